This design comes from an exercise in tuning for small area on the open sky130 flow, not from production work. In this exercise RTL edits were held to simulation tests only and were not proved equivalent to the original. The runs stand in the order in which they began. Some may have run side by side, so a run need not build on the results above it, and the first need not be the original design. Some runs may be left out. An edit can pass the tests and still lose a function that they never use. Power and IR drop assume default switching activity.

<file path="design/flow/run.sh">
#!/bin/bash
# synth_recipe.tcl (not shown) runs the flow's synth.tcl, then flattens the netlist and writes it again
# the make line also repeats each setting of config.mk as NAME=value (left out here)
make -C /OpenROAD-flow-scripts/flow DESIGN_CONFIG=/design/flow/config.mk WORK_HOME=/design/flow/orfs CLKGATE_MAP_FILE= SYNTH_SCRIPT=/design/flow/synth_recipe.tcl finish
</file>
<file path="design/flow/config.mk">
export PLATFORM = sky130hd
export DESIGN_NAME = pkt_match_top
export DESIGN_NICKNAME = pkt_match_top
export VERILOG_FILES = /design/flow/design.v
export SDC_FILE = /design/flow/constraint.sdc
export NUM_CORES = 4
export LEC_CHECK = 0
export CAP_MARGIN = 20
export CORE_MARGIN = 2
export CORE_UTILIZATION = 40
export SLEW_MARGIN = 20
</file>
<file path="design/flow/constraint.sdc">
create_clock -name core_clock -period 5.0 [get_ports {clk_net}]
set_input_delay 1.0000 -clock core_clock [delete_from_list [all_inputs] [get_ports {clk_net}]]
set_output_delay 1.0000 -clock core_clock [all_outputs]
set_load 0.01 [all_outputs]
</file>
<file path="design/flow/design.v">
`default_nettype none
package pkt_match_pkg;
  localparam int WORD_BYTES = 8;
  localparam int TYPE_BYTES = 4;
  localparam int TYPE_MAX_OFF = WORD_BYTES - TYPE_BYTES;
  typedef logic [8*WORD_BYTES-1:0] data_t;
  typedef logic [$clog2(WORD_BYTES)-1:0] last_byte_t;
  typedef logic [$clog2(WORD_BYTES)-1:0] byte_off_t;
  typedef logic [3:0] word_off_t;
  typedef logic [15:0] buffer_t;
  typedef logic [8*TYPE_BYTES-1:0] type_pat_t;
  typedef struct packed {
    logic       sop;
    logic       eop;
    last_byte_t last_byte;
    data_t      data;
  } pkt_word_t;
  typedef struct packed {
    word_off_t word;
    byte_off_t off;
  } type_sel_t;
  typedef struct packed {
    logic      valid;
    word_off_t off;
    data_t     pattern;
    buffer_t   buffer;
  } sym_match_t;
  localparam int SYM_BITS = 1 + 4 + 8*WORD_BYTES + 16;
  typedef struct packed {
    pkt_word_t word;
    buffer_t   buffer;
  } out_word_t;
  typedef struct packed {
    pkt_word_t word;
    logic      first;
    logic      type_found;
    logic      sym_found;
    buffer_t   sym_buffer;
  } cmp_word_t;
  typedef enum logic [0:0] {
    IDLE      = 1'b0,
    IN_PACKET = 1'b1
  } pkt_state_t;
  function automatic logic [WORD_BYTES-1:0] last_byte_mask(last_byte_t last_byte);
    logic [WORD_BYTES-1:0] mask;
    for (int i = 0; i < WORD_BYTES; i++) begin
      mask[i] = (i <= last_byte);
    end
    last_byte_mask = mask;
  endfunction
endpackage
`default_nettype wire
`timescale 1ns/1ps
`default_nettype none
module pkt_ingress
#(
  parameter int N_SYMBOLS = 1
) (
  input  logic                         clk_net,
  input  logic                         rst_net,
  input  logic                         in_vld,
  input  pkt_match_pkg::pkt_word_t                    in_word,
  input  pkt_match_pkg::type_sel_t                    type_sel,
  input  pkt_match_pkg::type_pat_t                    type_pat,
  input  logic [N_SYMBOLS-1:0][pkt_match_pkg::SYM_BITS-1:0]   symbols,
  output logic                         ing_vld,
  output pkt_match_pkg::pkt_word_t                    ing_word,
  output logic                         ing_first,
  output pkt_match_pkg::word_off_t                    ing_off,
  output pkt_match_pkg::type_sel_t                    lat_type_sel,
  output pkt_match_pkg::type_pat_t                    lat_type_pat,
  output logic [N_SYMBOLS-1:0][pkt_match_pkg::SYM_BITS-1:0]   lat_symbols
);
  pkt_match_pkg::pkt_state_t state_r;
  pkt_match_pkg::pkt_state_t state_nxt;
  logic       sop_in;
  logic       accept;
  pkt_match_pkg::word_off_t  off_nxt;
  always_comb begin
    sop_in    = in_vld & in_word.sop;
    accept    = 1'b0;
    state_nxt = state_r;
    case (state_r)
      pkt_match_pkg::IDLE: begin
        if (sop_in) begin
          accept = 1'b1;
          if (!in_word.eop) begin
            state_nxt = pkt_match_pkg::IN_PACKET;
          end
        end
      end
      pkt_match_pkg::IN_PACKET: begin
        if (in_vld) begin
          accept = 1'b1;
          if (in_word.eop) begin
            state_nxt = pkt_match_pkg::IDLE;
          end
        end
      end
      default: begin
        state_nxt = pkt_match_pkg::IDLE;
      end
    endcase
    off_nxt = in_word.sop ? '0 : ing_off + pkt_match_pkg::word_off_t'(1);
  end
  always_ff @(posedge clk_net) begin
    if (rst_net) begin
      state_r <= pkt_match_pkg::IDLE;
    end else begin
      state_r <= state_nxt;
    end
  end
  always_ff @(posedge clk_net) begin
    if (rst_net) begin
      ing_vld   <= 1'b0;
      ing_first <= 1'b0;
      ing_off   <= '0;
    end else begin
      ing_vld   <= accept;
      ing_first <= accept & in_word.sop;
      if (accept) begin
        ing_off <= off_nxt;
      end
    end
  end
  always_ff @(posedge clk_net) begin
    if (accept) begin
      ing_word <= in_word;
    end
  end
  always_ff @(posedge clk_net) begin
    if (sop_in) begin
      lat_type_sel <= type_sel;
      lat_type_pat <= type_pat;
      lat_symbols  <= symbols;
    end
  end
endmodule
`default_nettype wire
`timescale 1ns/1ps
`default_nettype none
module field_compare
#(
  parameter int N_SYMBOLS = 1
) (
  input  logic                         clk_net,
  input  logic                         rst_net,
  input  logic                         ing_vld,
  input  pkt_match_pkg::pkt_word_t                    ing_word,
  input  logic                         ing_first,
  input  pkt_match_pkg::word_off_t                    ing_off,
  input  pkt_match_pkg::type_sel_t                    lat_type_sel,
  input  pkt_match_pkg::type_pat_t                    lat_type_pat,
  input  logic [N_SYMBOLS-1:0][pkt_match_pkg::SYM_BITS-1:0]   lat_symbols,
  output logic                         cmp_vld,
  output pkt_match_pkg::cmp_word_t                    cmp_word
);
  logic [pkt_match_pkg::WORD_BYTES-1:0] valid_mask;
  logic [pkt_match_pkg::WORD_BYTES-1:0] type_pos;
  logic                  type_in_word;
  logic                  type_off_ok;
  logic                  type_found;
  logic                  full_word;
  logic                  sym_hit;
  pkt_match_pkg::buffer_t               sym_buf;
  logic                  sym_found;
  pkt_match_pkg::sym_match_t sym_k;
  always_comb begin
    valid_mask = ing_word.eop ? pkt_match_pkg::last_byte_mask(ing_word.last_byte) : '1;
    type_pos = '0;
    for (int i = 0; i <= pkt_match_pkg::TYPE_MAX_OFF; i++) begin
      type_pos[i] = 1'b1;
      for (int j = 0; j < pkt_match_pkg::TYPE_BYTES; j++) begin
        if (!valid_mask[i+j] ||
            (lat_type_pat[8*j +: 8] != ing_word.data[8*(i+j) +: 8])) begin
          type_pos[i] = 1'b0;
        end
      end
    end
    type_in_word = (ing_off == lat_type_sel.word);
    type_off_ok  = (lat_type_sel.off <= pkt_match_pkg::TYPE_MAX_OFF);
    type_found   = ing_vld & type_in_word & type_off_ok & type_pos[lat_type_sel.off];
  end
  always_comb begin
    full_word = ~ing_word.eop | (ing_word.last_byte == pkt_match_pkg::last_byte_t'(pkt_match_pkg::WORD_BYTES - 1));
    sym_hit = 1'b0;
    sym_buf = '0;
    for (int k = 0; k < N_SYMBOLS; k++) begin
      sym_k = lat_symbols[k];
      if (sym_k.valid &&
          (sym_k.off == ing_off) &&
          (sym_k.pattern == ing_word.data)) begin
        sym_hit = 1'b1;
        sym_buf = sym_k.buffer;
      end
    end
    sym_found = ing_vld & full_word & sym_hit;
  end
  always_ff @(posedge clk_net) begin
    if (rst_net) begin
      cmp_vld <= 1'b0;
    end else begin
      cmp_vld <= ing_vld;
    end
  end
  always_ff @(posedge clk_net) begin
    if (ing_vld) begin
      cmp_word.word       <= ing_word;
      cmp_word.first      <= ing_first;
      cmp_word.type_found <= type_found;
      cmp_word.sym_found  <= sym_found;
      cmp_word.sym_buffer <= sym_buf;
    end
  end
endmodule
`default_nettype wire
`timescale 1ns/1ps
`default_nettype none
module match_resolve
(
  input  logic      clk_net,
  input  logic      rst_net,
  input  logic      cmp_vld,
  input  pkt_match_pkg::cmp_word_t cmp_word,
  output logic      out_vld,
  output pkt_match_pkg::out_word_t out_word
);
  logic    got_type_r;
  logic    got_symbol_r;
  pkt_match_pkg::buffer_t buffer_r;
  logic    base_type;
  logic    base_symbol;
  pkt_match_pkg::buffer_t base_buffer;
  logic    got_type_nxt;
  logic    got_symbol_nxt;
  pkt_match_pkg::buffer_t buffer_nxt;
  logic    hit;
  always_comb begin
    base_type   = cmp_word.first ? 1'b0 : got_type_r;
    base_symbol = cmp_word.first ? 1'b0 : got_symbol_r;
    base_buffer = cmp_word.first ? '0 : buffer_r;
    got_type_nxt   = base_type | cmp_word.type_found;
    got_symbol_nxt = base_symbol | cmp_word.sym_found;
    buffer_nxt     = cmp_word.sym_found ? cmp_word.sym_buffer : base_buffer;
    hit = cmp_word.word.eop & got_type_nxt & got_symbol_nxt;
  end
  always_ff @(posedge clk_net) begin
    if (rst_net) begin
      got_type_r   <= 1'b0;
      got_symbol_r <= 1'b0;
      buffer_r     <= '0;
    end else if (cmp_vld) begin
      got_type_r   <= got_type_nxt;
      got_symbol_r <= got_symbol_nxt;
      buffer_r     <= buffer_nxt;
    end
  end
  always_ff @(posedge clk_net) begin
    if (rst_net) begin
      out_vld <= 1'b0;
    end else begin
      out_vld <= cmp_vld;
    end
  end
  always_ff @(posedge clk_net) begin
    if (cmp_vld) begin
      out_word.word   <= cmp_word.word;
      out_word.buffer <= hit ? buffer_nxt : '0;
    end
  end
endmodule
`default_nettype wire
`timescale 1ns/1ps
`default_nettype none
module pkt_match_top
#(
  parameter int N_SYMBOLS = 4
) (
  input  logic                         clk_net,
  input  logic                         rst_net,
  input  logic                         in_vld,
  input  pkt_match_pkg::pkt_word_t                    in_word,
  input  pkt_match_pkg::type_sel_t                    type_sel,
  input  pkt_match_pkg::type_pat_t                    type_pat,
  input  logic [N_SYMBOLS-1:0][pkt_match_pkg::SYM_BITS-1:0]   symbols,
  output logic                         out_vld,
  output pkt_match_pkg::out_word_t                    out_word
);
  logic                       ing_vld;
  pkt_match_pkg::pkt_word_t                  ing_word;
  logic                       ing_first;
  pkt_match_pkg::word_off_t                  ing_off;
  pkt_match_pkg::type_sel_t                  lat_type_sel;
  pkt_match_pkg::type_pat_t                  lat_type_pat;
  logic [N_SYMBOLS-1:0][pkt_match_pkg::SYM_BITS-1:0] lat_symbols;
  logic                       cmp_vld;
  pkt_match_pkg::cmp_word_t                  cmp_word;
  pkt_ingress #(
    .N_SYMBOLS (N_SYMBOLS)
  ) u_ingress (
    .clk_net      (clk_net),
    .rst_net      (rst_net),
    .in_vld       (in_vld),
    .in_word      (in_word),
    .type_sel     (type_sel),
    .type_pat     (type_pat),
    .symbols      (symbols),
    .ing_vld      (ing_vld),
    .ing_word     (ing_word),
    .ing_first    (ing_first),
    .ing_off      (ing_off),
    .lat_type_sel (lat_type_sel),
    .lat_type_pat (lat_type_pat),
    .lat_symbols  (lat_symbols)
  );
  field_compare #(
    .N_SYMBOLS (N_SYMBOLS)
  ) u_compare (
    .clk_net      (clk_net),
    .rst_net      (rst_net),
    .ing_vld      (ing_vld),
    .ing_word     (ing_word),
    .ing_first    (ing_first),
    .ing_off      (ing_off),
    .lat_type_sel (lat_type_sel),
    .lat_type_pat (lat_type_pat),
    .lat_symbols  (lat_symbols),
    .cmp_vld      (cmp_vld),
    .cmp_word     (cmp_word)
  );
  match_resolve u_resolve (
    .clk_net  (clk_net),
    .rst_net  (rst_net),
    .cmp_vld  (cmp_vld),
    .cmp_word (cmp_word),
    .out_vld  (out_vld),
    .out_word (out_word)
  );
endmodule
`default_nettype wire
</file>
==> key figures, run 1 <==
Setup path
  – Kind of critical path: reg2reg
  – FF-to-FF setup slack: between 1000 and 1500 ps
  – Critical Path Sink Type: register
  – Maximum fanout along the worst path: 17
  – Startpoint Class: register
  – WP data arrival: approximately 4400 ps
  – CP required: 5410 ps

Place
  – DP Wirelength: about 72000 um
  – Placer congestion estimate: about 0.95
  – Cell total after placement: approximately 2.9k
  – Cell Area, Placed: 0.0323 mm^2
  – Port Buf Inserts: 536

Routing
  – Initial DRC count: between 2k and 2.5k
  – Drt wl/cell: between 30 and 40 um
  – Final wirelength: slightly below 100000 um
  – Via total after detailed routing: 17.0k
  – Final ANT Viol Nets: 0
  – Vias per Instance: around 5.5
  – DRC viols: 0
  – DRT Pass-1 Iters: 7

Logic synthesis
  – Synth area leader: edfxtp_1
  – Register bit total from synthesis: 648
  – YS warnings: 3
  – Mapped Cells: about 1.6k
  – Synth top area share: a little under three quarters
  – Post-synth EDFFs: between 600 and 700
  – Mean Syn Cell Area: roughly 16 um^2
  – Syn Nets: between 2k and 2.5k
  – Sequential area share after synthesis: roughly three quarters
  – Area contributors post-synth: edfxtp_1 71%, xor2_1 6.3%, xnor2_1 5.9%, dfxtp_1 2.1%, nand4_1 1.3%
  – Ys async rst share: 0%
  – Mapped Area: roughly 0.026 mm^2
  – Top_reg_cell synth: edfxtp_1
  – Synth unique cells: 53

Finish
  – Fraction of layout cells with a size suffix above 1: 7.34%
  – Final nets: roughly 2.6k
  – Area grow syn2layout: 33.0%
  – Non-filler cells, final: between 3k and 4k
  – Fillers: 5238
  – Finished Cell Area: around 0.035 mm^2

STA
  – Setup TNS: 0 ps
  – # setup viols final: 0
  – Relative slew margins: ~22%
  – WHS: 411 ps
  – Clock Skews: around 18 ps
  – RSZ-0062 raised after global routing: false
  – Slew @ Worst Pin: 1150 ps
  – Final period utilization: around 79%
  – Max Slew Vio Count: 0
  – FMAX: between 0.2 and 0.3 GHz
  – Min Tclk post-route: 3950 ps
  – Fin. Hold Viols: 0

Clock network
  – H-tree depth: 3
  – # Post-CTS Setup Buffers: 0
  – Skew-Pair Late Insertion Delay: 630 ps
  – CTS Hold Bufs: 0
  – Root Buffer: clkbuf_16
  – CTS buffer count: 71
  – Post-CTS sizing: 0
  – CTS Sinks: 648
  – Longest Clk Path Bufs: 3
  – Worst-path clk slew: about 60 ps
  – CTS tree: done

Hold path
  – Worst Hold Class: reg2reg

Floorplanning
  – Row count: slightly above 90
  – Starting Density: between 40% and 50%
  – Core area: between 0.06 and 0.07 mm^2
  – Die width: between 200 and 300 um
  – IO Count: approximately 540
  – Die H: 260 um
  – Die Area: roughly 0.067 mm^2

GRT
  – Largest net degree at the start of global routing: between 100 and 150
  – GR Overflow Total: 0
  – Global Route Usage Sum: between 20% and 30%
  – Initial antenna violation count: 15
  – Vias in the first global route: ~17k
  – First-pass GRT wire length: between 100000 and 150000 um

Outcome
  – Status: timing/DRC/antenna clean

Run
  – MaxCap Viol Count: 0

Power and ir drop
  – P per Cell Area: about 380 mW/mm^2
  – VDD IR max: between 0.2 and 0.25 mV
  – Pleak: around 11 nW
-- cell usage in the layout, fill, tap and decap left out, drive strengths merged, types with 27 or more instances in the layout --
cell type      synthesis  routed
nor4                  56      56
xor2                 188     188
clkdlybuf4s50          0     535
o2111ai               27      27
nand4                 56      56
nor3                  29      29
nand2b                31      31
xnor2                176     176
edfxtp               621     621
nor2                  44      44
inv                   45      53
dfxtp                 27      27
nor2b                 31      31
clkbuf                59      85
buf                   69      40
-- final timing paths --
kind / endpoint / cells after the start / startpoint
min reg2reg: u_compare.cmp_word[18] / 0 / u_ingress.ing_first
max reg2reg: u_compare.cmp_word[2] / 6 / u_ingress.ing_word[44]
min: u_compare.cmp_word[18] / 0 / u_ingress.ing_first
max: u_compare.cmp_word[2] / 6 / u_ingress.ing_word[44]
-- cells in the mapped netlist, types with 5 or more instances --
library cell	count
edfxtp_1	621
xor2_1	188
xnor2_1	176
clkbuf_1	59
nand4_1	56
nor4_1	54
buf_2	46
nor2_1	44
inv_1	42
nand2b_1	31
nor2b_1	31
nor3_1	29
dfxtp_1	27
o2111ai_1	27
nand3_1	25
a2111oi_0	23
a22oi_1	21
nand2_1	17
a311oi_1	16
a32oi_1	16
o22ai_1	14
buf_1	10
buf_4	6
buf_6	6
a21oi_1	5
o21ai_0	5
or4_1	5
-- flip-flops by register name, summed over array words and instances, names as in the netlist, 4 cells and up --
signal	flops
u_ingress.ing_off	4
u_ingress.lat_type_sel	7
u_resolve.buffer_r	16
u_resolve.out_word	85
u_ingress.lat_symbols	340
u_ingress.ing_word	69
u_compare.cmp_word	88
u_ingress.lat_type_pat	32
-- where the power goes --
| part | internal (mW) | switching [mW] |
|---|---|---|
| Combinational | 0.555 | 0.439 |
| Clock | 3.26 | 2.26 |
| Sequential | 6.27 | 0.321 |
-- per-layer routing --
layer | global-route usage, % | routed length [um] | vias up
li1 | - | - | 7224
met1 | 40.7 | 41500 | 8617
met2 | 44.3 | 45400 | 1034
met3 | 6.00 | 8810 | 143
met4 | 9.56 | 2620 | 2
met5 | 0 | 11 | -
-- logic make-up (layout without fill, tap and decap cells) --
family	count (synthesis)	in the layout	synth area share, %
DFF	648	648	73.4
xor gates and xnor gates	364	364	12.2
and+or+nand+nor	302	302	6.58
buffers and inverters	173	752	3.00
AOI/OAI and AO/OA	153	153	4.82
adders and majority gates	1	1	0.0478
other	0	13	0
-- stage by stage --
stage	power, mW	utilization (%)	setup WS [ps]
floorplan	6.97	-	691
global placement	7.69	50.0	1100
detailed placement	7.68	50.0	1030
CTS	13.2	53.8	1010
global route	13.5	53.9	925
finish	13.1	53.9	1050
-- critical path: stages, from the launching register on --
cell	delay [ps]
edfxtp_1	810
xor2_1	140
nor4_1	830
nand4_1	280
nor4_4	1050
o2111ai_1	220
a311oi_1	390
-- area by class of cell --
class	instances	area (um^2)	area share [%]
diodes	13	32.5	0.0935
clock buffers	85	1850	5.32
clock inverters	47	591	1.70
inverters	45	171	0.493
multi-input cells	820	6190	17.8
flip-flops and latches	648	19200	55.2
well taps	855	1070	3.07
repair buffers	575	5690	16.4
==> inputs of run 2 (changes only) <==
==> design/flow/design.v (replaced) <==
`default_nettype none
package pkt_match_pkg;
  localparam int WORD_BYTES = 8;
  localparam int TYPE_BYTES = 4;
  localparam int TYPE_MAX_OFF = WORD_BYTES - TYPE_BYTES;
  typedef logic [8*WORD_BYTES-1:0] data_t;
  typedef logic [$clog2(WORD_BYTES)-1:0] last_byte_t;
  typedef logic [$clog2(WORD_BYTES)-1:0] byte_off_t;
  typedef logic [3:0] word_off_t;
  typedef logic [15:0] buffer_t;
  typedef logic [8*TYPE_BYTES-1:0] type_pat_t;
  typedef struct packed {
    logic       sop;
    logic       eop;
    last_byte_t last_byte;
    data_t      data;
  } pkt_word_t;
  typedef struct packed {
    word_off_t word;
    byte_off_t off;
  } type_sel_t;
  typedef struct packed {
    logic      valid;
    word_off_t off;
    data_t     pattern;
    buffer_t   buffer;
  } sym_match_t;
  localparam int SYM_BITS = 1 + 4 + 8*WORD_BYTES + 16;
  typedef struct packed {
    pkt_word_t word;
    buffer_t   buffer;
  } out_word_t;
  typedef struct packed {
    pkt_word_t word;
    logic      first;
    logic      type_found;
    logic      sym_found;
    buffer_t   sym_buffer;
  } cmp_word_t;
  typedef enum logic [0:0] {
    IDLE      = 1'b0,
    IN_PACKET = 1'b1
  } pkt_state_t;
  function automatic logic [WORD_BYTES-1:0] last_byte_mask(last_byte_t last_byte);
    logic [WORD_BYTES-1:0] mask;
    for (int i = 0; i < WORD_BYTES; i++) begin
      mask[i] = (i <= last_byte);
    end
    last_byte_mask = mask;
  endfunction
endpackage
`default_nettype wire
`timescale 1ns/1ps
`default_nettype none
module pkt_match_top
#(
  parameter int N_SYMBOLS = 4
) (
  input  logic                         clk_net,
  input  logic                         rst_net,
  input  logic                         in_vld,
  input  pkt_match_pkg::pkt_word_t                    in_word,
  input  pkt_match_pkg::type_sel_t                    type_sel,
  input  pkt_match_pkg::type_pat_t                    type_pat,
  input  logic [N_SYMBOLS-1:0][pkt_match_pkg::SYM_BITS-1:0]   symbols,
  output logic                         out_vld,
  output pkt_match_pkg::out_word_t                    out_word
);
  logic                       in_pkt_r;
  logic [3:0]                 idx_r;
  logic                       got_type_r;
  logic                       got_sym_r;
  logic [1:0]                 sym_idx_r;
  pkt_match_pkg::type_sel_t   tsel_r;
  pkt_match_pkg::type_pat_t   tpat_r;
  logic [N_SYMBOLS-1:0][pkt_match_pkg::SYM_BITS-1:0] syms_r;
  pkt_match_pkg::type_sel_t   tsel;
  pkt_match_pkg::type_pat_t   tpat;
  logic [N_SYMBOLS-1:0][pkt_match_pkg::SYM_BITS-1:0] syms;
  logic        sop, eop;
  logic [2:0]  lb;
  logic [63:0] data;
  logic        sop_acc;
  logic [3:0]  idx;
  logic [31:0] tsh;
  logic        t_off_ok, t_len_ok, tf;
  logic [N_SYMBOLS-1:0] hit;
  logic        full_word, sf;
  logic [1:0]  hi_idx;
  logic        type_any, sym_any;
  logic [1:0]  sel_idx;
  pkt_match_pkg::sym_match_t sym_k;
  logic [15:0] buf_sel;
  always_comb begin
    sop  = in_word.sop;
    eop  = in_word.eop;
    lb   = in_word.last_byte;
    data = in_word.data;
    sop_acc = in_vld & sop;
    tsel = sop_acc ? type_sel : tsel_r;
    tpat = sop_acc ? type_pat : tpat_r;
    syms = sop_acc ? symbols  : syms_r;
    idx = sop ? 4'd0 : idx_r + 4'd1;
    case (tsel.off[1:0])
      2'd0: tsh = data[31:0];
      2'd1: tsh = data[39:8];
      2'd2: tsh = data[47:16];
      default: tsh = data[55:24];
    endcase
    if (tsel.off[2]) tsh = data[63:32];
    t_off_ok = ~tsel.off[2] | (tsel.off[1:0] == 2'd0);
    t_len_ok = ~eop | ({1'b0, lb} >= ({1'b0, tsel.off} + 4'd3));
    tf = (tsel.word == idx) & t_off_ok & t_len_ok & (tsh == tpat);
    for (int k = 0; k < N_SYMBOLS; k++) begin
      sym_k = syms[k];
      hit[k] = sym_k.valid & (sym_k.off == idx) & (sym_k.pattern == data);
    end
    full_word = ~eop | (lb == 3'd7);
    sf = full_word & (|hit);
    hi_idx = hit[3] ? 2'd3 : hit[2] ? 2'd2 : hit[1] ? 2'd1 : 2'd0;
    type_any = tf | (~sop & got_type_r);
    sym_any  = sf | (~sop & got_sym_r);
    sel_idx  = sf ? hi_idx : sym_idx_r;
    sym_k   = syms[sel_idx];
    buf_sel = sym_k.buffer;
    out_vld         = in_vld & (sop | in_pkt_r);
    out_word.word   = in_word;
    out_word.buffer = (eop & type_any & sym_any) ? buf_sel : 16'd0;
  end
  always_ff @(posedge clk_net) begin
    if (rst_net) begin
      in_pkt_r <= 1'b0;
    end else if (out_vld) begin
      in_pkt_r <= ~eop;
    end
  end
  always_ff @(posedge clk_net) begin
    if (in_vld) begin
      idx_r      <= idx;
      got_type_r <= type_any;
      got_sym_r  <= sym_any;
      sym_idx_r  <= sel_idx;
    end
  end
  always_ff @(posedge clk_net) begin
    tsel_r <= tsel;
    tpat_r <= tpat;
    syms_r <= syms;
  end
endmodule
`default_nettype wire
==> run 2 against run 1 <==
Net effect:
- maximum frequency shrank 34%
- area after synthesis shrank 16%
- the layout now fails its checks (setup timing)
- utilization increased by 11 points
- sequential power decreased by 43%
- first-iteration DRC count up 44%
- setup slack worse by 2100 ps
- sequential share of layout area shrank 33 points
- count of clock-buffer cells in the layout down 19
- non-clock buffer count is 584 higher
==> key figures, run 2 <==
Outcome
  – Status: finished with violations (was timing/DRC/antenna clean)
  – Blocking Checks: setup timing

Setup path
  – Maximum fanout along the worst path: 9 (was 17)
  – CP top delay family: simple AND/OR/NAND/NOR gates (unchanged)
  – CP Buf/Inv Count: 9 (was 0)
  – WP data arrival: 5030 ps (was 4360 ps)
  – Critical Path Sink Type: primary output (was register)
  – Crit-path slowest cell: or4_4 (was nor4_4)
  – CP required: 4000 ps (was 5410 ps)
  – Worst stage delay on the critical path: 600 ps (was 1050 ps)
  – Startpoint Class: input pin (was register)
  – Crit-path cells: buf_8 -> and2_4 -> buf_12 -> buf_12 -> buf_12 -> buf_4 -> buf_4 -> a21oi_1 -> a32oi_1 -> a221oi_2 -> nand4_1 -> or4_4 -> o21bai_4 -> a22oi_4 -> buf_12 -> buf_6 -> or4b_1 -> a31oi_2 -> buf_2 (was xor2_1 -> nor4_1 -> nand4_1 -> nor4_4 -> o2111ai_1 -> a311oi_1)
  – Kind of critical path: in2out (was reg2reg)
  – CP dominant cell by count: buf_12

Routing
  – Final wirelength: 124000 um (was 98300 um)
  – Final ANT Viol Nets: 0 (unchanged)
  – Vias per Instance: 5.82 (was 5.51)
  – Via total after detailed routing: 25.4k (was 17.0k)
  – DRC viols: 0 (unchanged)
  – Initial DRC count: 2949 (was 2054)
  – Drt wl/cell: 28.5 um (was 31.8 um)
  – DRT Pass-1 Iters: 7 (unchanged)

STA
  – Max Slew Vio Count: 0 (unchanged)
  – Min Tclk post-route: 6030 ps (was 3950 ps)
  – Setup WS post-layout: -1030 ps (was 1050 ps)
  – # setup viols final: 16 (was 0)
  – RSZ-0062 raised after global routing: true (was false)
  – Relative slew margins: 48.2% (was 22.5%)
  – Fin. Hold Viols: 0 (unchanged)
  – Final period utilization: 121% (was 79.1%)
  – FMAX: 0.166 GHz (was 0.253 GHz)
  – Clock Skews: 16.8 ps (was 17.8 ps)
  – Slew @ Worst Pin: 771 ps (was 1150 ps)

Power and ir drop
  – Post-layout power: 10.8 mW (was 13.1 mW)
  – VDD IR max: 0.227 mV (was 0.230 mV)
  – P per Cell Area: 310 mW/mm^2 (was 377 mW/mm^2)
  – Pleak: 15.6 nW (was 11.5 nW)

Finish
  – Fillers: 4601 (was 5238)
  – FF+latch area: 0.00785 mm^2 (was 0.0192 mm^2)
  – Area grow syn2layout: 59.0% (was 33.0%)
  – Largest registers: syms_r: 340 flops, tpat_r: 32 flops, tsel_r: 7 flops (was u_ingress.lat_symbols: 340 flops, u_compare.cmp_word: 88 flops, u_resolve.out_word: 85 flops)
  – Multi-input logic area: 0.0128 mm^2 (was 0.00619 mm^2)
  – Final core occ: 64.5% (was 53.9%)
  – Commonest non-fill, non-tap cells in the layout: 645 x nand2_1, 543 x buf_4, 491 x clkdlybuf4s50_1 (was 621 x edfxtp_1, 535 x clkdlybuf4s50_1, 188 x xor2_1)
  – Largest Register: syms_r (was u_ingress.lat_symbols)
  – Fraction of layout cells with a size suffix above 1: 26.2% (was 7.34%)
  – Final nets: 4088 (was 2613)
  – Commonest non-fill, non-tap cell in the layout: nand2_1 (was edfxtp_1)
  – Max reg flops: 340 (unchanged)

Logic synthesis
  – Syn Nets: 3146 (was 2093)
  – Top-count cell post-synth: nand2_1 (was edfxtp_1)
  – Top_reg_cell synth: dfxtp_1 (was edfxtp_1)
  – YS warnings: 1 (was 3)
  – Area contributors post-synth: dfxtp_1 35%, nand2_1 11%, xnor2_1 4.7%, mux2i_1 4.7%, inv_1 3.1% (was edfxtp_1 71%, xor2_1 6.3%, xnor2_1 5.9%, dfxtp_1 2.1%, nand4_1 1.3%)
  – Register bit total from synthesis: 388 (was 648)
  – Synth unique cells: 89 (was 53)
  – Post-synth EDFFs: 8 (was 621)
  – Mapped Cells: 2692 (was 1641)
  – Mean Syn Cell Area: 8.12 um^2 (was 15.9 um^2)
  – Commonest cells post-synth: 645 x nand2_1, 380 x dfxtp_1, 181 x inv_1 (was 621 x edfxtp_1, 188 x xor2_1, 176 x xnor2_1)
  – Sequential area share after synthesis: 35.9% (was 73.4%)
  – Mapped Area: 0.0219 mm^2 (was 0.0262 mm^2)
  – Synth area leader: dfxtp_1 (was edfxtp_1)
  – Synth top area share: 34.8% (was 71.3%)
  – Ys async rst share: 0% (unchanged)

Floorplanning
  – Die H: 238 um (was 260 um)
  – Row count: 85 (was 93)
  – IO Count: 537 (unchanged)
  – Core area: 0.0539 mm^2 (was 0.0646 mm^2)
  – Starting Density: 40.5% (about the same)
  – Die width: 238 um (was 260 um)
  – Die Area: 0.0565 mm^2 (was 0.0675 mm^2)

Place
  – Port Buf Inserts: 536 (unchanged)
  – Placer congestion estimate: 1.09 (was 0.955)
  – DP Wirelength: 98900 um (was 72300 um)

Clock network
  – CTS Sinks: 388 (was 648)
  – Skew-Pair Late Insertion Delay: 580 ps (was 630 ps)
  – Longest Clk Path Bufs: 3 (unchanged)
  – CTS buffer count: 45 (was 71)
  – Root Buffer: clkbuf_16 (unchanged)
  – CTS tree: done (unchanged)
  – Worst-path clk slew: 60 ps (about the same)
  – CTS Hold Bufs: 0 (unchanged)
  – H-tree depth: 2 (was 3)

GRT
  – Initial antenna violation count: 4 (was 15)
  – Global Route Usage Sum: 42.4% (was 28.8%)
  – GR Overflow Total: 0 (unchanged)
  – Vias in the first global route: 25.0k (was 17.0k)
  – Largest net degree at the start of global routing: 76 (was 143)
  – First-pass GRT wire length: 173000 um (was 133000 um)

Hold path
  – Worst Hold Class: reg2reg (unchanged)

Run
  – MaxCap Viol Count: 0 (unchanged)
## run 2: timing repair
action / CTS / global route
setup buffers: 25 / 7
gates resized for setup: 210 / 81
gates cloned: 5 / 0
endpoints found under the setup margin: 16 / 16
pin swaps: 40 / 21
## run 2: tightest hold or removal path, stage by stage (launching register included)
cell and delay [ps]:
dfxtp_1 300, nand2_1 40, nand2_1 70
## run 2: where the power goes
part	total (mW)	leakage [nW]	switching, mW	internal [mW]
clock	3.59	0.776	1.44	2.15
combinational	3.43	11.6	1.76	1.67
sequential	3.76	3.28	0.219	3.54
## run 2: kinds of logic after synthesis
| group | count (synthesis) | share of synthesized area [%] |
|---|---|---|
| DFF | 388 | 35.9 |
| muxes | 160 | 8.32 |
| AOI/OAI and AO/OA | 516 | 17.6 |
| and+or+nand+nor | 997 | 21.2 |
| adders and majority gates | 3 | 0.172 |
| xor gates and xnor gates | 175 | 7.01 |
| buffers and inverters | 453 | 9.76 |
## run 2: path summary, 6_finish.rpt
path / start / endpoint / slack (ps) / cells after the start
worst max-delay path: in_vld / out_word[4] / -1030 / 19
worst min-delay path: syms_r[95] / syms_r[95] / 450 / 2
worst max register to register: idx_r[0] / sym_idx_r[1] / 1270 / 13
worst min register to register: syms_r[95] / syms_r[95] / 450 / 2
## run 2: area by class of cell
cell class	count	share of cell area (%)
antenna	2	0.0144
clock buffer	66	3.94
clock inverter	14	0.590
inverter	188	2.14
multi-input combinational	1851	36.7
sequential	388	22.6
tap	696	2.51
timing repair buffer	1159	31.5
timing repair inverter	1	0.0252
## run 2: layer usage
metal	vias up	routed length (um)	global-route usage, %
met3	390	12600	9.24
met5	-	26	0
met2	1677	53700	65.3
met1	12200	48800	53.9
met4	4	9040	26.7
li1	11200	-	-
## run 2: per-stage QoR
step / cell area [um^2] / cells / setup slack [ps] / TNS, ps / hold slack [ps]
2_1_floorplan: 22100 / 2692 / -309 / -4470 / 405
3_3_place_gp: 32000 / 4246 / -1930 / -30250 / 425
3_5_place_dp: 32000 / 4246 / -1950 / -30510 / 427
4_1_cts: 34300 / 4356 / -999 / -14950 / 446
5_1_grt: 34800 / 4364 / -1080 / -16610 / 456
6_report: 34800 / 4365 / -1030 / -15760 / 447
==> inputs of run 3 (changes only) <==
--- a/design/flow/design.v
+++ b/design/flow/design.v
@@ -69,3 +69,9 @@
   logic                       in_pkt_r;
+  logic                       accept;
+  logic                       vld_r;
+  pkt_match_pkg::pkt_word_t   word_r;
   logic [3:0]                 idx_r;
+  pkt_match_pkg::type_sel_t   tsel_r;
+  pkt_match_pkg::type_pat_t   tpat_r;
+  logic [N_SYMBOLS-1:0][pkt_match_pkg::SYM_BITS-1:0] syms_r;
   logic                       got_type_r;
@@ -73,8 +79,2 @@
   logic [1:0]                 sym_idx_r;
-  pkt_match_pkg::type_sel_t   tsel_r;
-  pkt_match_pkg::type_pat_t   tpat_r;
-  logic [N_SYMBOLS-1:0][pkt_match_pkg::SYM_BITS-1:0] syms_r;
-  pkt_match_pkg::type_sel_t   tsel;
-  pkt_match_pkg::type_pat_t   tpat;
-  logic [N_SYMBOLS-1:0][pkt_match_pkg::SYM_BITS-1:0] syms;
   logic        sop, eop;
@@ -82,4 +82,2 @@
   logic [63:0] data;
-  logic        sop_acc;
-  logic [3:0]  idx;
   logic [31:0] tsh;
@@ -93,13 +91,31 @@
   logic [15:0] buf_sel;
+  assign accept = in_vld & (in_word.sop | in_pkt_r);
+  always_ff @(posedge clk_net) begin
+    if (rst_net) begin
+      in_pkt_r <= 1'b0;
+      vld_r    <= 1'b0;
+    end else begin
+      vld_r <= accept;
+      if (accept) begin
+        in_pkt_r <= ~in_word.eop;
+      end
+    end
+  end
+  always_ff @(posedge clk_net) begin
+    word_r <= in_word;
+    if (accept) begin
+      idx_r <= in_word.sop ? 4'd0 : idx_r + 4'd1;
+    end
+    if (in_vld & in_word.sop) begin
+      tsel_r <= type_sel;
+      tpat_r <= type_pat;
+      syms_r <= symbols;
+    end
+  end
   always_comb begin
-    sop  = in_word.sop;
-    eop  = in_word.eop;
-    lb   = in_word.last_byte;
-    data = in_word.data;
-    sop_acc = in_vld & sop;
-    tsel = sop_acc ? type_sel : tsel_r;
-    tpat = sop_acc ? type_pat : tpat_r;
-    syms = sop_acc ? symbols  : syms_r;
-    idx = sop ? 4'd0 : idx_r + 4'd1;
-    case (tsel.off[1:0])
+    sop  = word_r.sop;
+    eop  = word_r.eop;
+    lb   = word_r.last_byte;
+    data = word_r.data;
+    case (tsel_r.off[1:0])
       2'd0: tsh = data[31:0];
@@ -109,9 +125,9 @@
     endcase
-    if (tsel.off[2]) tsh = data[63:32];
-    t_off_ok = ~tsel.off[2] | (tsel.off[1:0] == 2'd0);
-    t_len_ok = ~eop | ({1'b0, lb} >= ({1'b0, tsel.off} + 4'd3));
-    tf = (tsel.word == idx) & t_off_ok & t_len_ok & (tsh == tpat);
+    if (tsel_r.off[2]) tsh = data[63:32];
+    t_off_ok = ~tsel_r.off[2] | (tsel_r.off[1:0] == 2'd0);
+    t_len_ok = ~eop | ({1'b0, lb} >= ({1'b0, tsel_r.off} + 4'd3));
+    tf = (tsel_r.word == idx_r) & t_off_ok & t_len_ok & (tsh == tpat_r);
     for (int k = 0; k < N_SYMBOLS; k++) begin
-      sym_k = syms[k];
-      hit[k] = sym_k.valid & (sym_k.off == idx) & (sym_k.pattern == data);
+      sym_k = syms_r[k];
+      hit[k] = sym_k.valid & (sym_k.off == idx_r) & (sym_k.pattern == data);
     end
@@ -123,6 +139,6 @@
     sel_idx  = sf ? hi_idx : sym_idx_r;
-    sym_k   = syms[sel_idx];
+    sym_k   = syms_r[sel_idx];
     buf_sel = sym_k.buffer;
-    out_vld         = in_vld & (sop | in_pkt_r);
-    out_word.word   = in_word;
+    out_vld         = vld_r;
+    out_word.word   = word_r;
     out_word.buffer = (eop & type_any & sym_any) ? buf_sel : 16'd0;
@@ -130,11 +146,3 @@
   always_ff @(posedge clk_net) begin
-    if (rst_net) begin
-      in_pkt_r <= 1'b0;
-    end else if (out_vld) begin
-      in_pkt_r <= ~eop;
-    end
-  end
-  always_ff @(posedge clk_net) begin
-    if (in_vld) begin
-      idx_r      <= idx;
+    if (vld_r) begin
       got_type_r <= type_any;
@@ -144,7 +152,2 @@
   end
-  always_ff @(posedge clk_net) begin
-    tsel_r <= tsel;
-    tpat_r <= tpat;
-    syms_r <= syms;
-  end
 endmodule
==> run 3 against run 2 <==
Net effect:
- still fails the layout checks on setup timing
- clock power increased by 4%
- wire length down 34%
- combinational power shrank 62%
- first-iteration DRC count is 49% lower
- synthesized cell count decreased by 48%
- count of clock-buffer cells in the layout rose by 7
- hold slack improved by 39 ps
- via count down 42%
- die area is 10% lower
- highest routed layer unchanged
==> key figures, run 3 <==
Finish
  – Final nets: 2492 (was 4088)
  – Largest registers: syms_r: 340 flops, word_r: 69 flops, tpat_r: 32 flops (was syms_r: 340 flops, tpat_r: 32 flops, tsel_r: 7 flops)
  – Largest Register: syms_r (unchanged)
  – Commonest non-fill, non-tap cells in the layout: 520 x clkdlybuf4s50_1, 387 x edfxtp_1, 167 x xnor2_1 (was 645 x nand2_1, 543 x buf_4, 491 x clkdlybuf4s50_1)
  – Area grow syn2layout: 45.3% (was 59.0%)
  – Commonest non-fill, non-tap cell in the layout: clkdlybuf4s50_1 (was nand2_1)
  – Fraction of layout cells with a size suffix above 1: 13.7% (was 26.2%)
  – Non-filler cells, final: 2702 (was 4365)
  – Finished Cell Area: 0.0284 mm^2 (was 0.0348 mm^2)
  – Max reg flops: 340 (unchanged)

Clock network
  – CTS tree: done (unchanged)
  – Worst-path clk slew: 60 ps (about the same)
  – Root Buffer: clkbuf_16 (unchanged)
  – Longest Clk Path Bufs: 3 (unchanged)
  – H-tree depth: 2 (unchanged)
  – CTS buffer count: 50 (was 45)
  – Skew-Pair Late Insertion Delay: 620 ps (was 580 ps)
  – CTS Sinks: 458 (was 388)
  – CTS Hold Bufs: 0 (unchanged)

Setup path
  – Crit-path cells: inv_2 -> ha_4 -> buf_12 -> buf_4 -> a22oi_1 -> and3_1 -> or3_1 -> nand4_1 -> and4b_1 -> nand4_1 -> o32ai_2 -> o311a_1 -> buf_12 -> buf_12 -> o211a_1 -> buf_6 (was buf_8 -> and2_4 -> buf_12 -> buf_12 -> buf_12 -> buf_4 -> buf_4 -> a21oi_1 -> a32oi_1 -> a221oi_2 -> nand4_1 -> or4_4 -> o21bai_4 -> a22oi_4 -> buf_12 -> buf_6 -> or4b_1 -> a31oi_2 -> buf_2)
  – Worst stage delay on the critical path: 460 ps (was 600 ps)
  – WP data arrival: 4110 ps (was 5030 ps)
  – R2R depth: 8 (was 13)
  – Kind of critical path: reg2out (was in2out)
  – Reg-to-reg startpoint: syms_r[75] (was idx_r[0])
  – FF-to-FF End: sym_idx_r[0] (was sym_idx_r[1])
  – Crit-path slowest cell: edfxtp_1 (was or4_4)
  – Crit path launch: tsel_r[0] (was in_vld)
  – CP required: 4000 ps (about the same)
  – Startpoint Class: register (was input pin)
  – Critical Path Sink Type: primary output (unchanged)
  – CP endpoint: out_word[9] (was out_word[4])
  – FF-to-FF setup slack: 1890 ps (was 1270 ps)
  – Maximum fanout along the worst path: 8 (was 9)
  – CP dominant cell by count: buf_12 (unchanged)

Routing
  – Vias per Instance: 5.42 (was 5.82)
  – Via total after detailed routing: 14.7k (was 25.4k)
  – DRC viols: 0 (unchanged)
  – DRT Pass-1 Iters: 8 (was 7)
  – Initial DRC count: 1502 (was 2949)
  – Final ANT Viol Nets: 0 (unchanged)
  – Drt wl/cell: 30.5 um (was 28.5 um)
  – Final wirelength: 82400 um (was 124000 um)

Logic synthesis
  – Syn Nets: 1863 (was 3146)
  – YS warnings: 1 (unchanged)
  – Synth top area share: 59.4% (was 34.8%)
  – Top_reg_cell synth: edfxtp_1 (was dfxtp_1)
  – Synth unique cells: 63 (was 89)
  – Commonest cells post-synth: 387 x edfxtp_1, 167 x xnor2_1, 78 x xor2_1 (was 645 x nand2_1, 380 x dfxtp_1, 181 x inv_1)
  – Top-count cell post-synth: edfxtp_1 (was nand2_1)
  – Mean Syn Cell Area: 14.0 um^2 (was 8.12 um^2)
  – Sequential area share after synthesis: 66.6% (was 35.9%)
  – Area contributors post-synth: edfxtp_1 59%, xnor2_1 7.5%, dfxtp_1 7.3%, xor2_1 3.5%, nand4_1 2.3% (was dfxtp_1 35%, nand2_1 11%, xnor2_1 4.7%, mux2i_1 4.7%, inv_1 3.1%)
  – Mapped Area: 0.0196 mm^2 (was 0.0219 mm^2)
  – Register bit total from synthesis: 458 (was 388)
  – Mapped Cells: 1403 (was 2692)
  – Post-synth EDFFs: 387 (was 8)
  – Synth area leader: edfxtp_1 (was dfxtp_1)
  – Ys async rst share: 0% (unchanged)

Floorplanning
  – Die width: 225 um (was 238 um)
  – Row count: 81 (was 85)
  – Core area: 0.0486 mm^2 (was 0.0539 mm^2)
  – Die Area: 0.0507 mm^2 (was 0.0565 mm^2)
  – Die H: 225 um (was 238 um)
  – IO Count: 537 (unchanged)
  – Starting Density: 40.2% (was 40.5%)

Hold path
  – Worst Hold Depth: 1 (was 2)
  – Worst Hold Class: reg2reg (unchanged)

STA
  – Final period utilization: 102% (was 121%)
  – Min Tclk post-route: 5110 ps (was 6030 ps)
  – WHS: 486 ps (was 447 ps)
  – Setup TNS: -1260 ps (was -15760 ps)
  – Fin. Hold Viols: 0 (unchanged)
  – Slew @ Worst Pin: 897 ps (was 771 ps)
  – RSZ-0062 raised after global routing: true (unchanged)
  – FMAX: 0.196 GHz (was 0.166 GHz)
  – Clock Skews: 35.0 ps (was 16.8 ps)
  – Setup WS post-layout: -111 ps (was -1030 ps)
  – Relative slew margins: 40.2% (was 48.2%)
  – # setup viols final: 15 (was 16)
  – Max Slew Vio Count: 0 (unchanged)

GRT
  – Vias in the first global route: 14.8k (was 25.0k)
  – GR Overflow Total: 0 (unchanged)
  – Global Route Usage Sum: 32.0% (was 42.4%)
  – Initial antenna violation count: 11 (was 4)
  – GRT met1 Usage: 41.5% (was 53.9%)
  – First-pass GRT wire length: 111000 um (was 173000 um)
  – GRT met2 Usage: 52.7% (was 65.3%)
  – Largest net degree at the start of global routing: 60 (was 76)
  – GR Layer Usage met3: 7.34% (was 9.24%)
  – Grt peak-use layer: met2 (unchanged)

Place
  – Cell total after placement: 2580 (was 4246)
  – Placer congestion estimate: 0.923 (was 1.09)
  – Port Buf Inserts: 536 (unchanged)
  – Cell Area, Placed: 0.0263 mm^2 (was 0.0320 mm^2)
  – DP Wirelength: 64200 um (was 98900 um)

Outcome
  – Blocking Checks: setup timing (unchanged)
  – Status: finished with violations (unchanged)

Run
  – MaxCap Viol Count: 0 (unchanged)

Power and ir drop
  – Post-layout power: 9.67 mW (was 10.8 mW)
  – VDD IR max: 0.281 mV (was 0.227 mV)
  – Pleak: 10.2 nW (was 15.6 nW)
  – P per Cell Area: 340 mW/mm^2 (was 310 mW/mm^2)
run 3: layer usage:
layer,routed length [um],part of all wire [%],vias up
met3,6800,8.3,133
li1,-,-,6541
met1,33400,41,7221
met4,2590,3.1,12
met5,84,0.10,-
met2,39600,48,749
run 3: worst max-delay path, delay by kind of cell (launching register included):
kind	cells	cell delay [ps]
adder cells (fa/ha/maj)	1	230
AO/OA/AOI/OAI	4	1050
AND/OR/NAND/NOR	5	970
buffers and inverters	6	780
flip-flops	1	460
run 3: kinds of logic after synthesis:
family                     Yosys count  share of synthesized area (%)
adders and majority gates            9                          0.575
and+or+nand+nor                    375                           11.0
AOI/OAI and AO/OA                  153                           6.28
muxes                               32                           1.74
DFF                                458                           66.6
buffers and inverters              131                           2.84
xor gates and xnor gates           245                           11.0
run 3: final cells by class:
class | instances | area [um^2]
Multi-Input combinational cell | 814 | 6120
Tap cell | 622 | 778
Inverter | 38 | 143
Clock inverter | 20 | 198
Timing Repair Buffer | 670 | 6640
Antenna cell | 7 | 17.5
Fill cell | 3911 | 20200
Sequential cell | 458 | 13100
Clock buffer | 73 | 1480
run 3: worst min path at each step:
stage | from | end | slack, ps
2_1_floorplan | in_pkt_r | in_pkt_r | 440
3_3_place_gp | in_pkt_r | in_pkt_r | 450
3_5_place_dp | in_pkt_r | in_pkt_r | 470
4_1_cts | in_pkt_r | in_pkt_r | 480
5_1_grt | in_pkt_r | in_pkt_r | 500
6_report | in_pkt_r | in_pkt_r | 490
run 3: stage by stage:
stage / utilization, % / setup WS (ps)
floorplan: - / 899
global placement: 54.1 / -18.9
detailed placement: 54.1 / -11.8
CTS: 58.3 / -32.3
global route: 58.4 / -209
finish: 58.5 / -111
run 3: report_power, final:
part / internal [mW] / total (mW) / switching, mW / leakage [nW]
logic: 0.717 / 1.32 / 0.607 / 5.16
clock network: 2.17 / 3.74 / 1.57 / 0.825
registers: 4.42 / 4.61 / 0.186 / 4.23
total: 7.31 / 9.67 / 2.36 / 10.2
run 3: what timing repair did:
action / CTS / global route
pin swaps: 8 / 22
setup buffers: 11 / 5
setup endpoints to repair: 16 / 16
cloned: 5 / 1
gates resized for setup: 96 / 18
==> inputs of run 4 (changes only) <==
--- a/design/flow/config.mk
+++ b/design/flow/config.mk
@@ -10,2 +10,3 @@
 export CORE_UTILIZATION = 40
+export CTS_BUF_LIST = sky130_fd_sc_hd__clkbuf_4
 export SLEW_MARGIN = 20
==> run 4 against run 3 <==
Net effect:
- still fails the layout checks on setup timing
- die area unchanged
- hold slack better by 2.3 ps
- global-route usage up 0.41 points
- clock power down 11%
- combinational power about the same
- largest cell class unchanged
- setup slack worse by 300 ps
- critical endpoint unchanged
- highest routed layer unchanged
- critical path type unchanged
==> key figures, run 4 <==
Floorplanning
  – IO Count: 537 (unchanged)
  – Die width: 225 um (unchanged)
  – Row count: 81 (unchanged)
  – Core area: 0.0486 mm^2 (unchanged)
  – Die Area: 0.0507 mm^2 (unchanged)
  – Starting Density: 40.2% (unchanged)
  – Die H: 225 um (unchanged)

Outcome
  – Status: finished with violations (unchanged)
  – Blocking Checks: setup timing (unchanged)

Setup path
  – Maximum fanout along the worst path: 8 (unchanged)
  – WP data arrival: 4410 ps (was 4110 ps)
  – Startpoint Class: register (unchanged)
  – Critical Path Sink Type: primary output (unchanged)
  – CP required: 4000 ps (about the same)
  – Crit path launch: tsel_r[0] (unchanged)
  – Reg-to-reg startpoint: syms_r[75] (unchanged)
  – Kind of critical path: reg2out (unchanged)

Routing
  – Vias per Instance: 5.36 (was 5.42)
  – DRC viols: 0 (unchanged)
  – Final ANT Viol Nets: 0 (unchanged)
  – Via total after detailed routing: 15.2k (was 14.7k)
  – Initial DRC count: 1599 (was 1502)
  – Final wirelength: 83200 um (was 82400 um)
  – Drt wl/cell: 29.4 um (was 30.5 um)
  – DRT Pass-1 Iters: 8 (unchanged)

Power and ir drop
  – Int Power: 6.86 mW (was 7.31 mW)
  – Combinational power share: 14.4% (was 13.7%)
  – Switching fraction of total power: 25.8% (was 24.4%)
  – Sequential power share: 49.8% (was 47.6%)
  – P per Cell Area: 326 mW/mm^2 (was 340 mW/mm^2)
  – Clock group share of total power: 35.9% (was 38.7%)
  – Psw: 2.39 mW (was 2.36 mW)
  – VDD IR max: 0.249 mV (was 0.281 mV)
  – Pleak: 10.3 nW (was 10.2 nW)

Logic synthesis
  – Top-count cell post-synth: edfxtp_1 (unchanged)
  – Ys async rst share: 0% (unchanged)
  – Sequential area share after synthesis: 66.6% (unchanged)
  – Register bit total from synthesis: 458 (unchanged)
  – Post-synth EDFFs: 387 (unchanged)
  – Area contributors post-synth: edfxtp_1 59%, xnor2_1 7.5%, dfxtp_1 7.3%, xor2_1 3.5%, nand4_1 2.3% (unchanged)
  – Synth top area share: 59.4% (unchanged)
  – Mapped Cells: 1403 (unchanged)
  – Synth unique cells: 63 (unchanged)
  – Commonest cells post-synth: 387 x edfxtp_1, 167 x xnor2_1, 78 x xor2_1 (unchanged)
  – Syn Nets: 1863 (unchanged)
  – Mapped Area: 0.0196 mm^2 (unchanged)
  – Mean Syn Cell Area: 14.0 um^2 (unchanged)
  – Synth area leader: edfxtp_1 (unchanged)
  – Top_reg_cell synth: edfxtp_1 (unchanged)
  – YS warnings: 1 (unchanged)

STA
  – RSZ-0062 raised after global routing: true (unchanged)
  – Max Slew Vio Count: 0 (unchanged)
  – Clock Skews: 50.9 ps (was 35.0 ps)
  – Fin. Hold Viols: 0 (unchanged)
  – FMAX: 0.185 GHz (was 0.196 GHz)
  – Min Tclk post-route: 5410 ps (was 5110 ps)
  – Relative slew margins: 40.3% (was 40.2%)
  – WHS: 488 ps (was 486 ps)
  – Setup WS post-layout: -407 ps (was -111 ps)
  – # setup viols final: 16 (was 15)
  – Final period utilization: 108% (was 102%)
  – Slew @ Worst Pin: 895 ps (was 897 ps)

Clock network
  – Root Buffer: clkbuf_4 (was clkbuf_16)
  – CTS Sinks: 458 (unchanged)
  – H-tree depth: 3 (was 2)
  – Worst-path clk slew: 70 ps (was 60 ps)
  – CTS Hold Bufs: 0 (unchanged)
  – CTS buffer count: 118 (was 50)
  – Longest Clk Path Bufs: 3 (unchanged)
  – CTS tree: done (unchanged)
  – Skew-Pair Late Insertion Delay: 910 ps (was 620 ps)

Finish
  – Final nets: 2560 (was 2492)
  – Largest registers: syms_r: 340 flops, word_r: 69 flops, tpat_r: 32 flops (unchanged)
  – Final core occ: 58.3% (was 58.5%)
  – Area grow syn2layout: 45.0% (was 45.3%)
  – Fillers: 4009 (was 3911)
  – Commonest non-fill, non-tap cell in the layout: clkdlybuf4s50_1 (unchanged)
  – Multi-input logic area: 0.00615 mm^2 (was 0.00612 mm^2)
  – Commonest non-fill, non-tap cells in the layout: 520 x clkdlybuf4s50_1, 387 x edfxtp_1, 189 x clkbuf_4 (was 520 x clkdlybuf4s50_1, 387 x edfxtp_1, 167 x xnor2_1)
  – Fraction of layout cells with a size suffix above 1: 18.5% (was 13.7%)
  – Finished Cell Area: 0.0284 mm^2 (about the same)
  – FF+latch area: 0.0131 mm^2 (about the same)
  – Max reg flops: 340 (unchanged)
  – Largest Register: syms_r (unchanged)

Place
  – Placer congestion estimate: 0.923 (unchanged)
  – Worst Setup Slack post-DPL: -11.8 ps (unchanged)
  – Cell Area, Placed: 0.0263 mm^2 (unchanged)
  – Port Buf Inserts: 536 (unchanged)
  – DP Wirelength: 64200 um (unchanged)

Hold path
  – Worst Hold Class: reg2reg (unchanged)
  – Hold_sp: in_pkt_r (unchanged)

GRT
  – Vias in the first global route: 15.4k (was 14.8k)
  – GR Overflow Total: 0 (unchanged)
  – Largest net degree at the start of global routing: 60 (unchanged)
  – Initial antenna violation count: 10 (was 11)
  – First-pass GRT wire length: 112000 um (was 111000 um)
  – Global Route Usage Sum: 32.4% (was 32.0%)

Run
  – MaxCap Viol Count: 0 (unchanged)
[run 4: cell counts after synthesis]
No cell type changed its count.
[run 4: logic make-up (layout without fill, tap and decap cells)]
family	count (synthesis)	count (layout)	share of synthesized area, %
xor+xnor	245	245	11.0
compound gates	153	153	6.28
other cells	0	7	0
flops	458	458	66.6
buf+inv	131	932	2.84
mux	32	32	1.74
simple gates	375	375	11.0
fa+ha+maj	9	9	0.575
[run 4: power groups by stage]
stage / logic, mW / registers (mW) / clock network [mW]
floorplan: 0.540 / 4.61 / 0
global placement: 1.26 / 4.68 / 0
detailed placement: 1.26 / 4.68 / 0
CTS: 1.31 / 4.60 / 3.39
global route: 1.40 / 4.62 / 3.59
finish: 1.33 / 4.60 / 3.32
[run 4: critical path, cell delays in order, from the launching register on]
cell	delay, ps
edfxtp_1	470
inv_2	120
ha_4	220
buf_12	150
buf_4	160
a22oi_1	240
and3_1	250
or3_1	120
nand4_1	110
and4b_1	330
nand4_1	160
o32ai_2	350
o311a_1	280
buf_12	140
clkbuf_16	140
o211a_1	160
buf_6	110
[run 4: path summary, 6_finish.rpt]
| kind | end | slack [ps] | depth (start not counted) |
|---|---|---|---|
| worst max-delay path | out_word[9] | -410 | 16 |
| worst min-delay path | in_pkt_r | 490 | 1 |
| worst max register to register | sym_idx_r[0] | 1910 | 8 |
| worst min register to register | in_pkt_r | 490 | 1 |
[run 4: area by class of cell]
class | instances | area share (%)
diodes | 7 | 0.0617
clock buffers | 189 | 5.00
clock inverters | 35 | 0.564
inverters | 38 | 0.503
multi-input cells | 814 | 21.7
flip-flops and latches | 458 | 46.0
well taps | 622 | 2.74
repair buffers | 670 | 23.4
[run 4: routing by layer]
layer  vias to the layer above  global-route usage, %  share of wire [%]  wire length, um
met5                         -                      0              0.076               63
met2                       828                   53.4                 49            40400
met4                         8                   10.4                2.8             2350
met1                      7450                   42.1                 41            33700
met3                       148                   7.74                8.0             6650
li1                       6757                      -                  -                -
[run 4: repair_timing]
item / 4_1_cts / 5_1_grt
setup buffers: 12 / 4
endpoints found under the hold margin: 0 / 0
cloned: 5 / 1
endpoints found under the setup margin: 16 / 16
pin swaps: 9 / 24
gates resized for setup: 71 / 47
[run 4: through the flow]
step / total power [mW] / setup TNS [ps] / instances
finish: 9.25 / -5890 / 2833
detailed placement: 5.94 / -21.4 / 2580
global placement: 5.94 / -55.7 / 2580
floorplan: 5.15 / 0 / 1403
CTS: 9.30 / -6300 / 2821
global route: 9.61 / -7750 / 2831
==> inputs of run 5 (changes only) <==
--- a/design/flow/design.v
+++ b/design/flow/design.v
@@ -73,3 +73,4 @@
   logic [3:0]                 idx_r;
-  pkt_match_pkg::type_sel_t   tsel_r;
+  logic [3:0]                 tword_r;
+  logic [4:0]                 toh_r;
   pkt_match_pkg::type_pat_t   tpat_r;
@@ -77,4 +78,3 @@
   logic                       got_type_r;
-  logic                       got_sym_r;
-  logic [1:0]                 sym_idx_r;
+  logic [N_SYMBOLS-1:0]       sym_oh_r;
   logic        sop, eop;
@@ -83,8 +83,7 @@
   logic [31:0] tsh;
-  logic        t_off_ok, t_len_ok, tf;
+  logic        t_len_ok, tf;
   logic [N_SYMBOLS-1:0] hit;
   logic        full_word, sf;
-  logic [1:0]  hi_idx;
+  logic [N_SYMBOLS-1:0] hi_oh, sel_oh;
   logic        type_any, sym_any;
-  logic [1:0]  sel_idx;
   pkt_match_pkg::sym_match_t sym_k;
@@ -109,3 +108,4 @@
     if (in_vld & in_word.sop) begin
-      tsel_r <= type_sel;
+      tword_r <= type_sel.word;
+      for (int i = 0; i <= 4; i++) toh_r[i] <= (type_sel.off == 3'(i));
       tpat_r <= type_pat;
@@ -119,12 +119,9 @@
     data = word_r.data;
-    case (tsel_r.off[1:0])
-      2'd0: tsh = data[31:0];
-      2'd1: tsh = data[39:8];
-      2'd2: tsh = data[47:16];
-      default: tsh = data[55:24];
-    endcase
-    if (tsel_r.off[2]) tsh = data[63:32];
-    t_off_ok = ~tsel_r.off[2] | (tsel_r.off[1:0] == 2'd0);
-    t_len_ok = ~eop | ({1'b0, lb} >= ({1'b0, tsel_r.off} + 4'd3));
-    tf = (tsel_r.word == idx_r) & t_off_ok & t_len_ok & (tsh == tpat_r);
+    tsh = '0;
+    for (int i = 0; i <= 4; i++) begin
+      tsh = tsh | ({32{toh_r[i]}} & data[8*i +: 32]);
+    end
+    t_len_ok = ~eop | (toh_r[0] & (lb >= 3'd3)) | (toh_r[1] & (lb >= 3'd4)) |
+               (toh_r[2] & (lb >= 3'd5)) | (toh_r[3] & (lb >= 3'd6)) | (toh_r[4] & (lb == 3'd7));
+    tf = (tword_r == idx_r) & (|toh_r) & t_len_ok & (tsh == tpat_r);
     for (int k = 0; k < N_SYMBOLS; k++) begin
@@ -135,8 +132,11 @@
     sf = full_word & (|hit);
-    hi_idx = hit[3] ? 2'd3 : hit[2] ? 2'd2 : hit[1] ? 2'd1 : 2'd0;
+    hi_oh = {hit[3], hit[2] & ~hit[3], hit[1] & ~hit[2] & ~hit[3], hit[0] & ~hit[1] & ~hit[2] & ~hit[3]};
     type_any = tf | (~sop & got_type_r);
-    sym_any  = sf | (~sop & got_sym_r);
-    sel_idx  = sf ? hi_idx : sym_idx_r;
-    sym_k   = syms_r[sel_idx];
-    buf_sel = sym_k.buffer;
+    sel_oh   = sf ? hi_oh : (sop ? '0 : sym_oh_r);
+    sym_any  = |sel_oh;
+    buf_sel = '0;
+    for (int k = 0; k < N_SYMBOLS; k++) begin
+      sym_k   = syms_r[k];
+      buf_sel = buf_sel | ({16{sel_oh[k]}} & sym_k.buffer);
+    end
     out_vld         = vld_r;
@@ -148,4 +148,3 @@
       got_type_r <= type_any;
-      got_sym_r  <= sym_any;
-      sym_idx_r  <= sel_idx;
+      sym_oh_r   <= sel_oh;
     end
==> design/flow/flow/run.sh (new file) <==
#!/bin/bash
# Standard layout, with single-drive buffers on the ports instead of the
# delay buffers buffer_ports picks by default.
set -euo pipefail
bash standard.sh "BUFFER_PORTS_ARGS=-buffer_cell sky130_fd_sc_hd__buf_1" finish > standard_flow.log 2>&1
==> design/flow/standard.sh (new file) <==
#!/bin/bash
# synth_recipe.tcl (not shown) runs the flow's synth.tcl, then flattens the netlist and writes it again
# the make line also repeats each setting of config.mk as NAME=value (left out here)
make -C /OpenROAD-flow-scripts/flow DESIGN_CONFIG=/design/flow/config.mk WORK_HOME=/design/flow/orfs CLKGATE_MAP_FILE= SYNTH_SCRIPT=/design/flow/synth_recipe.tcl "${@:-finish}"
--- a/design/flow/config.mk
+++ b/design/flow/config.mk
@@ -10,3 +10,2 @@
 export CORE_UTILIZATION = 40
-export CTS_BUF_LIST = sky130_fd_sc_hd__clkbuf_4
 export SLEW_MARGIN = 20
removed: design/flow/run.sh
==> run 5 against run 4 <==
Net effect:
- now clean on timing, DRC and antenna
- count of clock-buffer cells in the layout is 122 lower
- synthesized cell count is 4.5% lower
- first-iteration DRC count is 6.6% higher
- maximum frequency is 9.9% higher
- utilization is 7.4 points lower
- final cell count is 8.9% lower
- final area is 15% lower
- area after synthesis is 1.4% lower
- sequential cell count is 3 higher
- critical path depth is 6 lower
- clock skew is 27 ps lower
- die area is 1.3% lower
- largest power group unchanged
==> key figures, run 5 <==
Outcome
  – Status: timing/DRC/antenna clean (was finished with violations)

Place
  – Placer congestion estimate: 0.982 (was 0.923)
  – DP Wirelength: 59000 um (was 64200 um)
  – Cell Area, Placed: 0.0223 mm^2 (was 0.0263 mm^2)
  – Port Buf Inserts: 536 (unchanged)
  – Cell total after placement: 2470 (was 2580)

Clock network
  – H-tree depth: 2 (was 3)
  – Longest Clk Path Bufs: 3 (unchanged)
  – Skew-Pair Late Insertion Delay: 610 ps (was 910 ps)
  – CTS tree: done (unchanged)
  – CTS Sinks: 461 (was 458)
  – Worst-path clk slew: 60 ps (was 70 ps)
  – Root Buffer: clkbuf_16 (was clkbuf_4)
  – CTS buffer count: 50 (was 118)

Hold path
  – Worst Hold Depth: 1 (unchanged)
  – Worst Hold Class: reg2reg (unchanged)

Floorplanning
  – Starting Density: 40.5% (was 40.2%)
  – Die width: 224 um (was 225 um)
  – IO Count: 537 (unchanged)
  – Core area: 0.0476 mm^2 (was 0.0486 mm^2)
  – Row count: 80 (was 81)
  – Die Area: 0.0500 mm^2 (was 0.0507 mm^2)
  – Die H: 224 um (was 225 um)

Setup path
  – R2R depth: 8 (unchanged)
  – Maximum fanout along the worst path: 17 (was 8)
  – Critical Path Sink Type: primary output (unchanged)
  – Kind of critical path: reg2out (unchanged)
  – Worst stage delay on the critical path: 560 ps (was 470 ps)
  – Crit-path cells: buf_4 -> xnor2_1 -> nand4_1 -> nor4bb_1 -> or4b_1 -> nor4_1 -> a21oi_2 -> a32oi_1 -> a31oi_2 -> buf_1 (was inv_2 -> ha_4 -> buf_12 -> buf_4 -> a22oi_1 -> and3_1 -> or3_1 -> nand4_1 -> and4b_1 -> nand4_1 -> o32ai_2 -> o311a_1 -> buf_12 -> clkbuf_16 -> o211a_1 -> buf_6)
  – WP data arrival: 3920 ps (was 4410 ps)
  – CP required: 4000 ps (about the same)
  – Startpoint Class: register (unchanged)
  – Crit-path slowest cell: dfxtp_1 (was edfxtp_1)

Routing
  – Final ANT Viol Nets: 0 (unchanged)
  – DRC viols: 0 (unchanged)
  – DRT Pass-1 Iters: 10 (was 8)
  – Final wirelength: 75900 um (was 83200 um)
  – Via total after detailed routing: 14.5k (was 15.2k)
  – Initial DRC count: 1705 (was 1599)
  – Drt wl/cell: 29.4 um (about the same)
  – Vias per Instance: 5.60 (was 5.36)

Logic synthesis
  – Synth area leader: edfxtp_1 (unchanged)
  – Synth top area share: 60.7% (was 59.4%)
  – Mean Syn Cell Area: 14.4 um^2 (was 14.0 um^2)
  – Mapped Area: 0.0193 mm^2 (was 0.0196 mm^2)
  – Top-count cell post-synth: edfxtp_1 (unchanged)
  – Ys async rst share: 0% (unchanged)
  – Top_reg_cell synth: edfxtp_1 (unchanged)
  – YS warnings: 1 (unchanged)
  – Synth unique cells: 64 (was 63)
  – Area contributors post-synth: edfxtp_1 61%, xor2_1 8.2%, dfxtp_1 7.4%, xnor2_1 3.0%, nor4_1 2.0% (was edfxtp_1 59%, xnor2_1 7.5%, dfxtp_1 7.3%, xor2_1 3.5%, nand4_1 2.3%)
  – Commonest cells post-synth: 390 x edfxtp_1, 181 x xor2_1, 71 x dfxtp_1 (was 387 x edfxtp_1, 167 x xnor2_1, 78 x xor2_1)
  – Post-synth EDFFs: 390 (was 387)
  – Sequential area share after synthesis: 68.0% (was 66.6%)
  – Mapped Cells: 1340 (was 1403)
  – Syn Nets: 1792 (was 1863)
  – Register bit total from synthesis: 461 (was 458)

Power and ir drop
  – Pleak: 8.16 nW (was 10.3 nW)
  – VDD IR max: 0.331 mV (was 0.249 mV)
  – P per Cell Area: 389 mW/mm^2 (was 326 mW/mm^2)

Finish
  – Fraction of layout cells with a size suffix above 1: 11.1% (was 18.5%)
  – Area grow syn2layout: 25.6% (was 45.0%)
  – Non-filler cells, final: 2582 (was 2833)
  – Commonest non-fill, non-tap cell in the layout: buf_1 (was clkdlybuf4s50_1)
  – Largest registers: syms_r: 340 flops, word_r: 69 flops, tpat_r: 32 flops (unchanged)
  – Commonest non-fill, non-tap cells in the layout: 536 x buf_1, 390 x edfxtp_1, 181 x xor2_1 (was 520 x clkdlybuf4s50_1, 387 x edfxtp_1, 189 x clkbuf_4)
  – Max reg flops: 340 (unchanged)
  – Finished Cell Area: 0.0242 mm^2 (was 0.0284 mm^2)
  – Final nets: 2371 (was 2560)
  – Fillers: 4243 (was 4009)
  – Largest Register: syms_r (unchanged)

GRT
  – Initial antenna violation count: 12 (was 10)
  – Vias in the first global route: 14.1k (was 15.4k)
  – First-pass GRT wire length: 102000 um (was 112000 um)
  – GR Overflow Total: 0 (unchanged)
  – Global Route Usage Sum: 29.4% (was 32.4%)
  – Largest net degree at the start of global routing: 74 (was 60)

STA
  – Min Tclk post-route: 4920 ps (was 5410 ps)
  – Slew @ Worst Pin: 1190 ps (was 895 ps)
  – Fin. Hold Viols: 0 (unchanged)
  – Final period utilization: 98.4% (was 108%)
  – FMAX: 0.203 GHz (was 0.185 GHz)
  – # setup viols final: 0 (was 16)
  – Relative slew margins: 20.6% (was 40.3%)
  – RSZ-0062 raised after global routing: true (unchanged)
  – Clock Skews: 23.7 ps (was 50.9 ps)
  – Max Slew Vio Count: 0 (unchanged)

Run
  – MaxCap Viol Count: 0 (unchanged)
run 5: stage by stage:
stage               setup WS [ps]  hold WS, ps  total power [mW]  util, %  TNS [ps]
floorplan                     904          441              5.10        -         0
global placement              390          448              5.60     46.8         0
detailed placement            331          464              5.59     46.8         0
CTS                         0.964          462              9.45     50.6         0
global route                -43.1          479              9.70     50.9      -231
finish                       79.5          478              9.43     50.9         0
run 5: logic make-up (layout without fill, tap and decap cells):
| logic type | Yosys count | in the layout | share of synthesized area, % |
|---|---|---|---|
| xor gates and xnor gates | 247 | 247 | 11.2 |
| adders and majority gates | 1 | 1 | 0.0648 |
| and+or+nand+nor | 326 | 326 | 10.3 |
| buffers and inverters | 136 | 757 | 3.11 |
| AOI/OAI and AO/OA | 169 | 169 | 7.30 |
| DFF | 461 | 461 | 68.0 |
| other | 0 | 6 | 0 |
run 5: report_power, final:
| group | switching, mW | internal [mW] | total, mW |
|---|---|---|---|
| combinational | 0.531 | 0.353 | 0.884 |
| clock | 1.57 | 2.31 | 3.87 |
| sequential | 0.219 | 4.45 | 4.67 |
run 5: worst max-delay path, delay by kind of cell, from the launching register on:
family	cells	cell delay [ps]
and+or+nand+nor	4	1330
AOI/OAI and AO/OA	3	860
buffers and inverters	2	390
xor gates and xnor gates	1	150
DFF	1	560
run 5: final cells by class:
cell class / instances / area (um^2) / share of cell area [%]
antenna: 6 / 15.0 / 0.0619
clock buffer: 67 / 1410 / 5.81
clock inverter: 27 / 325 / 1.34
inverter: 37 / 140 / 0.578
multi-input combinational: 743 / 5660 / 23.3
sequential: 461 / 13100 / 54.2
tap: 615 / 769 / 3.17
timing repair buffer: 626 / 2780 / 11.5
run 5: worst paths after layout:
| kind | startpoint | end | slack (ps) |
|---|---|---|---|
| worst max register to register | word_r[43] | sym_oh_r[2] | 1810 |
| worst min-delay path | in_pkt_r | in_pkt_r | 480 |
| worst min register to register | in_pkt_r | in_pkt_r | 480 |
| worst max-delay path | word_r[15] | out_word[14] | 80 |
run 5: layer usage:
| metal | up-vias | part of all wire, % | global-route usage [%] |
|---|---|---|---|
| li1 | 6231 | - | - |
| met1 | 7173 | 40 | 39.0 |
| met2 | 872 | 47 | 47.2 |
| met3 | 178 | 8.5 | 6.16 |
| met4 | 10 | 4.3 | 12.4 |
| met5 | - | 0.096 | 0 |
run 5: timing repair:
action | 4_1_cts | 5_1_grt
setup buffers | 3 | 9
gates resized for setup | 11 | 13
setup endpoints to repair | 16 | 16
pin swaps | 3 | 1
hold buffers | 0 | 0
==> inputs of run 6 (changes only) <==
--- a/design/flow/config.mk
+++ b/design/flow/config.mk
@@ -10,2 +10,4 @@
 export CORE_UTILIZATION = 40
+export CTS_CLUSTER_DIAMETER = 80
+export CTS_CLUSTER_SIZE = 40
 export SLEW_MARGIN = 20
==> run 6 against run 5 <==
Net effect:
- critical endpoint unchanged
- total power decreased by 12%
- die area unchanged
- still clean
- synthesized cell count did not move
- highest routed layer unchanged
- non-clock buffer count did not move
- clock skew rose by 14 ps
==> key figures, run 6 <==
GRT
  – First-pass GRT wire length: 102000 um (about the same)
  – Initial antenna violation count: 11 (was 12)
  – GR Overflow Total: 0 (unchanged)
  – Vias in the first global route: 13.9k (was 14.1k)
  – Largest net degree at the start of global routing: 74 (unchanged)
  – Global Route Usage Sum: 29.1% (was 29.4%)

Finish
  – Finished Cell Area: 0.0236 mm^2 (was 0.0242 mm^2)
  – Fraction of layout cells with a size suffix above 1: 9.70% (was 11.1%)
  – Commonest non-fill, non-tap cells in the layout: 536 x buf_1, 390 x edfxtp_1, 181 x xor2_1 (unchanged)
  – Area grow syn2layout: 22.3% (was 25.6%)
  – Max reg flops: 340 (unchanged)
  – Largest registers: syms_r: 340 flops, word_r: 69 flops, tpat_r: 32 flops (unchanged)
  – Final nets: 2348 (was 2371)
  – Largest Register: syms_r (unchanged)
  – Final core occ: 49.6% (was 50.9%)
  – Fillers: 4278 (was 4243)
  – Commonest non-fill, non-tap cell in the layout: buf_1 (unchanged)

Logic synthesis
  – Syn Nets: 1792 (unchanged)
  – Synth top area share: 60.7% (unchanged)
  – Ys async rst share: 0% (unchanged)
  – Mean Syn Cell Area: 14.4 um^2 (unchanged)
  – Top_reg_cell synth: edfxtp_1 (unchanged)
  – Register bit total from synthesis: 461 (unchanged)
  – Top-count cell post-synth: edfxtp_1 (unchanged)
  – Commonest cells post-synth: 390 x edfxtp_1, 181 x xor2_1, 71 x dfxtp_1 (unchanged)
  – Mapped Cells: 1340 (unchanged)
  – Area contributors post-synth: edfxtp_1 61%, xor2_1 8.2%, dfxtp_1 7.4%, xnor2_1 3.0%, nor4_1 2.0% (unchanged)
  – Synth unique cells: 64 (unchanged)
  – Post-synth EDFFs: 390 (unchanged)
  – YS warnings: 1 (unchanged)
  – Synth area leader: edfxtp_1 (unchanged)
  – Mapped Area: 0.0193 mm^2 (unchanged)
  – Sequential area share after synthesis: 68.0% (unchanged)

Setup path
  – R2R depth: 8 (unchanged)
  – FF-to-FF setup slack: 1760 ps (was 1810 ps)
  – FF-to-FF End: sym_oh_r[2] (unchanged)
  – Kind of critical path: reg2out (unchanged)
  – Startpoint Class: register (unchanged)
  – WP data arrival: 3910 ps (was 3920 ps)
  – CP required: 4000 ps (about the same)
  – Worst stage delay on the critical path: 660 ps (was 560 ps)
  – CP top delay family: simple AND/OR/NAND/NOR gates (unchanged)
  – Crit-path slowest cell: dfxtp_1 (unchanged)
  – CP Buf/Inv Count: 1 (was 2)
  – Critical Path Sink Type: primary output (unchanged)
  – Crit-path cells: xnor2_1 -> nand4_1 -> nor4bb_1 -> or4b_1 -> nor4_1 -> a21oi_2 -> a32oi_1 -> a31oi_2 -> buf_1 (was buf_4 -> xnor2_1 -> nand4_1 -> nor4bb_1 -> or4b_1 -> nor4_1 -> a21oi_2 -> a32oi_1 -> a31oi_2 -> buf_1)
  – Maximum fanout along the worst path: 17 (unchanged)
  – Reg-to-reg startpoint: word_r[43] (unchanged)

Floorplanning
  – Core area: 0.0476 mm^2 (unchanged)
  – IO Count: 537 (unchanged)
  – Row count: 80 (unchanged)
  – Die width: 224 um (unchanged)
  – Die Area: 0.0500 mm^2 (unchanged)
  – Starting Density: 40.5% (unchanged)
  – Die H: 224 um (unchanged)

Routing
  – Final wirelength: 75100 um (was 75900 um)
  – Via total after detailed routing: 14.1k (was 14.5k)
  – DRC viols: 0 (unchanged)
  – Vias per Instance: 5.56 (was 5.60)
  – Final ANT Viol Nets: 0 (unchanged)
  – Initial DRC count: 1900 (was 1705)
  – DRT Pass-1 Iters: 10 (unchanged)
  – Drt wl/cell: 29.6 um (was 29.4 um)

Hold path
  – Worst Hold Depth: 1 (unchanged)
  – Hold_sp: in_word[2] (was in_pkt_r)
  – Worst Hold Class: in2reg (was reg2reg)
  – WHS Endpoint: word_r[2] (was in_pkt_r)

Place
  – DP Wirelength: 59000 um (unchanged)
  – Port Buf Inserts: 536 (unchanged)
  – Cell Area, Placed: 0.0223 mm^2 (unchanged)
  – Worst Setup Slack post-DPL: 331 ps (unchanged)
  – Placer congestion estimate: 0.982 (unchanged)

Clock network
  – CTS buffer count: 27 (was 50)
  – CTS Sinks: 461 (unchanged)
  – CTS tree: done (unchanged)
  – Skew-Pair Late Insertion Delay: 630 ps (was 610 ps)
  – H-tree depth: 1 (was 2)
  – Worst-path clk slew: 120 ps (was 60 ps)
  – Root Buffer: clkbuf_16 (unchanged)
  – Longest Clk Path Bufs: 3 (unchanged)
  – CTS Hold Bufs: 0 (unchanged)

Power and ir drop
  – Psw: 2.36 mW (was 2.32 mW)
  – P per Cell Area: 352 mW/mm^2 (was 389 mW/mm^2)
  – Sequential power share: 56.0% (was 49.5%)
  – Switching fraction of total power: 28.4% (was 24.6%)
  – Combinational power share: 10.6% (was 9.4%)
  – VDD IR max: 0.248 mV (was 0.331 mV)
  – Int Power: 5.96 mW (was 7.11 mW)
  – Pleak: 7.81 nW (was 8.16 nW)
  – Post-layout power: 8.32 mW (was 9.43 mW)
  – Clock group share of total power: 33.4% (was 41.1%)

Run
  – MaxCap Viol Count: 0 (unchanged)

STA
  – Clock Skews: 37.6 ps (was 23.7 ps)
  – Fin. Hold Viols: 0 (unchanged)
  – Max Slew Vio Count: 0 (unchanged)
  – Min Tclk post-route: 4910 ps (was 4920 ps)
  – WHS: 449 ps (was 478 ps)
  – Slew @ Worst Pin: 1210 ps (was 1190 ps)
  – # setup viols final: 0 (unchanged)
  – Setup WS post-layout: 88.1 ps (was 79.5 ps)
  – Relative slew margins: 19.4% (was 20.6%)
  – Final period utilization: 98.2% (was 98.4%)
  – FMAX: 0.204 GHz (was 0.203 GHz)

Outcome
  – Status: timing/DRC/antenna clean (unchanged)
==> run 6: changes by cell type in the layout (fill, tap and decap cells not counted), moves of 3 or more <==
cell	previous run	this run
clkbuf_16	53	27
clkinv_16	1	7
inv_8	1	5
inv_12	0	3
inv_16	0	3
clkbuf_1	11	1
clkbuf_8	3	0
bufinv_16	6	0
clkinv_2	14	1
==> run 6: worst register-to-register path, cell delays in order (launching register included) <==
cell	delay, ps
dfxtp_1	380
buf_4	220
nor2b_1	170
a2111oi_0	490
nand4_1	150
or4_4	500
o41ai_1	570
o21bai_4	280
nor2b_1	210
==> run 6: routing by layer <==
layer | up-vias | track usage, % | share of wire (%)
met5 | - | 0 | 0.092
met3 | 124 | 4.66 | 8.0
li1 | 6157 | - | -
met2 | 846 | 47.5 | 47
met1 | 6977 | 39.7 | 41
met4 | 10 | 10.2 | 3.6
==> run 6: area by class of cell <==
| type | count | area (um^2) | area share (%) |
|---|---|---|---|
| multi-input combinational | 743 | 5670 | 24.0 |
| inverter | 37 | 140 | 0.593 |
| clock buffer | 28 | 679 | 2.88 |
| antenna | 6 | 15.0 | 0.0636 |
| sequential | 461 | 13100 | 55.7 |
| tap | 615 | 769 | 3.26 |
| clock inverter | 22 | 418 | 1.77 |
| timing repair buffer | 626 | 2770 | 11.7 |
==> run 6: power groups by stage <==
stage | Clock, mW | Combinational [mW] | Sequential, mW
after floorplan | 0 | 0.471 | 4.63
after global placement | 0 | 0.851 | 4.75
after detailed placement | 0 | 0.848 | 4.74
after CTS | 2.83 | 0.859 | 4.66
after global routing | 2.96 | 0.939 | 4.68
final | 2.78 | 0.879 | 4.66
==> run 6: cell families after synthesis <==
group,count (synthesis),synth area share (%)
simple gates,326,10.3
fa+ha+maj,1,0.0648
xor+xnor,247,11.2
buf+inv,136,3.11
flops,461,68.0
compound gates,169,7.30
==> run 6: what timing repair did <==
action / CTS / global route
setup buffers: 4 / 7
cloned: 0 / 1
gates resized for setup: 15 / 13
pin swaps: 4 / 2
endpoints found under the setup margin: 16 / 16
==> run 6: how the worst max path moves through the flow <==
| stage | cells past startpoint | startpoint | end | slack (ps) |
|---|---|---|---|---|
| 2_1_floorplan | 1 | in_vld | syms_r[0] | 900 |
| 3_3_place_gp | 10 | word_r[43] | out_word[0] | 390 |
| 3_5_place_dp | 8 | word_r[23] | out_word[3] | 330 |
| 4_1_cts | 11 | idx_r[2] | out_word[3] | 3 |
| 5_1_grt | 11 | idx_r[2] | out_word[3] | -6 |
| 6_report | 9 | word_r[62] | out_word[14] | 90 |
==> run 6: metrics by stage <==
stage | TNS [ps] | std cells
after floorplan | 0 | 1340
after global placement | 0 | 2470
after detailed placement | 0 | 2470
after CTS | 0 | 2524
after global routing | -6.12 | 2537
final | 0 | 2538
==> inputs of run 7 (changes only) <==
--- a/design/flow/config.mk
+++ b/design/flow/config.mk
@@ -9,5 +9,3 @@
 export CORE_MARGIN = 2
-export CORE_UTILIZATION = 40
-export CTS_CLUSTER_DIAMETER = 80
-export CTS_CLUSTER_SIZE = 40
+export CORE_UTILIZATION = 60
 export SLEW_MARGIN = 20
==> run 7 against run 6 <==
Net effect:
- via count grew 3.1%
- die area is 33% lower
- final area fell by 0.64%
- first-iteration DRC count up 2.1%
- critical path depth up 2
- critical path type unchanged
- largest power group unchanged
==> key figures, run 7 <==
Outcome
  – Status: timing/DRC/antenna clean (unchanged)

Logic synthesis
  – Register bit total from synthesis: 461 (unchanged)
  – Mapped Cells: 1340 (unchanged)
  – Syn Nets: 1792 (unchanged)
  – Mapped Area: 0.0193 mm^2 (unchanged)
  – Ys async rst share: 0% (unchanged)
  – YS warnings: 1 (unchanged)
  – Post-synth EDFFs: 390 (unchanged)
  – Sequential area share after synthesis: 68.0% (unchanged)
  – Top_reg_cell synth: edfxtp_1 (unchanged)
  – Mean Syn Cell Area: 14.4 um^2 (unchanged)
  – Synth unique cells: 64 (unchanged)
  – Synth area leader: edfxtp_1 (unchanged)
  – Commonest cells post-synth: 390 x edfxtp_1, 181 x xor2_1, 71 x dfxtp_1 (unchanged)
  – Synth top area share: 60.7% (unchanged)
  – Top-count cell post-synth: edfxtp_1 (unchanged)
  – Area contributors post-synth: edfxtp_1 61%, xor2_1 8.2%, dfxtp_1 7.4%, xnor2_1 3.0%, nor4_1 2.0% (unchanged)

Routing
  – Vias per Instance: 6.25 (was 5.56)
  – Initial DRC count: 1939 (was 1900)
  – Via total after detailed routing: 14.6k (was 14.1k)
  – Drt wl/cell: 29.0 um (was 29.6 um)
  – Final wirelength: 67500 um (was 75100 um)
  – DRC viols: 0 (unchanged)
  – DRT Pass-1 Iters: 11 (was 10)
  – Final ANT Viol Nets: 0 (unchanged)

Clock network
  – Worst-path clk slew: 60 ps (was 120 ps)
  – Longest Clk Path Bufs: 3 (unchanged)
  – CTS buffer count: 46 (was 27)
  – H-tree depth: 2 (was 1)
  – CTS tree: done (unchanged)
  – Skew-Pair Late Insertion Delay: 590 ps (was 630 ps)
  – CTS Sinks: 461 (unchanged)
  – CTS Hold Bufs: 0 (unchanged)
  – Root Buffer: clkbuf_16 (unchanged)

STA
  – Clock Skews: 31.6 ps (was 37.6 ps)
  – Slew @ Worst Pin: 1120 ps (was 1210 ps)
  – Final period utilization: 98.7% (was 98.2%)
  – Setup TNS: 0 ps (unchanged)
  – Fin. Hold Viols: 0 (unchanged)
  – Max Slew Vio Count: 0 (unchanged)
  – Min Tclk post-route: 4940 ps (was 4910 ps)
  – # setup viols final: 0 (unchanged)
  – Relative slew margins: 25.3% (was 19.4%)
  – FMAX: 0.203 GHz (was 0.204 GHz)
  – Setup WS post-layout: 63.2 ps (was 88.1 ps)

Run
  – MaxCap Viol Count: 0 (unchanged)

Setup path
  – Startpoint Class: register (unchanged)
  – Crit-path slowest cell: dfxtp_1 (unchanged)
  – CP Buf/Inv Count: 3 (was 1)
  – Critical Path Sink Type: primary output (unchanged)
  – WP data arrival: 3940 ps (was 3910 ps)
  – Worst stage delay on the critical path: 760 ps (was 660 ps)
  – Crit path launch: word_r[48] (was word_r[62])
  – Crit-path cells: nand2b_1 -> nand4_1 -> nor3_1 -> nand4_1 -> nor4_4 -> buf_4 -> nor4b_2 -> buf_4 -> o21ai_0 -> a31oi_2 -> buf_1 (was xnor2_1 -> nand4_1 -> nor4bb_1 -> or4b_1 -> nor4_1 -> a21oi_2 -> a32oi_1 -> a31oi_2 -> buf_1)
  – CP required: 4000 ps (about the same)
  – Kind of critical path: reg2out (unchanged)
  – CP top delay family: simple AND/OR/NAND/NOR gates (unchanged)
  – Reg-to-reg startpoint: word_r[48] (was word_r[43])
  – Maximum fanout along the worst path: 17 (unchanged)

Place
  – Placer congestion estimate: 0.980 (was 0.982)
  – Cell Area, Placed: 0.0219 mm^2 (was 0.0223 mm^2)
  – Worst Setup Slack post-DPL: 304 ps (was 331 ps)
  – Port Buf Inserts: 536 (unchanged)
  – DP Wirelength: 50300 um (was 59000 um)

Finish
  – Max reg flops: 340 (unchanged)
  – Finished Cell Area: 0.0235 mm^2 (was 0.0236 mm^2)
  – Area grow syn2layout: 21.5% (was 22.3%)
  – Fraction of layout cells with a size suffix above 1: 9.04% (was 9.70%)
  – Commonest non-fill, non-tap cells in the layout: 536 x buf_1, 390 x edfxtp_1, 181 x xor2_1 (unchanged)
  – Largest Register: syms_r (unchanged)
  – Largest registers: syms_r: 340 flops, word_r: 69 flops, tpat_r: 32 flops (unchanged)
  – Final nets: 2340 (was 2348)
  – Commonest non-fill, non-tap cell in the layout: buf_1 (unchanged)

Floorplanning
  – Die width: 183 um (was 224 um)
  – Die Area: 0.0336 mm^2 (was 0.0500 mm^2)
  – Row count: 65 (was 80)
  – Core area: 0.0316 mm^2 (was 0.0476 mm^2)
  – Starting Density: 61.0% (was 40.5%)
  – IO Count: 537 (unchanged)
  – Die H: 183 um (was 224 um)

GRT
  – GR Overflow Total: 0 (unchanged)
  – Global Route Usage Sum: 39.6% (was 29.1%)
  – Largest net degree at the start of global routing: 67 (was 74)
  – Initial antenna violation count: 2 (was 11)
  – First-pass GRT wire length: 93600 um (was 102000 um)
  – Vias in the first global route: 14.1k (was 13.9k)

Hold path
  – Worst Hold Class: reg2reg (was in2reg)
  – Hold_sp: in_pkt_r (was in_word[2])

Power and ir drop
  – VDD IR max: 0.413 mV (was 0.248 mV)
  – P per Cell Area: 380 mW/mm^2 (was 352 mW/mm^2)
  – Pleak: 7.87 nW (was 7.81 nW)
[run 7: cell count changes in the layout (fill, tap and decap cells not counted), sizes merged]
| cell | previous run | this run |
|---|---|---|
| clkbuf | 28 | 66 |
| buf | 626 | 599 |
| inv | 49 | 38 |
| bufinv | 0 | 4 |
| diode | 6 | 3 |
| clkinv | 10 | 12 |
| clkinvlp | 0 | 1 |
[run 7: worst paths after layout]
check,end,slack [ps],depth (start not counted)
setup / recovery,out_word[7],60,11
hold / removal,in_pkt_r,480,1
setup reg to reg,sym_oh_r[3],1750,9
hold reg to reg,in_pkt_r,480,1
[run 7: report_power, final]
part	internal (mW)	switching [mW]	leakage [nW]
clock	1.96	1.45	0.715
combinational	0.338	0.479	2.90
sequential	4.45	0.241	4.26
total	6.74	2.17	7.87
[run 7: through the flow]
stage               util, %  hold WS (ps)  total power [mW]  instances
floorplan                 -           441              5.10       1340
global placement       69.1           449              5.53       2238
detailed placement     69.1           468              5.54       2238
CTS                    74.0           480              8.90       2323
global route           74.2           490              9.14       2328
finish                 74.2           481              8.91       2329
[run 7: layout make-up]
cell class	count	area, um^2
Sequential cell	461	13200
Fill cell	2082	8180
Multi-Input combinational cell	743	5610
Timing Repair Buffer	599	2560
Clock buffer	66	1250
Tap cell	402	503
Clock inverter	18	231
Inverter	37	140
Antenna cell	3	7.51
[run 7: cells by family after synthesis]
logic type                 Yosys count  share of synthesized area, %
DFF                                461                          68.0
xor gates and xnor gates           247                          11.2
buffers and inverters              136                          3.11
and+or+nand+nor                    326                          10.3
AOI/OAI and AO/OA                  169                          7.30
adders and majority gates            1                        0.0648
[run 7: what timing repair did]
action / CTS / global route
setup endpoints to repair: 16 / 16
gates resized for setup: 10 / 15
setup buffers: 1 / 3
pin swaps: 1 / 2
[run 7: metal layers]
layer | part of all wire [%] | wire length [um] | global-route usage, % | vias up
li1 | - | - | - | 6162
met1 | 37 | 24800 | 52.5 | 7078
met2 | 47 | 31500 | 62.4 | 1109
met3 | 11 | 7520 | 8.64 | 207
met4 | 5.5 | 3700 | 19.9 | 0
met5 | 0 | 0 | 0 | -
==> inputs of run 8 (changes only) <==
--- a/design/flow/config.mk
+++ b/design/flow/config.mk
@@ -9,3 +9,5 @@
 export CORE_MARGIN = 2
-export CORE_UTILIZATION = 60
+export CORE_UTILIZATION = 50
+export CTS_CLUSTER_DIAMETER = 80
+export CTS_CLUSTER_SIZE = 40
 export SLEW_MARGIN = 20
==> run 8 against run 7 <==
Net effect:
- still clean on timing, DRC and antenna
- clock skew grew 4.0 ps
- total power shrank 9.2%
- final area shrank 0.54%
- first-iteration DRC count shrank 11%
- hold slack lost 28 ps
- wire length grew 4.3%
- clock power shrank 24%
- count of clock-buffer cells in the layout shrank 36
- register-to-register slack gained 160 ps
- sequential cell count is the same
- sequential share of layout area grew 0.31 points
- area after synthesis is the same
- largest cell class unchanged
- largest power group unchanged
- highest routed layer is now met5
==> key figures, run 8 <==
Logic synthesis
  – Register bit total from synthesis: 461 (unchanged)
  – Ys async rst share: 0% (unchanged)
  – Top_reg_cell synth: edfxtp_1 (unchanged)
  – Top-count cell post-synth: edfxtp_1 (unchanged)
  – YS warnings: 1 (unchanged)
  – Mean Syn Cell Area: 14.4 um^2 (unchanged)
  – Sequential area share after synthesis: 68.0% (unchanged)
  – Synth unique cells: 64 (unchanged)
  – Synth area leader: edfxtp_1 (unchanged)
  – Commonest cells post-synth: 390 x edfxtp_1, 181 x xor2_1, 71 x dfxtp_1 (unchanged)
  – Syn Nets: 1792 (unchanged)
  – Post-synth EDFFs: 390 (unchanged)
  – Area contributors post-synth: edfxtp_1 61%, xor2_1 8.2%, dfxtp_1 7.4%, xnor2_1 3.0%, nor4_1 2.0% (unchanged)
  – Synth top area share: 60.7% (unchanged)
  – Mapped Cells: 1340 (unchanged)
  – Mapped Area: 0.0193 mm^2 (unchanged)

STA
  – FMAX: 0.204 GHz (was 0.203 GHz)
  – # setup viols final: 0 (unchanged)
  – Fin. Hold Viols: 0 (unchanged)
  – Clock Skews: 35.6 ps (was 31.6 ps)
  – Min Tclk post-route: 4910 ps (was 4940 ps)
  – Final period utilization: 98.1% (was 98.7%)
  – Max Slew Vio Count: 0 (unchanged)
  – Slew @ Worst Pin: 887 ps (was 1120 ps)
  – Relative slew margins: 40.9% (was 25.3%)
  – Setup TNS: 0 ps (unchanged)

Setup path
  – Kind of critical path: reg2out (unchanged)
  – Startpoint Class: register (unchanged)
  – FF-to-FF setup slack: 1910 ps (was 1750 ps)
  – Reg-to-reg startpoint: idx_r[3] (was word_r[48])
  – Maximum fanout along the worst path: 20 (was 17)
  – CP required: 4000 ps (about the same)
  – Critical Path Sink Type: primary output (unchanged)
  – FF-to-FF End: sym_oh_r[1] (was sym_oh_r[3])
  – R2R depth: 7 (was 9)
  – WP data arrival: 3910 ps (was 3940 ps)

Outcome
  – Status: timing/DRC/antenna clean (unchanged)

Finish
  – Fillers: 3108 (was 2082)
  – Fraction of layout cells with a size suffix above 1: 9.81% (was 9.04%)
  – Finished Cell Area: 0.0233 mm^2 (was 0.0235 mm^2)
  – FF+latch area: 0.0132 mm^2 (unchanged)
  – Area grow syn2layout: 20.9% (was 21.5%)
  – Non-filler cells, final: 2431 (was 2329)
  – Final nets: 2348 (was 2340)
  – Final core occ: 61.7% (was 74.2%)
  – Commonest non-fill, non-tap cells in the layout: 536 x buf_1, 390 x edfxtp_1, 181 x xor2_1 (unchanged)
  – Max reg flops: 340 (unchanged)
  – Multi-input logic area: 0.00564 mm^2 (was 0.00561 mm^2)
  – Largest registers: syms_r: 340 flops, word_r: 69 flops, tpat_r: 32 flops (unchanged)
  – Commonest non-fill, non-tap cell in the layout: buf_1 (unchanged)
  – Largest Register: syms_r (unchanged)

Power and ir drop
  – VDD IR max: 0.371 mV (was 0.413 mV)
  – Pleak: 7.75 nW (was 7.87 nW)
  – Post-layout power: 8.10 mW (was 8.91 mW)
  – P per Cell Area: 347 mW/mm^2 (was 380 mW/mm^2)

GRT
  – Global Route Usage Sum: 34.2% (was 39.6%)
  – First-pass GRT wire length: 98200 um (was 93600 um)
  – GR Overflow Total: 0 (unchanged)
  – Vias in the first global route: 14.0k (was 14.1k)
  – Initial antenna violation count: 7 (was 2)
  – Largest net degree at the start of global routing: 96 (was 67)

Routing
  – Drt wl/cell: 29.0 um (about the same)
  – Vias per Instance: 5.87 (was 6.25)
  – Met2 WL: 32800 um (was 31500 um)
  – DRC viols: 0 (unchanged)
  – Via total after detailed routing: 14.3k (was 14.6k)
  – Top Layer Used: met5 (was met4)
  – Met3 WL: 7290 um (was 7520 um)
  – Met1 WL: 27500 um (was 24800 um)
  – Final wirelength: 70400 um (was 67500 um)
  – DRT Pass-1 Iters: 9 (was 11)
  – Initial DRC count: 1718 (was 1939)
  – Final ANT Viol Nets: 0 (unchanged)

Clock network
  – Root Buffer: clkbuf_16 (unchanged)
  – CTS tree: done (unchanged)
  – CTS Hold Bufs: 0 (unchanged)
  – Skew-Pair Late Insertion Delay: 620 ps (was 590 ps)
  – Longest Clk Path Bufs: 3 (unchanged)
  – CTS buffer count: 27 (was 46)
  – H-tree depth: 1 (was 2)
  – CTS Sinks: 461 (unchanged)
  – Worst-path clk slew: 120 ps (was 60 ps)

Hold path
  – Hold_sp: in_word[46] (was in_pkt_r)
  – WHS Endpoint: word_r[46] (was in_pkt_r)
  – Worst Hold Class: in2reg (was reg2reg)
  – Worst Hold Depth: 1 (unchanged)

Floorplanning
  – Starting Density: 51.0% (was 61.0%)
  – Die H: 201 um (was 183 um)
  – IO Count: 537 (unchanged)
  – Row count: 71 (was 65)
  – Die Area: 0.0402 mm^2 (was 0.0336 mm^2)
  – Core area: 0.0378 mm^2 (was 0.0316 mm^2)
  – Die width: 201 um (was 183 um)

Place
  – Placer congestion estimate: 0.976 (was 0.980)
  – Cell Area, Placed: 0.0221 mm^2 (was 0.0219 mm^2)
  – DP Wirelength: 54100 um (was 50300 um)
  – Port Buf Inserts: 536 (unchanged)
  – Cell total after placement: 2358 (was 2238)

Run
  – MaxCap Viol Count: 0 (unchanged)
run 8: how the worst max path moves through the flow:
stage / cells after the start / slack [ps] / start / end
final: 11 / 90 / toh_r[0] / out_word[12]
after global routing: 12 / -40 / idx_r[2] / out_word[6]
after CTS: 10 / 8 / idx_r[2] / out_word[12]
after detailed placement: 10 / 190 / idx_r[2] / out_word[12]
after global placement: 10 / 270 / word_r[50] / out_word[12]
after floorplan: 1 / 900 / in_vld / syms_r[0]
run 8: cell type report:
| type | count | share of cell area (%) |
|---|---|---|
| diodes | 3 | 0.0322 |
| flip-flops and latches | 461 | 56.4 |
| multi-input cells | 743 | 24.2 |
| repair buffers | 626 | 11.8 |
| clock buffers | 30 | 3.03 |
| clock inverters | 20 | 1.20 |
| well taps | 511 | 2.74 |
| inverters | 37 | 0.601 |
run 8: metrics by stage:
step                      hold WS (ps)  setup WS, ps
final                              453          93.1
after floorplan                    441           904
after CTS                          437          7.64
after global routing               437         -36.1
after detailed placement           473           190
after global placement             449           266
run 8: critical path, cell delays in order, from the launching register on:
cell,delay [ps]
edfxtp_1,650
buf_4,340
a222oi_1,340
nand2_1,140
xor2_1,170
nor4_1,300
nand4_1,240
o32ai_4,350
o311ai_4,170
buf_12,190
a31oi_2,180
buf_1,210
run 8: where the power goes:
part           switching, mW  total [mW]  internal (mW)
Combinational          0.505       0.855          0.350
Sequential             0.222        4.66           4.44
Clock                   1.45        2.58           1.13
run 8: logic make-up after synthesis:
kind of cell / after synthesis / share of synthesized area, %
XOR/XNOR: 247 / 11.2
adder cells (fa/ha/maj): 1 / 0.0648
AND/OR/NAND/NOR: 326 / 10.3
buffers and inverters: 136 / 3.11
flip-flops: 461 / 68.0
AO/OA/AOI/OAI: 169 / 7.30
run 8: timing repair:
item / CTS / global route
pin swaps: 2 / 4
gates resized for setup: 7 / 22
setup buffers: 1 / 19
endpoints found under the setup margin: 16 / 16
run 8: layer usage:
metal	vias to the layer above	GRT usage, %
met3	149	6.67
met1	6995	47.2
met2	955	55.0
met4	8	11.2
met5	-	0
li1	6165	-
==> inputs of run 9 (changes only) <==
--- a/design/flow/design.v
+++ b/design/flow/design.v
@@ -70,5 +70,5 @@
   logic                       accept;
-  logic                       vld_r;
-  pkt_match_pkg::pkt_word_t   word_r;
+  logic                       sop_acc;
   logic [3:0]                 idx_r;
+  logic [3:0]                 idx;
   logic [3:0]                 tword_r;
@@ -77,5 +77,13 @@
   logic [N_SYMBOLS-1:0][pkt_match_pkg::SYM_BITS-1:0] syms_r;
+  logic [3:0]                 tword;
+  logic [4:0]                 toh;
+  pkt_match_pkg::type_pat_t   tpat;
+  logic [N_SYMBOLS-1:0][pkt_match_pkg::SYM_BITS-1:0] syms;
+  logic                       vld_r;
+  pkt_match_pkg::pkt_word_t   word_r;
+  logic                       tf_r;
+  logic [N_SYMBOLS-1:0]       hit_r;
   logic                       got_type_r;
   logic [N_SYMBOLS-1:0]       sym_oh_r;
-  logic        sop, eop;
+  logic        eop;
   logic [2:0]  lb;
@@ -85,8 +93,33 @@
   logic [N_SYMBOLS-1:0] hit;
-  logic        full_word, sf;
+  logic        full_word;
+  pkt_match_pkg::sym_match_t sym_c;
+  pkt_match_pkg::sym_match_t sym_b;
+  logic        sf;
   logic [N_SYMBOLS-1:0] hi_oh, sel_oh;
-  logic        type_any, sym_any;
-  pkt_match_pkg::sym_match_t sym_k;
+  logic        type_any;
   logic [15:0] buf_sel;
-  assign accept = in_vld & (in_word.sop | in_pkt_r);
+  always_comb begin
+    eop  = in_word.eop;
+    lb   = in_word.last_byte;
+    data = in_word.data;
+    accept  = in_vld & (in_word.sop | in_pkt_r);
+    sop_acc = in_vld & in_word.sop;
+    for (int i = 0; i <= 4; i++) toh[i] = sop_acc ? (type_sel.off == 3'(i)) : toh_r[i];
+    tword = sop_acc ? type_sel.word : tword_r;
+    tpat = sop_acc ? type_pat : tpat_r;
+    syms = sop_acc ? symbols  : syms_r;
+    idx = in_word.sop ? 4'd0 : idx_r + 4'd1;
+    tsh = '0;
+    for (int i = 0; i <= 4; i++) begin
+      tsh = tsh | ({32{toh[i]}} & data[8*i +: 32]);
+    end
+    t_len_ok = ~eop | (toh[0] & (lb >= 3'd3)) | (toh[1] & (lb >= 3'd4)) |
+               (toh[2] & (lb >= 3'd5)) | (toh[3] & (lb >= 3'd6)) | (toh[4] & (lb == 3'd7));
+    tf = (tword == idx) & (|toh) & t_len_ok & (tsh == tpat);
+    full_word = ~eop | (lb == 3'd7);
+    for (int k = 0; k < N_SYMBOLS; k++) begin
+      sym_c = syms[k];
+      hit[k] = full_word & sym_c.valid & (sym_c.off == idx) & (sym_c.pattern == data);
+    end
+  end
   always_ff @(posedge clk_net) begin
@@ -98,3 +131,3 @@
       if (accept) begin
-        in_pkt_r <= ~in_word.eop;
+        in_pkt_r <= ~eop;
       end
@@ -104,10 +137,10 @@
     word_r <= in_word;
+    tf_r   <= tf;
+    hit_r  <= hit;
+    tword_r <= tword;
+    toh_r  <= toh;
+    tpat_r <= tpat;
+    syms_r <= syms;
     if (accept) begin
-      idx_r <= in_word.sop ? 4'd0 : idx_r + 4'd1;
-    end
-    if (in_vld & in_word.sop) begin
-      tword_r <= type_sel.word;
-      for (int i = 0; i <= 4; i++) toh_r[i] <= (type_sel.off == 3'(i));
-      tpat_r <= type_pat;
-      syms_r <= symbols;
+      idx_r <= idx;
     end
@@ -115,27 +148,11 @@
   always_comb begin
-    sop  = word_r.sop;
-    eop  = word_r.eop;
-    lb   = word_r.last_byte;
-    data = word_r.data;
-    tsh = '0;
-    for (int i = 0; i <= 4; i++) begin
-      tsh = tsh | ({32{toh_r[i]}} & data[8*i +: 32]);
-    end
-    t_len_ok = ~eop | (toh_r[0] & (lb >= 3'd3)) | (toh_r[1] & (lb >= 3'd4)) |
-               (toh_r[2] & (lb >= 3'd5)) | (toh_r[3] & (lb >= 3'd6)) | (toh_r[4] & (lb == 3'd7));
-    tf = (tword_r == idx_r) & (|toh_r) & t_len_ok & (tsh == tpat_r);
-    for (int k = 0; k < N_SYMBOLS; k++) begin
-      sym_k = syms_r[k];
-      hit[k] = sym_k.valid & (sym_k.off == idx_r) & (sym_k.pattern == data);
-    end
-    full_word = ~eop | (lb == 3'd7);
-    sf = full_word & (|hit);
-    hi_oh = {hit[3], hit[2] & ~hit[3], hit[1] & ~hit[2] & ~hit[3], hit[0] & ~hit[1] & ~hit[2] & ~hit[3]};
-    type_any = tf | (~sop & got_type_r);
-    sel_oh   = sf ? hi_oh : (sop ? '0 : sym_oh_r);
-    sym_any  = |sel_oh;
+    hi_oh = {hit_r[3], hit_r[2] & ~hit_r[3], hit_r[1] & ~hit_r[2] & ~hit_r[3],
+             hit_r[0] & ~hit_r[1] & ~hit_r[2] & ~hit_r[3]};
+    sf = |hit_r;
+    type_any = tf_r | (~word_r.sop & got_type_r);
+    sel_oh   = sf ? hi_oh : (word_r.sop ? '0 : sym_oh_r);
     buf_sel = '0;
     for (int k = 0; k < N_SYMBOLS; k++) begin
-      sym_k   = syms_r[k];
-      buf_sel = buf_sel | ({16{sel_oh[k]}} & sym_k.buffer);
+      sym_b   = syms_r[k];
+      buf_sel = buf_sel | ({16{sel_oh[k]}} & sym_b.buffer);
     end
@@ -143,3 +160,3 @@
     out_word.word   = word_r;
-    out_word.buffer = (eop & type_any & sym_any) ? buf_sel : 16'd0;
+    out_word.buffer = (word_r.eop & type_any & (|sel_oh)) ? buf_sel : 16'd0;
   end
--- a/design/flow/config.mk
+++ b/design/flow/config.mk
@@ -10,4 +10,4 @@
 export CORE_UTILIZATION = 50
-export CTS_CLUSTER_DIAMETER = 80
-export CTS_CLUSTER_SIZE = 40
+export CTS_CLUSTER_DIAMETER = 70
+export CTS_CLUSTER_SIZE = 30
 export SLEW_MARGIN = 20
==> run 9 against run 8 <==
Net effect:
- still clean on timing, DRC and antenna
- sequential share of layout area decreased by 12 points
- setup slack improved by 750 ps
- final cell count increased by 29%
- clock power increased by 25%
- final area decreased by 2.3%
- area after synthesis decreased by 1.8%
- largest cell class unchanged
==> key figures, run 9 <==
Setup path
  – FF-to-FF End: tf_r (was sym_oh_r[1])
  – FF-to-FF setup slack: 2170 ps (was 1910 ps)
  – Reg-to-reg startpoint: idx_r[0] (was idx_r[3])
  – CP required: 4000 ps (about the same)
  – Crit-path slowest cell: or4b_2 (was edfxtp_1)
  – Crit path launch: hit_r[0] (was toh_r[0])
  – Worst stage delay on the critical path: 680 ps (was 650 ps)
  – Maximum fanout along the worst path: 18 (was 20)
  – R2R depth: 7 (unchanged)
  – WP data arrival: 3160 ps (was 3910 ps)
  – Critical Path Sink Type: primary output (unchanged)
  – CP Buf/Inv Count: 1 (was 3)
  – Startpoint Class: register (unchanged)
  – Kind of critical path: reg2out (unchanged)
  – CP top delay family: simple AND/OR/NAND/NOR gates (was compound AO/OA/AOI/OAI gates)
  – Crit-path cells: nor3_1 -> a31o_2 -> or4b_2 -> nand3_1 -> a21oi_1 -> buf_1 (was buf_4 -> a222oi_1 -> nand2_1 -> xor2_1 -> nor4_1 -> nand4_1 -> o32ai_4 -> o311ai_4 -> buf_12 -> a31oi_2 -> buf_1)

Floorplanning
  – Die H: 199 um (was 201 um)
  – Starting Density: 50.6% (was 51.0%)
  – IO Count: 537 (unchanged)
  – Row count: 71 (unchanged)
  – Core area: 0.0375 mm^2 (was 0.0378 mm^2)
  – Die width: 199 um (was 201 um)
  – Die Area: 0.0395 mm^2 (was 0.0402 mm^2)

Clock network
  – Post-CTS sizing: 0 (was 7)
  – Root Buffer: clkbuf_16 (unchanged)
  – CTS Hold Bufs: 0 (unchanged)
  – CTS tree: done (unchanged)
  – CTS buffer count: 35 (was 27)
  – Worst-path clk slew: 90 ps (was 120 ps)
  – H-tree depth: 2 (was 1)
  – Skew-Pair Late Insertion Delay: 580 ps (was 620 ps)
  – Longest Clk Path Bufs: 3 (unchanged)
  – CTS Sinks: 466 (was 461)
  – # Post-CTS Setup Buffers: 0 (was 1)

Hold path
  – WHS Endpoint: syms_r[252] (was word_r[46])
  – Worst Hold Class: reg2reg (was in2reg)
  – Hold_sp: syms_r[252] (was in_word[46])
  – Worst Hold Depth: 2 (was 1)

Logic synthesis
  – Commonest cells post-synth: 798 x nand2_1, 393 x dfxtp_1, 130 x xnor2_1 (was 390 x edfxtp_1, 181 x xor2_1, 71 x dfxtp_1)
  – XOR/XNOR share of the synthesized area: 10.9% (was 11.2%)
  – Top-count cell post-synth: nand2_1 (was edfxtp_1)
  – Post-synth EDFFs: 73 (was 390)
  – Complex-gate fraction of the synthesized area: 7.49% (was 7.30%)
  – Register bit total from synthesis: 466 (was 461)
  – Post-synthesis mux area share: 3.56% (was 0%)
  – Synth top area share: 41.5% (was 60.7%)
  – Syn Nets: 2568 (was 1792)
  – Mapped Cells: 2116 (was 1340)
  – Sequential area share after synthesis: 53.0% (was 68.0%)
  – Ys async rst share: 0% (unchanged)
  – Main combinational cell family by area after synthesis: simple AND/OR/NAND/NOR gates (was XOR/XNOR gates)
  – Synth unique cells: 53 (was 64)
  – YS warnings: 1 (unchanged)
  – Area share of and/or/nand/nor cells after synthesis: 20.5% (was 10.3%)
  – Synth area leader: dfxtp_1 (was edfxtp_1)
  – Area contributors post-synth: dfxtp_1 41%, nand2_1 16%, edfxtp_1 12%, xnor2_1 6.0%, xor2_1 4.9% (was edfxtp_1 61%, xor2_1 8.2%, dfxtp_1 7.4%, xnor2_1 3.0%, nor4_1 2.0%)
  – Mean Syn Cell Area: 8.96 um^2 (was 14.4 um^2)
  – Mapped Area: 0.0190 mm^2 (was 0.0193 mm^2)
  – Adder-cell share of the synthesized area: 0.0660% (was 0.0648%)
  – Top_reg_cell synth: dfxtp_1 (was edfxtp_1)

Routing
  – Final wirelength: 72300 um (was 70400 um)
  – Initial DRC count: 1820 (was 1718)
  – Via total after detailed routing: 17.0k (was 14.3k)
  – Final ANT Viol Nets: 0 (unchanged)
  – Vias per Instance: 5.43 (was 5.87)
  – DRC viols: 0 (unchanged)
  – Drt wl/cell: 23.1 um (was 29.0 um)
  – DRT Pass-1 Iters: 10 (was 9)

Finish
  – Final nets: 3037 (was 2348)
  – Fraction of layout cells with a size suffix above 1: 4.90% (was 9.81%)
  – Largest registers: syms_r: 340 flops, word_r: 69 flops, tpat_r: 32 flops (unchanged)
  – Finished Cell Area: 0.0228 mm^2 (was 0.0233 mm^2)
  – Largest Register: syms_r (unchanged)
  – Commonest non-fill, non-tap cells in the layout: 798 x nand2_1, 536 x buf_1, 393 x dfxtp_1 (was 536 x buf_1, 390 x edfxtp_1, 181 x xor2_1)
  – Max reg flops: 340 (unchanged)
  – Area grow syn2layout: 20.2% (was 20.9%)
  – Commonest non-fill, non-tap cell in the layout: nand2_1 (was buf_1)

Run
  – MaxCap Viol Count: 0 (unchanged)

Power and ir drop
  – P per Cell Area: 400 mW/mm^2 (was 347 mW/mm^2)
  – Pleak: 9.89 nW (was 7.75 nW)
  – VDD IR max: 0.265 mV (was 0.371 mV)

Place
  – Port Buf Inserts: 536 (unchanged)
  – Placer congestion estimate: 0.945 (was 0.976)
  – Cell Area, Placed: 0.0214 mm^2 (was 0.0221 mm^2)
  – DP Wirelength: 53700 um (was 54100 um)

STA
  – Final period utilization: 83.2% (was 98.1%)
  – Min Tclk post-route: 4160 ps (was 4910 ps)
  – Fin. Hold Viols: 0 (unchanged)
  – Max Slew Vio Count: 0 (unchanged)
  – # setup viols final: 0 (unchanged)
  – WHS: 462 ps (was 453 ps)
  – Relative slew margins: 18.2% (was 40.9%)
  – Setup TNS: 0 ps (unchanged)
  – Slew @ Worst Pin: 1230 ps (was 887 ps)
  – FMAX: 0.240 GHz (was 0.204 GHz)
  – RSZ-0062 raised after global routing: false
  – Clock Skews: 23.1 ps (was 35.6 ps)

GRT
  – GR Overflow Total: 0 (unchanged)
  – Vias in the first global route: 15.8k (was 14.0k)
  – Global Route Usage Sum: 35.4% (was 34.2%)
  – Largest net degree at the start of global routing: 159 (was 96)
  – First-pass GRT wire length: 101000 um (was 98200 um)
  – Initial antenna violation count: 15 (was 7)

Outcome
  – Status: timing/DRC/antenna clean (unchanged)
==> run 9: cell families after synthesis <==
family | count (synthesis)
fa+ha+maj | 1
compound gates | 187
buf+inv | 214
simple gates | 945
xor+xnor | 237
mux | 66
flops | 466
==> run 9: where the power goes <==
group	internal [mW]	switching [mW]	total, mW
clock	1.57	1.65	3.22
sequential	4.22	0.105	4.33
combinational	0.586	0.993	1.58
total	6.38	2.75	9.13
==> run 9: worst max-delay path by stage <==
stage	depth (start not counted)	slack, ps	end
after floorplan	12	340	hit_r[3]
after global placement	9	850	hit_r[2]
after detailed placement	9	860	hit_r[2]
after CTS	6	810	out_word[4]
after global routing	6	690	out_word[1]
final	6	840	out_word[4]
==> run 9: metrics by stage <==
| stage | total power [mW] | setup WS, ps | std cells | utilization [%] |
|---|---|---|---|---|
| 4_1_cts | 9.13 | 806 | 3122 | 60.8 |
| 3_5_place_dp | 5.95 | 863 | 3059 | 57.2 |
| 5_1_grt | 9.47 | 688 | 3129 | 60.8 |
| 2_1_floorplan | 5.41 | 342 | 2116 | - |
| 6_report | 9.13 | 841 | 3132 | 60.8 |
| 3_3_place_gp | 5.92 | 853 | 3059 | 57.2 |
==> run 9: final cells by class <==
type | instances | area [um^2]
Fill cell | 3484 | 14700
Sequential cell | 466 | 10100
Multi-Input combinational cell | 1436 | 8090
Timing Repair Buffer | 580 | 2390
Clock buffer | 41 | 993
Tap cell | 511 | 639
Clock inverter | 22 | 347
Inverter | 66 | 255
Antenna cell | 10 | 25.0
==> run 9: routing by layer <==
| layer | global-route usage [%] | routed length [um] |
|---|---|---|
| met1 | 47.1 | 29400 |
| met2 | 57.1 | 33100 |
| met3 | 6.36 | 6820 |
| met4 | 14.1 | 2850 |
| met5 | 0 | 89 |
==> run 9: worst register-to-register path, cell delays in order (launching register included) <==
cell and delay [ps]:
edfxtp_1 450, nor2_1 840, buf_4 310, xnor2_1 130
nand4_1 290, nor4b_1 460, nand4_1 160, nor3_2 110
==> inputs of run 10 (changes only) <==
--- a/design/flow/config.mk
+++ b/design/flow/config.mk
@@ -10,4 +10,2 @@
 export CORE_UTILIZATION = 50
-export CTS_CLUSTER_DIAMETER = 70
-export CTS_CLUSTER_SIZE = 30
 export SLEW_MARGIN = 20
==> run 10 against run 9 <==
Net effect:
- total power grew 5.2%
- first-iteration DRC count grew 2.6%
- via count grew 0.58%
- final cell count grew 1.0%
- highest routed layer unchanged
==> key figures, run 10 <==
Floorplanning
  – IO Count: 537 (unchanged)
  – Die H: 199 um (unchanged)
  – Row count: 71 (unchanged)
  – Die width: 199 um (unchanged)
  – Core area: 0.0375 mm^2 (unchanged)
  – Die Area: 0.0395 mm^2 (unchanged)
  – Starting Density: 50.6% (unchanged)

Place
  – Cell Area, Placed: 0.0214 mm^2 (unchanged)
  – DP Wirelength: 53700 um (unchanged)
  – Cell total after placement: 3059 (unchanged)
  – Port Buf Inserts: 536 (unchanged)
  – Placer congestion estimate: 0.945 (unchanged)

STA
  – RSZ-0062 raised after global routing: false (unchanged)
  – Final period utilization: 84.0% (was 83.2%)
  – Clock Skews: 20.8 ps (was 23.1 ps)
  – Slew @ Worst Pin: 1300 ps (was 1230 ps)
  – Setup TNS: 0 ps (unchanged)
  – Relative slew margins: 13.6% (was 18.2%)
  – Min Tclk post-route: 4200 ps (was 4160 ps)
  – # setup viols final: 0 (unchanged)
  – Fin. Hold Viols: 0 (unchanged)
  – FMAX: 0.238 GHz (was 0.240 GHz)
  – Max Slew Vio Count: 0 (unchanged)

Hold path
  – Worst Hold Class: reg2reg (unchanged)
  – Worst Hold Depth: 2 (unchanged)

Run
  – MaxCap Viol Count: 0 (unchanged)

Logic synthesis
  – Area share of and/or/nand/nor cells after synthesis: 20.5% (unchanged)
  – Post-synth EDFFs: 73 (unchanged)
  – Mapped Cells: 2116 (unchanged)
  – Ys async rst share: 0% (unchanged)
  – Complex-gate fraction of the synthesized area: 7.49% (unchanged)
  – Post-synthesis mux area share: 3.56% (unchanged)
  – Mapped Area: 0.0190 mm^2 (unchanged)
  – Register bit total from synthesis: 466 (unchanged)
  – Area contributors post-synth: dfxtp_1 41%, nand2_1 16%, edfxtp_1 12%, xnor2_1 6.0%, xor2_1 4.9% (unchanged)
  – Syn Nets: 2568 (unchanged)
  – Synth area leader: dfxtp_1 (unchanged)
  – Commonest cells post-synth: 798 x nand2_1, 393 x dfxtp_1, 130 x xnor2_1 (unchanged)
  – YS warnings: 1 (unchanged)
  – Synth unique cells: 53 (unchanged)
  – Mean Syn Cell Area: 8.96 um^2 (unchanged)
  – XOR/XNOR share of the synthesized area: 10.9% (unchanged)
  – Main combinational cell family by area after synthesis: simple AND/OR/NAND/NOR gates (unchanged)
  – Top-count cell post-synth: nand2_1 (unchanged)
  – Adder-cell share of the synthesized area: 0.0660% (unchanged)
  – Synth top area share: 41.5% (unchanged)
  – Sequential area share after synthesis: 53.0% (unchanged)
  – Top_reg_cell synth: dfxtp_1 (unchanged)

GRT
  – GR Overflow Total: 0 (unchanged)
  – Initial antenna violation count: 15 (unchanged)
  – Vias in the first global route: 16.0k (was 15.8k)
  – First-pass GRT wire length: 101000 um (about the same)
  – Largest net degree at the start of global routing: 159 (unchanged)
  – Global Route Usage Sum: 35.5% (was 35.4%)

Finish
  – Non-filler cells, final: 3164 (was 3132)
  – Final nets: 3051 (was 3037)
  – Largest Register: syms_r (unchanged)
  – Largest registers: syms_r: 340 flops, word_r: 69 flops, tpat_r: 32 flops (unchanged)
  – Finished Cell Area: 0.0231 mm^2 (was 0.0228 mm^2)
  – Final core occ: 61.6% (was 60.8%)
  – Max reg flops: 340 (unchanged)
  – Fraction of layout cells with a size suffix above 1: 5.31% (was 4.90%)
  – Commonest non-fill, non-tap cell in the layout: nand2_1 (unchanged)
  – Area grow syn2layout: 21.8% (was 20.2%)
  – Commonest non-fill, non-tap cells in the layout: 798 x nand2_1, 536 x buf_1, 393 x dfxtp_1 (unchanged)

Clock network
  – Worst-path clk slew: 60 ps (was 90 ps)
  – CTS Hold Bufs: 0 (unchanged)
  – H-tree depth: 2 (unchanged)
  – Root Buffer: clkbuf_16 (unchanged)
  – Longest Clk Path Bufs: 3 (unchanged)
  – CTS buffer count: 49 (was 35)
  – Skew-Pair Late Insertion Delay: 590 ps (was 580 ps)
  – # Post-CTS Setup Buffers: 0 (unchanged)
  – Post-CTS sizing: 0 (unchanged)
  – CTS Sinks: 466 (unchanged)
  – CTS tree: done (unchanged)

Setup path
  – Maximum fanout along the worst path: 18 (unchanged)
  – Crit-path cells: nor3_1 -> a31o_2 -> or4b_2 -> nand3_1 -> a21oi_1 -> buf_1 (unchanged)
  – Critical Path Sink Type: primary output (unchanged)
  – CP Buf/Inv Count: 1 (unchanged)
  – Startpoint Class: register (unchanged)
  – Kind of critical path: reg2out (unchanged)
  – CP required: 4000 ps (about the same)
  – Crit-path slowest cell: or4b_2 (unchanged)
  – WP depth: 6 (unchanged)
  – Worst stage delay on the critical path: 680 ps (about the same)
  – WP data arrival: 3200 ps (was 3160 ps)
  – R2R depth: 7 (unchanged)
  – CP top delay family: simple AND/OR/NAND/NOR gates (unchanged)

Power and ir drop
  – Pleak: 10.1 nW (was 9.89 nW)
  – VDD IR max: 0.346 mV (was 0.265 mV)
  – P per Cell Area: 416 mW/mm^2 (was 400 mW/mm^2)

Outcome
  – Status: timing/DRC/antenna clean (unchanged)

Routing
  – Via total after detailed routing: 17.1k (was 17.0k)
  – Vias per Instance: 5.40 (was 5.43)
  – Drt wl/cell: 22.9 um (was 23.1 um)
  – Final ANT Viol Nets: 0 (unchanged)
  – Initial DRC count: 1868 (was 1820)
  – DRC viols: 0 (unchanged)
  – Final wirelength: 72600 um (was 72300 um)
  – DRT Pass-1 Iters: 9 (was 10)
-- run 10: cell counts after synthesis --
No cell type changed its count.
-- run 10: final cells by class --
class | count | area, um^2
multi-input combinational | 1436 | 8090
timing repair buffer | 580 | 2390
tap | 511 | 639
clock inverter | 14 | 156
clock buffer | 76 | 1470
antenna | 15 | 37.5
inverter | 66 | 255
sequential | 466 | 10100
fill | 3472 | 14400
-- run 10: worst min-delay path, cell delays in order (launching register included) --
cell,delay [ps]
dfxtp_1,310
nand2_1,40
nand2_1,80
-- run 10: where the power goes --
part / total, mW / internal, mW / switching (mW)
combinational: 1.58 / 0.586 / 0.994
sequential: 4.33 / 4.23 / 0.105
clock: 3.69 / 2.18 / 1.51
total: 9.60 / 6.99 / 2.61
-- run 10: metrics by stage --
step	hold WS (ps)	setup WS, ps	power, mW
after global routing	464	657	9.96
after CTS	451	784	9.62
final	458	798	9.60
after floorplan	417	342	5.41
after global placement	434	853	5.92
after detailed placement	436	863	5.95
-- run 10: cell families after synthesis --
family / count (synthesis)
compound gates: 187
mux: 66
flops: 466
fa+ha+maj: 1
buf+inv: 214
xor+xnor: 237
simple gates: 945
-- run 10: per-layer routing --
| layer | global-route usage [%] | part of all wire [%] |
|---|---|---|
| met5 | 0 | 0.079 |
| met3 | 7.77 | 9.8 |
| met1 | 46.6 | 40 |
| met2 | 55.5 | 45 |
| met4 | 17.9 | 5.0 |
-- run 10: worst paths after layout --
path / start / to / slack, ps
setup / recovery: hit_r[1] / out_word[4] / 800
hold / removal: syms_r[252] / syms_r[252] / 460
setup reg to reg: idx_r[0] / tf_r / 2220
hold reg to reg: syms_r[252] / syms_r[252] / 460
==> inputs of run 11 (changes only) <==
--- a/design/flow/config.mk
+++ b/design/flow/config.mk
@@ -10,2 +10,3 @@
 export CORE_UTILIZATION = 50
+export GPL_TIMING_DRIVEN = 0
 export SLEW_MARGIN = 20
==> run 11 against run 10 <==
Net effect:
- sequential cell count stayed put
- first-iteration DRC count is 3.2% lower
- the layout now fails its checks (setup timing)
- combinational power is 6% higher
- setup slack worse by 860 ps
- synthesized cell count stayed put
- utilization is 0.83 points higher
- wire length is 10% higher
- critical path depth is 5 higher
==> key figures, run 11 <==
Routing
  – Final ANT Viol Nets: 0 (unchanged)
  – Vias per Instance: 5.50 (was 5.40)
  – Drt wl/cell: 24.5 um (was 22.9 um)
  – DRC viols: 0 (unchanged)
  – Via total after detailed routing: 17.9k (was 17.1k)
  – DRT Pass-1 Iters: 11 (was 9)
  – Initial DRC count: 1808 (was 1868)
  – Final wirelength: 79800 um (was 72600 um)

Clock network
  – Post-CTS sizing: 0 (unchanged)
  – # Post-CTS Setup Buffers: 0 (unchanged)
  – Longest Clk Path Bufs: 3 (unchanged)
  – CTS tree: done (unchanged)
  – Root Buffer: clkbuf_16 (unchanged)
  – Worst-path clk slew: 60 ps (about the same)
  – CTS Hold Bufs: 0 (unchanged)
  – H-tree depth: 2 (unchanged)
  – CTS buffer count: 49 (unchanged)
  – CTS Sinks: 466 (unchanged)
  – Skew-Pair Late Insertion Delay: 590 ps (about the same)

Finish
  – Fillers: 3406 (was 3472)
  – Area grow syn2layout: 23.4% (was 21.8%)
  – Non-filler cells, final: 3260 (was 3164)
  – Fraction of layout cells with a size suffix above 1: 4.77% (was 5.31%)
  – Commonest non-fill, non-tap cells in the layout: 798 x nand2_1, 565 x buf_1, 393 x dfxtp_1 (was 798 x nand2_1, 536 x buf_1, 393 x dfxtp_1)
  – Final core occ: 62.5% (was 61.6%)
  – Final nets: 3158 (was 3051)
  – Commonest non-fill, non-tap cell in the layout: nand2_1 (unchanged)
  – Largest registers: syms_r: 340 flops, word_r: 69 flops, tpat_r: 32 flops (unchanged)
  – Finished Cell Area: 0.0234 mm^2 (was 0.0231 mm^2)
  – Largest Register: syms_r (unchanged)
  – Max reg flops: 340 (unchanged)

Logic synthesis
  – Synth unique cells: 53 (unchanged)
  – Top_reg_cell synth: dfxtp_1 (unchanged)
  – YS warnings: 1 (unchanged)
  – Commonest cells post-synth: 798 x nand2_1, 393 x dfxtp_1, 130 x xnor2_1 (unchanged)
  – Mapped Area: 0.0190 mm^2 (unchanged)
  – Post-synth EDFFs: 73 (unchanged)
  – Syn Nets: 2568 (unchanged)
  – Mean Syn Cell Area: 8.96 um^2 (unchanged)
  – Ys async rst share: 0% (unchanged)
  – Register bit total from synthesis: 466 (unchanged)
  – Mapped Cells: 2116 (unchanged)
  – Area contributors post-synth: dfxtp_1 41%, nand2_1 16%, edfxtp_1 12%, xnor2_1 6.0%, xor2_1 4.9% (unchanged)
  – Top-count cell post-synth: nand2_1 (unchanged)
  – Sequential area share after synthesis: 53.0% (unchanged)
  – Synth area leader: dfxtp_1 (unchanged)
  – Synth top area share: 41.5% (unchanged)

Place
  – Placer congestion estimate: 1.00 (was 0.945)
  – Worst Setup Slack post-DPL: -417 ps (was 863 ps)
  – Cell Area, Placed: 0.0217 mm^2 (was 0.0214 mm^2)
  – Port Buf Inserts: 536 (unchanged)
  – DP Wirelength: 59800 um (was 53700 um)
  – Cell total after placement: 3166 (was 3059)

Setup path
  – WP data arrival: 5450 ps (was 3200 ps)
  – Startpoint Class: input pin (was register)
  – Worst stage delay on the critical path: 980 ps (was 680 ps)
  – Crit-path slowest cell: nor4_1 (was or4b_2)
  – FF-to-FF setup slack: 1400 ps (was 2220 ps)
  – Crit-path cells: buf_1 -> nand2_2 -> inv_2 -> clkbuf_1 -> clkbuf_1 -> nand2_1 -> a221oi_1 -> nand4_1 -> nor4_1 -> nand4_1 -> nor4_1 (was nor3_1 -> a31o_2 -> or4b_2 -> nand3_1 -> a21oi_1 -> buf_1)
  – CP Buf/Inv Count: 4 (was 1)
  – CP top delay family: buffers and inverters (was simple AND/OR/NAND/NOR gates)
  – Critical Path Sink Type: register (was primary output)
  – Kind of critical path: in2reg (was reg2out)
  – Maximum fanout along the worst path: 10 (was 18)
  – CP required: 5390 ps (was 4000 ps)

GRT
  – Initial antenna violation count: 3 (was 15)
  – Global Route Usage Sum: 39.2% (was 35.5%)
  – Largest net degree at the start of global routing: 30 (was 159)
  – GR Overflow Total: 0 (unchanged)
  – First-pass GRT wire length: 110000 um (was 101000 um)
  – Vias in the first global route: 16.9k (was 16.0k)

STA
  – Fin. Hold Viols: 0 (unchanged)
  – WHS: 457 ps (was 458 ps)
  – Min Tclk post-route: 5070 ps (was 4200 ps)
  – RSZ-0062 raised after global routing: false (unchanged)
  – Slew @ Worst Pin: 1330 ps (was 1300 ps)
  – Clock Skews: 15.0 ps (was 20.8 ps)
  – Final period utilization: 101% (was 84.0%)
  – Relative slew margins: 11.0% (was 13.6%)
  – # setup viols final: 2 (was 0)
  – FMAX: 0.197 GHz (was 0.238 GHz)
  – Setup TNS: -89.5 ps (was 0 ps)
  – Setup WS post-layout: -67.1 ps (was 798 ps)
  – Max Slew Vio Count: 0 (unchanged)

Power and ir drop
  – Switching fraction of total power: 27.7% (was 27.2%)
  – Pleak: 10.1 nW (about the same)
  – Int Power: 7.14 mW (was 6.99 mW)
  – Combinational power share: 16.9% (was 16.5%)
  – P per Cell Area: 422 mW/mm^2 (was 416 mW/mm^2)
  – Clock group share of total power: 39.2% (was 38.4%)
  – Post-layout power: 9.88 mW (was 9.60 mW)
  – VDD IR max: 0.278 mV (was 0.346 mV)
  – Psw: 2.74 mW (was 2.61 mW)
  – Sequential power share: 43.9% (was 45.1%)

Floorplanning
  – Row count: 71 (unchanged)
  – Die Area: 0.0395 mm^2 (unchanged)
  – Die width: 199 um (unchanged)
  – Starting Density: 50.6% (unchanged)
  – IO Count: 537 (unchanged)
  – Core area: 0.0375 mm^2 (unchanged)
  – Die H: 199 um (unchanged)

Run
  – MaxCap Viol Count: 0 (unchanged)

Outcome
  – Blocking Checks: setup timing
  – Status: finished with violations (was timing/DRC/antenna clean)

Hold path
  – Worst Hold Class: reg2reg (unchanged)
run 11: cell counts after synthesis:
Identical to the previous run, type by type.
run 11: final timing paths:
path,startpoint,end,cells after the start
setup / recovery,in_vld,hit_r[0],11
hold / removal,syms_r[339],syms_r[339],2
setup reg to reg,idx_r[0],hit_r[0],8
hold reg to reg,syms_r[339],syms_r[339],2
run 11: worst min-delay path, delay by kind of cell, from the launching register on:
kind	cells	cell delay (ps)
DFF	1	300
and+or+nand+nor	2	110
run 11: layout make-up:
| cell class | instances | area [um^2] | share of cell area, % |
|---|---|---|---|
| plain buffers | 148 | 597 | 2.55 |
| well taps | 511 | 639 | 2.73 |
| multi-input cells | 1436 | 8080 | 34.5 |
| flip-flops and latches | 466 | 10100 | 43.0 |
| clock buffers | 71 | 1450 | 6.20 |
| diodes | 4 | 10.0 | 0.0428 |
| inverters | 66 | 248 | 1.06 |
| repair buffers | 539 | 2070 | 8.84 |
| clock inverters | 19 | 258 | 1.10 |
run 11: cell families (layout without fill, tap and decap cells):
group	count (synthesis)	in the layout	share of synthesized area, %
compound gates	187	187	7.49
xor+xnor	237	237	10.9
fa+ha+maj	1	1	0.0660
buf+inv	214	843	4.45
flops	466	466	53.0
mux	66	66	3.56
other cells	0	4	0
simple gates	945	945	20.5
run 11: routing by layer:
| metal | track usage [%] | routed length (um) |
|---|---|---|
| met4 | 20.0 | 4260 |
| met5 | 0 | 0 |
| met1 | 51.4 | 31700 |
| met2 | 61.4 | 35700 |
| met3 | 7.93 | 8140 |
run 11: power groups by stage:
| stage | Clock [mW] | Combinational (mW) | Sequential [mW] |
|---|---|---|---|
| final | 3.87 | 1.67 | 4.34 |
| after floorplan | 0 | 1.01 | 4.40 |
| after global placement | 0 | 1.59 | 4.40 |
| after CTS | 3.89 | 1.63 | 4.33 |
| after detailed placement | 0 | 1.61 | 4.41 |
| after global routing | 4.05 | 1.79 | 4.37 |

## separate check: timing with driven ports
In the flow no input, the clock included, has a driving cell. The finished layouts below were timed again as built, in two steps.
Step 1: set_driving_cell puts a clkbuf_16 on clk_net and a buf_2 on each other input, an assumption about the parent block.
Step 2 moves the port delays by t, midway between the first and last clock arrival at a register: inputs arrive t later, outputs are due t later. That takes back most of the time a late clock gives input paths.
a / b / c = ideal / step 1 / step 2; a / b = the first two.
run | t (ns) | setup slack, ns | slew at the worst register clock pin (ns) | worst slew at a driven data input, ns
run 1 | 0.675 | 1.046 / 1.046 / 1.046 | 0.07 / 0.07 | 0.15
run 2 | 0.637 | -1.034 / -1.079 / -1.079 | 0.07 / 0.07 | 0.09
run 3 | 0.663 | -0.111 / -0.170 / 0.492 | 0.06 / 0.06 | 0.14
run 4 | 0.947 | -0.407 / -0.463 / 0.484 | 0.07 / 0.07 | 0.14
run 5 | 0.650 | 0.080 / 0.022 / 0.672 | 0.07 / 0.07 | 0.10
run 6 | 0.661 | 0.088 / 0.032 / 0.693 | 0.12 / 0.12 | 0.10
run 7 | 0.633 | 0.063 / 0.007 / 0.640 | 0.06 / 0.06 | 0.11
run 8 | 0.663 | 0.093 / 0.037 / 0.700 | 0.12 / 0.12 | 0.13
run 9 | 0.630 | 0.841 / 0.778 / 0.746 | 0.11 / 0.11 | 0.13
run 10 | 0.641 | 0.798 / 0.738 / 0.788 | 0.06 / 0.06 | 0.13
run 11 | 0.644 | -0.067 / -0.034 / -0.678 | 0.06 / 0.06 | 0.14
The setup slack of run 11, which loses most, moves by +0.033 ns with the drivers and by -0.611 ns with both steps.
